This is an optimization exercise on Yosys and OpenROAD, whose aim is small area, a short achievable clock period and few clock cycles per item, not a production implementation. At most, simulation tests tie the RTL to the original design; equivalence was not proved. Order is by start time. A run may have started before the one above it ended, and the first run may already hold edits. Some runs may be left out. An edit can pass the tests and still lose a function that they never use. Only the layout flow was run in run 1; the RTL was not checked for function there. Power and IR drop assume default switching activity.

==> flow/design.v <==
package bfsa_pkg;
   localparam int unsigned POOL_BYTES      = 16777216;
   localparam int unsigned MAX_SLICE_BYTES = 1048576;
   localparam int unsigned TABLE_SLOTS     = 64;
   localparam int unsigned ALIGN_BYTES     = 8;
   localparam int unsigned SLOT_W   = $clog2(TABLE_SLOTS);
   localparam int unsigned START_W  = 24;
   localparam int unsigned LEN_W    = 21;
   localparam int unsigned GAP_W    = 25;
   localparam int unsigned REQ_W    = 25;
   localparam int unsigned STATUS_W = 3;
   localparam int unsigned REQ_DATA_W = 56;
   localparam int unsigned RSP_DATA_W = 48;
   typedef logic [SLOT_W-1:0]  slot_type;
   typedef logic [START_W-1:0] start_type;
   typedef logic [LEN_W-1:0]   len_type;
   typedef logic [GAP_W-1:0]   gap_type;
   typedef enum logic [STATUS_W-1:0] {
      ST_OK       = 3'd0,
      ST_SIZE     = 3'd1,
      ST_NOFIT    = 3'd2,
      ST_NOTALLOC = 3'd3,
      ST_FULL     = 3'd4
   } status_type;
   typedef enum logic {
      FUNC_ALLOC = 1'b0,
      FUNC_FREE  = 1'b1
   } func_type;
   typedef struct packed {
      logic      valid;
      slot_type  slot;
      start_type start;
      len_type   length;
      gap_type   gap;
   } entry_type;
   typedef struct packed {
      logic      wr_full;
      logic      wr_gap;
      logic      clr;
      slot_type  slot;
      start_type start;
      len_type   length;
      gap_type   gap;
   } tbl_wr_type;
   typedef struct packed {
      logic      best_found;
      logic      best_root;
      slot_type  best_slot;
      gap_type   best_gap;
      gap_type   best_pos;
      logic      free_found;
      slot_type  free_slot;
      logic      hit_found;
      slot_type  hit_slot;
      len_type   hit_len;
      gap_type   hit_gap;
      logic      pred_found;
      slot_type  pred_slot;
      start_type pred_start;
      gap_type   pred_gap;
   } scan_res_type;
endpackage
module bfsa_tbl (
   input  logic       clock,
   input  logic       reset,
   input  bfsa_pkg::slot_type   rd_slot,
   input  bfsa_pkg::tbl_wr_type wr,
   output bfsa_pkg::entry_type  rd_entry
);
   logic [bfsa_pkg::TABLE_SLOTS-1:0] valid_ff;
   logic [bfsa_pkg::TABLE_SLOTS-1:0] valid_in;
   bfsa_pkg::start_type start_mem [bfsa_pkg::TABLE_SLOTS];
   bfsa_pkg::len_type   len_mem   [bfsa_pkg::TABLE_SLOTS];
   bfsa_pkg::gap_type   gap_mem   [bfsa_pkg::TABLE_SLOTS];
   bfsa_pkg::entry_type rd_ff;
   always_comb begin
      valid_in = valid_ff;
      if (wr.wr_full) begin
         valid_in[wr.slot] = 1'b1;
      end
      if (wr.clr) begin
         valid_in[wr.slot] = 1'b0;
      end
   end
   always_ff @(posedge clock) begin
      if (reset) begin
         valid_ff <= '0;
      end else begin
         valid_ff <= valid_in;
      end
   end
   always_ff @(posedge clock) begin
      if (wr.wr_full) begin
         start_mem[wr.slot] <= wr.start;
         len_mem[wr.slot]   <= wr.length;
      end
      if (wr.wr_full || wr.wr_gap) begin
         gap_mem[wr.slot] <= wr.gap;
      end
      rd_ff.valid  <= valid_ff[rd_slot];
      rd_ff.slot   <= rd_slot;
      rd_ff.start  <= start_mem[rd_slot];
      rd_ff.length <= len_mem[rd_slot];
      rd_ff.gap    <= gap_mem[rd_slot];
   end
   assign rd_entry = rd_ff;
endmodule
module bfsa_scan (
   input  logic         clock,
   input  logic         clear,
   input  logic         eval,
   input  bfsa_pkg::len_type      size,
   input  bfsa_pkg::start_type    offset,
   input  bfsa_pkg::gap_type      root_gap,
   input  bfsa_pkg::entry_type    entry,
   output bfsa_pkg::scan_res_type res
);
   bfsa_pkg::scan_res_type res_ff;
   bfsa_pkg::scan_res_type res_in;
   bfsa_pkg::gap_type      pos;
   logic         fits;
   logic         better;
   always_comb begin
      pos    = {1'b0, entry.start} + bfsa_pkg::GAP_W'(entry.length);
      fits   = entry.gap >= bfsa_pkg::GAP_W'(size);
      better = !res_ff.best_found || (entry.gap < res_ff.best_gap) ||
               ((entry.gap == res_ff.best_gap) && (pos < res_ff.best_pos));
      res_in = res_ff;
      if (clear) begin
         res_in = '0;
         if (root_gap >= bfsa_pkg::GAP_W'(size)) begin
            res_in.best_found = 1'b1;
            res_in.best_root  = 1'b1;
            res_in.best_gap   = root_gap;
         end
      end else if (eval) begin
         if (!entry.valid) begin
            if (!res_ff.free_found) begin
               res_in.free_found = 1'b1;
               res_in.free_slot  = entry.slot;
            end
         end else begin
            if (fits && better) begin
               res_in.best_found = 1'b1;
               res_in.best_root  = 1'b0;
               res_in.best_slot  = entry.slot;
               res_in.best_gap   = entry.gap;
               res_in.best_pos   = pos;
            end
            if (!res_ff.hit_found && (entry.start == offset)) begin
               res_in.hit_found = 1'b1;
               res_in.hit_slot  = entry.slot;
               res_in.hit_len   = entry.length;
               res_in.hit_gap   = entry.gap;
            end
            if ((entry.start < offset) &&
                (!res_ff.pred_found || (entry.start > res_ff.pred_start))) begin
               res_in.pred_found = 1'b1;
               res_in.pred_slot  = entry.slot;
               res_in.pred_start = entry.start;
               res_in.pred_gap   = entry.gap;
            end
         end
      end
   end
   always_ff @(posedge clock) begin
      res_ff <= res_in;
   end
   assign res = res_ff;
endmodule
module best_fit_slice_allocator (
   input  logic                  clock,
   input  logic                  reset,
   input  logic                  req_tvalid,
   output logic                  req_tready,
   input  logic [bfsa_pkg::REQ_DATA_W-1:0] req_tdata,   
   input  logic                  req_tuser,   
   output logic                  rsp_tvalid,
   input  logic                  rsp_tready,
   output logic [bfsa_pkg::RSP_DATA_W-1:0] rsp_tdata,   
   output logic [bfsa_pkg::STATUS_W-1:0]   rsp_tuser    
);
   typedef enum logic [2:0] {
      S_IDLE, S_SCAN, S_DRAIN, S_DECIDE, S_UPD1, S_UPD2, S_REPLY
   } state_type;
   state_type    state_ff, state_in;
   bfsa_pkg::slot_type     cnt_ff, cnt_in;
   logic         eval_ff, eval_in;
   bfsa_pkg::func_type     func_ff, func_in;
   bfsa_pkg::len_type      size_ff, size_in;
   bfsa_pkg::start_type    off_ff, off_in;
   bfsa_pkg::gap_type      root_gap_ff, root_gap_in;
   bfsa_pkg::status_type   res_status_ff, res_status_in;
   bfsa_pkg::start_type    res_off_ff, res_off_in;
   bfsa_pkg::len_type      res_grant_ff, res_grant_in;
   logic         rsp_valid_ff, rsp_valid_in;
   bfsa_pkg::status_type   rsp_status_ff, rsp_status_in;
   bfsa_pkg::start_type    rsp_off_ff, rsp_off_in;
   bfsa_pkg::len_type      rsp_grant_ff, rsp_grant_in;
   logic         accept;
   logic         scan_clear;
   logic [bfsa_pkg::REQ_W:0] rounded;
   logic         size_bad;
   bfsa_pkg::tbl_wr_type   wr;
   bfsa_pkg::entry_type    rd_entry;
   bfsa_pkg::scan_res_type res;
   bfsa_tbl u_tbl (
      .clock    (clock),
      .reset    (reset),
      .rd_slot  (cnt_ff),
      .wr       (wr),
      .rd_entry (rd_entry)
   );
   bfsa_scan u_scan (
      .clock    (clock),
      .clear    (scan_clear),
      .eval     (eval_ff),
      .size     (size_ff),
      .offset   (off_ff),
      .root_gap (root_gap_ff),
      .entry    (rd_entry),
      .res      (res)
   );
   assign req_tready = (state_ff == S_IDLE);
   assign accept     = req_tvalid && req_tready;
   assign scan_clear = (state_ff == S_IDLE) || ((state_ff == S_SCAN) && (cnt_ff == '0));
   localparam logic [bfsa_pkg::REQ_W:0] ALIGN_M1  = bfsa_pkg::ALIGN_BYTES - 1;
   localparam logic [bfsa_pkg::REQ_W:0] MAX_SLICE = bfsa_pkg::MAX_SLICE_BYTES;
   assign rounded    = ({1'b0, req_tdata[bfsa_pkg::REQ_W-1:0]} + ALIGN_M1) & ~ALIGN_M1;
   assign size_bad   = (rounded == '0) || (rounded > MAX_SLICE);
   always_comb begin
      state_in      = state_ff;
      cnt_in        = cnt_ff;
      eval_in       = (state_ff == S_SCAN);
      func_in       = func_ff;
      size_in       = size_ff;
      off_in        = off_ff;
      root_gap_in   = root_gap_ff;
      res_status_in = res_status_ff;
      res_off_in    = res_off_ff;
      res_grant_in  = res_grant_ff;
      rsp_valid_in  = rsp_valid_ff && !rsp_tready;
      rsp_status_in = rsp_status_ff;
      rsp_off_in    = rsp_off_ff;
      rsp_grant_in  = rsp_grant_ff;
      wr            = '0;
      case (state_ff)
         S_IDLE: begin
            cnt_in = '0;
            if (accept) begin
               func_in      = bfsa_pkg::func_type'(req_tuser);
               size_in      = rounded[bfsa_pkg::LEN_W-1:0];
               off_in       = req_tdata[bfsa_pkg::REQ_W +: bfsa_pkg::START_W];
               res_status_in = bfsa_pkg::ST_OK;
               res_off_in   = '0;
               res_grant_in = '0;
               if ((bfsa_pkg::func_type'(req_tuser) == bfsa_pkg::FUNC_ALLOC) && size_bad) begin
                  res_status_in = bfsa_pkg::ST_SIZE;
                  state_in      = S_REPLY;
               end else begin
                  state_in = S_SCAN;
               end
            end
         end
         S_SCAN: begin
            cnt_in = cnt_ff + 1'b1;
            if (cnt_ff == bfsa_pkg::slot_type'(bfsa_pkg::TABLE_SLOTS - 1)) begin
               state_in = S_DRAIN;
            end
         end
         S_DRAIN: begin
            state_in = S_DECIDE;
         end
         S_DECIDE: begin
            state_in = S_UPD1;
            if (func_ff == bfsa_pkg::FUNC_ALLOC) begin
               if (!res.best_found) begin
                  res_status_in = bfsa_pkg::ST_NOFIT;
                  state_in      = S_REPLY;
               end else if (!res.free_found) begin
                  res_status_in = bfsa_pkg::ST_FULL;
                  state_in      = S_REPLY;
               end else begin
                  res_off_in   = res.best_pos[bfsa_pkg::START_W-1:0];
                  res_grant_in = size_ff;
               end
            end else begin
               if (!res.hit_found) begin
                  res_status_in = bfsa_pkg::ST_NOTALLOC;
                  state_in      = S_REPLY;
               end else begin
                  res_grant_in = res.hit_len;
               end
            end
         end
         S_UPD1: begin
            state_in = S_UPD2;
            if (func_ff == bfsa_pkg::FUNC_ALLOC) begin
               wr.wr_full = 1'b1;
               wr.slot    = res.free_slot;
               wr.start   = res.best_pos[bfsa_pkg::START_W-1:0];
               wr.length  = size_ff;
               wr.gap     = res.best_gap - bfsa_pkg::GAP_W'(size_ff);
            end else begin
               wr.clr  = 1'b1;
               wr.slot = res.hit_slot;
            end
         end
         S_UPD2: begin
            state_in = S_REPLY;
            if (func_ff == bfsa_pkg::FUNC_ALLOC) begin
               if (res.best_root) begin
                  root_gap_in = '0;
               end else begin
                  wr.wr_gap = 1'b1;
                  wr.slot   = res.best_slot;
                  wr.gap    = '0;
               end
            end else begin
               if (res.pred_found) begin
                  wr.wr_gap = 1'b1;
                  wr.slot   = res.pred_slot;
                  wr.gap    = res.pred_gap + bfsa_pkg::GAP_W'(res.hit_len) + res.hit_gap;
               end else begin
                  root_gap_in = root_gap_ff + bfsa_pkg::GAP_W'(res.hit_len) + res.hit_gap;
               end
            end
         end
         S_REPLY: begin
            if (!rsp_valid_ff || rsp_tready) begin
               rsp_valid_in  = 1'b1;
               rsp_status_in = res_status_ff;
               rsp_off_in    = res_off_ff;
               rsp_grant_in  = res_grant_ff;
               state_in      = S_IDLE;
            end
         end
         default: begin
            state_in = S_IDLE;
         end
      endcase
   end
   always_ff @(posedge clock) begin
      if (reset) begin
         state_ff     <= S_IDLE;
         cnt_ff       <= '0;
         eval_ff      <= 1'b0;
         root_gap_ff  <= bfsa_pkg::GAP_W'(bfsa_pkg::POOL_BYTES);
         rsp_valid_ff <= 1'b0;
      end else begin
         state_ff     <= state_in;
         cnt_ff       <= cnt_in;
         eval_ff      <= eval_in;
         root_gap_ff  <= root_gap_in;
         rsp_valid_ff <= rsp_valid_in;
      end
      func_ff       <= func_in;
      size_ff       <= size_in;
      off_ff        <= off_in;
      res_status_ff <= res_status_in;
      res_off_ff    <= res_off_in;
      res_grant_ff  <= res_grant_in;
      rsp_status_ff <= rsp_status_in;
      rsp_off_ff    <= rsp_off_in;
      rsp_grant_ff  <= rsp_grant_in;
   end
   assign rsp_tvalid = rsp_valid_ff;
   assign rsp_tuser  = rsp_status_ff;
   assign rsp_tdata  = bfsa_pkg::RSP_DATA_W'({rsp_grant_ff, rsp_off_ff});
endmodule
==> flow/run.sh <==
#!/bin/bash
# synth_recipe.tcl (not shown) runs the flow's synth.tcl, then flattens the netlist and writes it again
# the make line also repeats each setting of config.mk as NAME=value (left out here)
make -C /OpenROAD-flow-scripts/flow DESIGN_CONFIG=/design/flow/config.mk WORK_HOME=/design/flow/orfs CLKGATE_MAP_FILE= SYNTH_SCRIPT=/design/flow/synth_recipe.tcl finish
==> flow/config.mk <==
export PLATFORM = sky130hd
export DESIGN_NAME = best_fit_slice_allocator
export DESIGN_NICKNAME = best_fit_slice_allocator
export VERILOG_FILES = /design/flow/design.v
export SDC_FILE = /design/flow/constraint.sdc
export NUM_CORES = 4
export LEC_CHECK = 0
export CAP_MARGIN = 20
export CORE_MARGIN = 2
export CORE_UTILIZATION = 45
export PLACE_DENSITY = 0.6
export SLEW_MARGIN = 20
==> flow/constraint.sdc <==
create_clock -name core_clock -period 5.5 [get_ports {clock}]
set_input_delay 1.1000 -clock core_clock [delete_from_list [all_inputs] [get_ports {clock}]]
set_output_delay 1.1000 -clock core_clock [all_outputs]
set_load 0.01 [all_outputs]
==> summary.md, run 1 <==
| Metric | Value |
|---|---|
| Tightest Pin Transition | approximately 1.2 ns |
| Final ANT Viol Nets | 0 |
| Setup WS pre-CTS | 0.552 ns |
| Wire per inst | about 35 µm |
| Die width | about 650 µm |
| Post-Synthesis Cells | 9030 |
| Final hold slack | between 0.4 and 0.5 ns |
| CP startpoint kind | flip-flop |
| Via density | ~6.3 |
| Layout Nets | between 9000 and 10000 |
| GRT Util Overall | about a quarter |
| Status | complete, no violations |
| Area of the multi-input gates | about 48000 µm² |
| EDFF count, synth | around 4400 |
| Post-CTS resize count | 0 |
| Skew-Pair Late Insertion Delay | between 1 and 1.5 ns |
| Row cnt | approximately 240 |
| GRT Residual Overflow | 0 |
| Root Buffer | clkbuf_16 |
| Setup TNS after final layout | 0 ns |
| Synth-to-layout area growth | 15.3% |
| Netlist Area Pre-Place | 189000 µm² |
| RSZ-0062 raised after global routing | false |
| Die ar. | ~420000 µm² |
| Ys flop type | edfxtp_1 |
| YS warnings | 3 |
| Num CTS Buffers | 466 |
| Peak VDD IR | roughly 0.00040 V |
| Fillcell total | between 30000 and 40000 |
| Share of cells above drive strength 1 | approximately 28% |
| Hold Crit Class | reg2reg |
| WS Path Type | reg2reg |
| Max Fclk | 0.199 GHz |
| Post-DP HPWL | between 300 and 400 mm |
| Reg area | 140000 µm² |
| Relative slew slack | a little under a fifth |
| Setup crit end kind | flip-flop |
| PwrDens | between 300 and 400 nW/µm² |
| Leakage | roughly 67 nW |
| Final WL | between 500 and 600 mm |
| Fin crit period | 5.02 ns |
| Arrival time at the worst endpoint | 5.93 ns |
| Chip height | about 650 µm |
| Max Buffers Root-to-Sink | 4 |
| Initial antenna violation count | 33 |
| DRT iter0 DRCs | 13700 |
| Maxcap violations | 0 |
| Final Hold Vio Count | 0 |
| Hold_buf cts | 0 |
| First-pass GRT wire length | around 760 mm |
| Post-CTS Setup Bufs | 0 |
| Post-route DRC | 0 |
| TritonCTS clock tree | done |
| Via count | 98400 |
| Register area share after synthesis | around three quarters |
| Period utilization | about nine tenths |
| Initial Utilization | between 40% and 50% |
| TritonRoute pass-1 iters | 6 |
| Clock-pin slew on the worst setup and hold paths | ~0.060 ns |
| GPL Wtd Cong | 0.916 |
| Fraction of registers with async set/reset | 0% |
| Number of I/O pins | ~110 |
| Final slew viol count | 0 |
| Core area | 417000 µm² |
| Synth cell types | 84 |
| Clk sinks | 4766 |
| Post-route setup slack | ~0.48 ns |
| Setup violations, final | 0 |
| Max Fanout on Critical Path | slightly above 60 |
| Largest net degree at the start of global routing | 118 |
| Required @ worst endpoint | between 6 and 7 ns |
| Total power | between 80 and 90 mW |
| Avg Cell Area, Syn | around 21 µm² |
| PortBufs | 100 |
| Number of global-route vias before repair | 96500 |
| Worst Skew | 0.0831 ns |
| #FFs+latches synth | about 4800 |
| CTS H-Tree Depth | 5 |
[cells in the final DEF (no fill, tap or decap), drive strengths merged, types with 10 or more instances in the layout]
cell	instances
o211ai	13
nand2	139
diode	13
a21o	35
nor2	428
nor3	55
xor2	32
nand4	25
nand3	130
nand2b	16
a221oi	10
clkinv	186
mux4	1353
inv	174
o21a	14
xnor2	57
or3	21
edfxtp	4448
o21ai	164
a22oi	13
a21oi	280
nor2b	21
a211oi	83
buf	472
mux2i	165
bufinv	43
a22o	30
clkdlybuf4s50	99
clkbuf	596
o221ai	29
a221o	10
clkinvlp	25
o22ai	46
dfxtp	318
mux2	27
and3	20
nor4	20
fa	40
ha	230
[synth_stat cells, types with 16 or more instances]
master / number / area share (%)
mux4_2: 1353 / 16
o221ai_1: 29 / 0.13
nor2_1: 427 / 0.85
a21o_1: 35 / 0.14
edfxtp_1: 4448 / 71
nand4_1: 25 / 0.083
nand2b_1: 16 / 0.053
a22o_1: 30 / 0.14
clkbuf_1: 326 / 0.65
buf_2: 42 / 0.11
nor3_1: 45 / 0.12
o22ai_1: 46 / 0.15
buf_1: 85 / 0.17
nor2b_1: 21 / 0.070
dfxtp_1: 318 / 3.4
xnor2_1: 56 / 0.26
mux2i_1: 165 / 0.88
a21oi_1: 280 / 0.74
nand2_1: 139 / 0.28
a211oi_1: 83 / 0.33
o21ai_0: 164 / 0.43
xor2_1: 32 / 0.15
inv_1: 161 / 0.32
nand3_1: 130 / 0.34
fa_1: 40 / 0.42
ha_1: 230 / 1.5
and3_1: 19 / 0.063
mux2_2: 27 / 0.16
or3_1: 21 / 0.070
[report_power, final]
part,leakage (nW),internal [mW],switching (mW)
Combinational,16.6,4.98,7.08
Sequential,42.7,40.6,0.561
Clock,7.39,18.2,13.7
Total,66.6,63.7,21.4
[logic make-up after synthesis]
kind of cell	count (synthesis)	synth area share [%]
AO/OA/AOI/OAI	809	2.72
adder cells (fa/ha/maj)	270	1.95
AND/OR/NAND/NOR	921	2.28
XOR/XNOR	89	0.417
flip-flops	4766	74.1
buffers and inverters	629	1.31
multiplexers	1545	17.2
other	1	0.00199
[routing by layer]
layer / track usage, % / wire length (µm)
met4: 6.96 / 16300
met2: 38.4 / 247000
met3: 5.53 / 55900
met5: 0 / 142
met1: 37.3 / 225000
[worst paths after layout]
path,start,endpoint,slack (ns),depth (start not counted)
min reg2reg,res_off_ff[11],rsp_off_ff[11],0.42,0
min,res_off_ff[11],rsp_off_ff[11],0.42,0
max reg2reg,u_tbl.rd_ff[49],u_scan.res_ff[120],0.48,21
max,u_tbl.rd_ff[49],u_scan.res_ff[120],0.48,21
[stage by stage]
stage          instance area, µm²  instances  util (%)
5_1_grt                    218000      15500      52.1
3_5_place_dp               202000      14600      48.4
4_1_cts                    217000      15500      52.0
3_3_place_gp               201000      14600      48.2
6_report                   218000      15500      52.2
2_1_floorplan              189000       9035         -
[state kept, by name, summed over array words and instances (netlist names), 3 cells and up]
register,flops
res_off_ff,24
size_ff,18
state_ff,3
off_ff,24
rsp_status_ff,3
u_tbl.start_mem,1536
rsp_off_ff,24
rsp_grant_ff,18
cnt_ff,6
u_tbl.len_mem,1152
u_scan.res_ff,171
u_tbl.rd_ff,74
res_status_ff,3
u_tbl.gap_mem,1600
root_gap_ff,25
res_grant_ff,18
u_tbl.valid_ff,64
[cell type report]
cell class | instances | area share [%]
diodes | 13 | 0.0150
clock buffers | 596 | 5.79
clock inverters | 266 | 1.22
inverters | 162 | 0.279
multi-input cells | 3640 | 22.1
flip-flops and latches | 4766 | 64.3
well taps | 5497 | 3.16
repair buffers | 571 | 3.10
[worst max-delay path, stage by stage, from the launching register on]
cell,delay [ns]
dfxtp_1,0.52
ha_1,0.27
inv_1,0.07
fa_1,0.42
nor2b_1,0.22
o31a_1,0.21
o31ai_1,0.14
a21oi_1,0.25
a221o_1,0.26
mux2i_1,0.25
nand2_1,0.09
ha_1,0.30
nand4_1,0.13
nor2_1,0.21
o21ai_0,0.16
o22ai_1,0.20
nor3_1,0.10
buf_4,0.15
o22ai_4,0.09
buf_4,0.52
nor2_1,0.08
a211oi_1,0.24
==> inputs of run 2 (changes only) <==
==> flow/design.v (replaced) <==
package bfsa_pkg;
   localparam int unsigned TABLE_SLOTS = 64;
   localparam int unsigned UW          = 21;   
   localparam int unsigned LW          = 18;   
   localparam int unsigned RW          = 6;    
   localparam int unsigned REQ_W       = 25;
   localparam int unsigned STATUS_W    = 3;
   localparam int unsigned REQ_DATA_W  = 56;
   localparam int unsigned RSP_DATA_W  = 48;
   localparam logic [2:0] ST_OK       = 3'd0;
   localparam logic [2:0] ST_SIZE     = 3'd1;
   localparam logic [2:0] ST_NOFIT    = 3'd2;
   localparam logic [2:0] ST_NOTALLOC = 3'd3;
   localparam logic [2:0] ST_FULL     = 3'd4;
endpackage
module bfsa_pick_le #(
   parameter int N  = 4,
   parameter int PW = 64
) (
   input  logic [N-1:0]         found,
   input  logic [N*(N-1)/2-1:0] le,
   input  logic [N*PW-1:0]      pay_in,
   output logic [N-1:0]         win,
   output logic                 any,
   output logic [PW-1:0]        pay
);
   always_comb begin
      win = found;
      for (int a = 0; a < N; a++) begin
         for (int b = a + 1; b < N; b++) begin
            win[a] = win[a] & (!found[b] | le[a*N - a*(a+1)/2 + b - a - 1]);
            win[b] = win[b] & (!found[a] | !le[a*N - a*(a+1)/2 + b - a - 1]);
         end
      end
      any = |found;
      pay = '0;
      for (int a = 0; a < N; a++) begin
         pay = pay | ({PW{win[a]}} & pay_in[a*PW +: PW]);
      end
   end
endmodule
module bfsa_pick #(
   parameter int N  = 4,
   parameter int KW = 42,
   parameter int PW = 64
) (
   input  logic [N-1:0]    found,
   input  logic [N*KW-1:0] key,
   input  logic [N*PW-1:0] pay_in,
   output logic [N-1:0]    win,
   output logic            any,
   output logic [PW-1:0]   pay
);
   function automatic logic gt32(input logic [31:0] x, input logic [31:0] y);
      logic [31:0] g, e;
      for (int i = 0; i < 32; i++) begin
         g[i] = x[i] & ~y[i];
         e[i] = ~(g[i] | (~x[i] & y[i]));
      end
      for (int s = 1; s < 32; s = s * 2) begin
         for (int i = 0; i + s < 32; i = i + 2 * s) begin
            g[i] = g[i + s] | (e[i + s] & g[i]);
            e[i] = e[i + s] & e[i];
         end
      end
      gt32 = g[0];
   endfunction
   logic [N*(N-1)/2-1:0] le;
   for (genvar a = 0; a < N; a++) begin : g_a
      for (genvar b = a + 1; b < N; b++) begin : g_b
         assign le[a*N - a*(a+1)/2 + b - a - 1] = !gt32(32'(key[a*KW +: KW]), 32'(key[b*KW +: KW]));
      end
   end
   bfsa_pick_le #(.N(N), .PW(PW)) u_pick (
      .found  (found),
      .le     (le),
      .pay_in (pay_in),
      .win    (win),
      .any    (any),
      .pay    (pay)
   );
endmodule
module best_fit_slice_allocator (
   input  logic                  clock,
   input  logic                  reset,
   input  logic                  req_tvalid,
   output logic                  req_tready,
   input  logic [bfsa_pkg::REQ_DATA_W-1:0] req_tdata,   
   input  logic                  req_tuser,   
   output logic                  rsp_tvalid,
   input  logic                  rsp_tready,
   output logic [bfsa_pkg::RSP_DATA_W-1:0] rsp_tdata,   
   output logic [bfsa_pkg::STATUS_W-1:0]   rsp_tuser    
);
   localparam int S  = bfsa_pkg::TABLE_SLOTS;
   localparam int GN = 16;                    
   localparam int G  = S / GN;                
   localparam int NP = GN * (GN - 1) / 2;     
   localparam int UW = bfsa_pkg::UW;
   localparam int LW = bfsa_pkg::LW;
   localparam int RW = bfsa_pkg::RW;
   localparam int KW = UW + RW;               
   localparam int PW = KW + UW + LW;          
   localparam int QW = UW + 1 + RW + UW;      
   function automatic logic gt32(input logic [31:0] x, input logic [31:0] y);
      logic [31:0] g, e;
      for (int i = 0; i < 32; i++) begin
         g[i] = x[i] & ~y[i];
         e[i] = ~(g[i] | (~x[i] & y[i]));
      end
      for (int s = 1; s < 32; s = s * 2) begin
         for (int i = 0; i + s < 32; i = i + 2 * s) begin
            g[i] = g[i + s] | (e[i + s] & g[i]);
            e[i] = e[i + s] & e[i];
         end
      end
      gt32 = g[0];
   endfunction
   function automatic logic holds(input logic [UW:0] gap, input logic [24:0] bytes);
      holds = !gt32(32'(bytes), 32'({gap, 3'b000}));
   endfunction
   logic          rsp_valid_ff;
   logic [2:0]    rsp_status_ff;
   logic [23:0]   rsp_off_ff;
   logic [20:0]   rsp_grant_ff;
   logic          p_valid;
   logic [1:0]    st;          
   logic          p_func;      
   logic          p_bad;       
   logic [LW-1:0] p_size;      
   logic [UW-1:0] p_off;       
   logic          p_mis;       
   logic [22:0]   req_units;
   logic          req_bad;
   logic          out_free;
   logic          proc1, proc2, proc2b, proc3, fast, accept;
   logic [24:0]   sel_bytes;   
   assign req_units  = 23'((26'(req_tdata[24:0]) + 26'd7) >> 3);
   assign req_bad    = (req_units == '0) || (req_units > 23'd131072);
   assign out_free   = !rsp_valid_ff || rsp_tready;
   assign proc1      = p_valid && (st == 2'd0);
   assign proc2      = p_valid && (st == 2'd1);
   assign proc2b     = p_valid && (st == 2'd2) && p_func;
   assign proc3      = p_valid && ((st == 2'd3) || ((st == 2'd2) && !p_func)) && out_free;
   assign fast       = proc1 && out_free && !p_func && p_bad;
   assign req_tready = !p_valid || proc3 || fast;
   assign accept     = req_tready && req_tvalid;
   assign sel_bytes  = req_tdata[24:0];
   logic [S-1:0]  valid;
   logic [UW-1:0] t_start [S];
   logic [LW-1:0] t_len   [S];
   logic [UW-1:0] t_gap   [S];
   logic [RW-1:0] t_rank  [S];
   logic [UW:0]   root_gap;
   logic [S-1:0]  fit;         
   logic          root_fit;    
   logic [NP-1:0] ord [G];     
   logic [S*PW-1:0] l1_pay;
   always_comb begin
      for (int j = 0; j < S; j++) begin
         l1_pay[j*PW +: PW] = {t_gap[j], t_rank[j], t_start[j], t_len[j]};
      end
   end
   logic [S-1:0]      l1_win;
   logic [G-1:0]      l1_any;
   logic [G*PW-1:0]   l1_out;
   for (genvar g = 0; g < G; g++) begin : g_l1
      bfsa_pick_le #(.N(GN), .PW(PW)) u_pick (
         .found  (fit[g*GN +: GN]),
         .le     (ord[g]),
         .pay_in (l1_pay[g*GN*PW +: GN*PW]),
         .win    (l1_win[g*GN +: GN]),
         .any    (l1_any[g]),
         .pay    (l1_out[g*PW +: PW])
      );
   end
   logic [S-1:0]  c_free_oh;
   always_comb begin
      for (int j = 0; j < S; j++) begin
         logic [S-1:0] m;
         m = (S'(1) << j) - 1'b1;
         c_free_oh[j] = !valid[j] && ((valid & m) == m);
      end
   end
   logic [S-1:0]  hit_oh;
   logic [UW-1:0] hit_gap;
   logic [LW-1:0] hit_len;
   logic [RW-1:0] hit_rank;
   always_comb begin
      hit_gap  = '0;
      hit_len  = '0;
      hit_rank = '0;
      for (int j = 0; j < S; j++) begin
         hit_oh[j] = valid[j] && !p_mis && (t_start[j] == p_off);
         hit_gap   = hit_gap  | ({UW{hit_oh[j]}} & t_gap[j]);
         hit_len   = hit_len  | ({LW{hit_oh[j]}} & t_len[j]);
         hit_rank  = hit_rank | ({RW{hit_oh[j]}} & t_rank[j]);
      end
   end
   logic [S-1:0]    a_oh;       
   logic [G-1:0]    a_any;
   logic [G*PW-1:0] a_pay;
   logic            a_rfit;
   logic [S-1:0]    free_oh;
   logic [G-1:0]    free_grp;
   logic            any_free;
   logic            h_found;
   logic [LW-1:0]   h_len;
   logic [UW-1:0]   h_gap;
   logic [RW-1:0]   h_rank;
   always_ff @(posedge clock) begin
      if (proc1) begin
         a_oh     <= p_func ? hit_oh : l1_win;
         a_any    <= l1_any;
         a_pay    <= l1_out;
         a_rfit   <= root_fit;
         free_oh  <= c_free_oh;
         for (int g = 0; g < G; g++) free_grp[g] <= |c_free_oh[g*GN +: GN];
         any_free <= ~&valid;
         h_found  <= |hit_oh;
         h_len    <= hit_len;
         h_gap    <= hit_gap;
         h_rank   <= hit_rank;
      end
   end
   logic [5*(KW+1)-1:0] l2_key;
   logic [5*QW-1:0]     l2_pay;
   logic [4:0]          l2_win;
   logic                l2_any;
   logic [QW-1:0]       l2_best;
   always_comb begin
      l2_key[0 +: KW+1] = {root_gap, {RW{1'b0}}};
      l2_pay[0 +: QW]   = {(UW+1)'(root_gap - (UW+1)'(p_size)), {RW{1'b0}}, {UW{1'b0}}};
      for (int g = 0; g < G; g++) begin
         logic [UW-1:0] gg, gs;
         logic [RW-1:0] gr;
         logic [LW-1:0] gl;
         {gg, gr, gs, gl} = a_pay[g*PW +: PW];
         l2_key[(g+1)*(KW+1) +: KW+1] = {1'b0, gg, gr};
         l2_pay[(g+1)*QW +: QW]       = {1'b0, UW'(gg - UW'(p_size)), gr, UW'(gs + UW'(gl))};
      end
   end
   bfsa_pick #(.N(5), .KW(KW+1), .PW(QW)) u_l2 (
      .found  ({a_any, a_rfit}),
      .key    (l2_key),
      .pay_in (l2_pay),
      .win    (l2_win),
      .any    (l2_any),
      .pay    (l2_best)
   );
   logic [RW-1:0] c_pred_rank;
   logic          c_pred_root;
   logic [S-1:0]  c_pred_oh;
   logic [UW:0]   c_pred_gap;
   always_comb begin
      c_pred_root = (h_rank == '0);
      c_pred_rank = RW'(h_rank - 1'b1);
      c_pred_gap  = c_pred_root ? root_gap : '0;
      for (int j = 0; j < S; j++) begin
         c_pred_oh[j] = valid[j] && !c_pred_root && (t_rank[j] == c_pred_rank);
         c_pred_gap   = c_pred_gap | ({(UW+1){c_pred_oh[j]}} & {1'b0, t_gap[j]});
      end
   end
   logic [S-1:0]  b_oh;        
   logic          b_found;
   logic          b_root;
   logic [UW:0]   b_diff;      
   logic [RW-1:0] b_rank;
   logic [UW-1:0] b_pos;
   logic [S-1:0]  q_oh;        
   logic          q_root;      
   logic [UW:0]   q_gap;
   logic [RW-1:0] q_rank;
   logic [UW:0]   h_sum;       
   always_ff @(posedge clock) begin
      if (proc2) begin
         h_sum   <= (UW+1)'(h_len) + (UW+1)'(h_gap);
         for (int j = 0; j < S; j++) begin
            b_oh[j] <= a_oh[j] && (p_func || l2_win[j/GN + 1]);
         end
         b_found <= l2_any;
         b_root  <= l2_win[0];
         {b_diff, b_rank, b_pos} <= l2_best;
         q_oh    <= c_pred_oh;
         q_root  <= c_pred_root;
         q_gap   <= c_pred_gap;
         q_rank  <= c_pred_rank;
      end
   end
   logic do_alloc, alloc_go, alloc_ok, free_ok;
   assign do_alloc = proc3 && !p_func && !p_bad;
   assign alloc_go = do_alloc && any_free;             
   assign alloc_ok = alloc_go && b_found;
   assign free_ok  = proc3 && p_func && h_found;
   logic [UW:0]   pred_sum;
   logic [UW-1:0] gap_bus;
   logic          new_fit;     
   always_ff @(posedge clock) begin
      if (proc2b) pred_sum <= q_gap + h_sum;
   end
   assign gap_bus  = p_func ? pred_sum[UW-1:0] : b_diff[UW-1:0];
   assign new_fit  = holds(p_func ? pred_sum : b_diff, sel_bytes);
   logic [G-1:0]  grp;         
   logic [GN-1:0] bef;         
   always_comb begin
      logic [UW:0]   key_gap;
      for (int g = 0; g < G; g++) grp[g] = p_func ? |q_oh[g*GN +: GN] : free_grp[g];
      key_gap = p_func ? pred_sum : b_diff;
      for (int k = 0; k < GN; k++) begin
         logic [UW-1:0] pg;
         logic [RW-1:0] pr;
         logic          later;    
         pg = '0;
         pr = '0;
         for (int g = 0; g < G; g++) begin
            pg = pg | ({UW{grp[g]}} & t_gap[g*GN + k]);
            pr = pr | ({RW{grp[g]}} & t_rank[g*GN + k]);
         end
         later  = p_func ? (pr > q_rank) : (b_root || (pr > b_rank));
         bef[k] = gt32(32'(pg), 32'(key_gap)) || ((32'(pg) == 32'(key_gap)) && later);
      end
   end
   always_ff @(posedge clock) begin
      if (reset) begin
         valid    <= '0;
         root_gap <= (UW+1)'(1 << UW);
      end else begin
         for (int j = 0; j < S; j++) begin
            if (alloc_ok && free_oh[j]) valid[j] <= 1'b1;
            if (free_ok && b_oh[j])     valid[j] <= 1'b0;
         end
         if (alloc_ok && b_root) root_gap <= '0;
         if (free_ok && q_root)  root_gap <= pred_sum;
      end
   end
   always_ff @(posedge clock) begin
      for (int j = 0; j < S; j++) begin
         if (alloc_go && free_oh[j]) begin
            t_start[j] <= b_pos;
            t_len[j]   <= p_size;
            t_rank[j]  <= b_root ? '0 : RW'(b_rank + 1'b1);
         end
         if (alloc_ok && valid[j] && (b_root || (t_rank[j] > b_rank))) begin
            t_rank[j] <= t_rank[j] + 1'b1;
         end
         if (free_ok && valid[j] && (t_rank[j] > h_rank)) begin
            t_rank[j] <= t_rank[j] - 1'b1;
         end
         if ((alloc_go && free_oh[j]) || (free_ok && q_oh[j])) begin
            t_gap[j] <= gap_bus;
         end
         if (alloc_ok && b_oh[j]) begin
            t_gap[j] <= '0;
         end
      end
   end
   always_ff @(posedge clock) begin
      for (int j = 0; j < S; j++) begin
         if (alloc_go && free_oh[j])      fit[j] <= b_found && new_fit;
         else if (alloc_ok && b_oh[j])    fit[j] <= 1'b0;
         else if (free_ok && b_oh[j])     fit[j] <= 1'b0;
         else if (free_ok && q_oh[j])     fit[j] <= new_fit;
         else fit[j] <= valid[j] && holds({1'b0, t_gap[j]}, sel_bytes);
      end
      if (alloc_ok && b_root)       root_fit <= 1'b0;
      else if (free_ok && q_root)   root_fit <= new_fit;
      else root_fit <= holds(root_gap, sel_bytes);
      for (int g = 0; g < G; g++) begin
         logic [GN-1:0] c;
         c = '0;
         if (alloc_go && free_grp[g])          c = free_oh[g*GN +: GN];
         if (free_ok && |q_oh[g*GN +: GN])     c = q_oh[g*GN +: GN];
         for (int a = 0; a < GN; a++) begin
            for (int b = a + 1; b < GN; b++) begin
               if (c[a]) ord[g][a*GN - a*(a+1)/2 + b - a - 1] <= bef[b];
               if (c[b]) ord[g][a*GN - a*(a+1)/2 + b - a - 1] <= !bef[a];
            end
         end
      end
   end
   always_ff @(posedge clock) begin
      if (reset) begin
         p_valid      <= 1'b0;
         st           <= 2'd0;
         rsp_valid_ff <= 1'b0;
      end else begin
         if (req_tready) begin
            p_valid <= req_tvalid;
            st      <= 2'd0;
         end else if (proc1 || proc2 || proc2b) begin
            st      <= st + 1'b1;
         end
         if (proc3 || fast) rsp_valid_ff <= 1'b1;
         else if (rsp_tready) rsp_valid_ff <= 1'b0;
      end
      if (accept) begin
         p_func <= req_tuser;
         p_bad  <= !req_tuser && req_bad;
         p_size <= req_units[LW-1:0];
         p_off  <= req_tdata[25+3 +: UW];
         p_mis  <= |req_tdata[25 +: 3];
      end
      if (fast) begin
         rsp_status_ff <= bfsa_pkg::ST_SIZE;
         rsp_off_ff    <= '0;
         rsp_grant_ff  <= '0;
      end
      if (proc3) begin
         rsp_status_ff <= bfsa_pkg::ST_OK;
         rsp_off_ff    <= '0;
         rsp_grant_ff  <= '0;
         if (p_func) begin
            if (h_found) rsp_grant_ff <= {h_len, 3'b000};
            else rsp_status_ff <= bfsa_pkg::ST_NOTALLOC;
         end else if (p_bad) begin
            rsp_status_ff <= bfsa_pkg::ST_SIZE;
         end else if (!b_found) begin
            rsp_status_ff <= bfsa_pkg::ST_NOFIT;
         end else if (!any_free) begin
            rsp_status_ff <= bfsa_pkg::ST_FULL;
         end else begin
            rsp_off_ff   <= {b_pos, 3'b000};
            rsp_grant_ff <= {p_size, 3'b000};
         end
      end
   end
   assign rsp_tvalid = rsp_valid_ff;
   assign rsp_tuser  = rsp_status_ff;
   assign rsp_tdata  = {3'b000, rsp_grant_ff, rsp_off_ff};
endmodule
==> run 2 against run 1 <==
Net effect:
- the flow now stops in 5_1_grt
- synthesized cell count rose to 4.0 times the previous value
- synthesized area increased by 93%
==> summary.md, run 2 <==
| Metric | Value |
|---|---|
| GRT Util Overall | 91.3% |
| Clk sinks | 5643 (+18%) |
| #FFs+latches synth | 5643 (+18%) |
| Compound-cell area share of the yosys netlist | 23.9% (+21 points) |
| Status | aborted with a tool error |
| EDFF count, synth | 4144 (-6.8%) |
| Cell taking the most area after synthesis | edfxtp_1 |
| Post-synthesis simple-gate area fraction | 10.0% (+7.7 points) |
| Fraction of registers with async set/reset | 0% (unchanged) |
| Share of the synthesized area in the top cell type | 34.2% (-37 points) |
| GRT Residual Overflow | 13700 |
| PortBufs | 97 (-3.0%) |
| Num CTS Buffers | 655 (+41%) |
| Xor and xnor fraction of the mapped netlist area | 5.32% (+4.9 points) |
| Adder and majority cell fraction of the synthesized area | 11.3% (+9.3 points) |
| Err | [ERROR GRT-0116] Global routing finished with congestion. Check the congestion regions in the DRC Viewer. |
| Number of global-route vias before repair | about 460k |
| GPL Wtd Cong | 1.40 (+53%) |
| Number of I/O pins | 114 (unchanged) |
| Netlist Area Pre-Place | 364000 µm² (+93%) |
| Ys flop type | edfxtp_1 |
| First-pass GRT wire length | approximately 5000 mm |
| Row cnt | 330 (+39%) |
| Top-count cell post-synth | edfxtp_1 |
| Stage reached | 5_1_grt |
| Register area share after synthesis | 42.5% (-32 points) |
| Largest net degree at the start of global routing | 132 |
| Avg Cell Area, Syn | 10.2 µm² (-51%) |
| Largest family of logic cells by synthesized area | compound AO/OA/AOI/OAI gates |
| Chip height | 903 µm (+39%) |
| Post-DP HPWL | 2500 mm (+690%) |
| Post-Synthesis Cells | 35700 (+300%) |
| Die width | 903 µm (+39%) |
| Hold_buf cts | 0 (unchanged) |
| Synth cell types | 85 (+1.2%) |
| YS warnings | 14 (+11) |
| Main area contributors after synthesis | edfxtp_1, ha_1, dfxtp_1 |
| Post-synth top cells | edfxtp_1, ha_1, clkbuf_1 |
| Mux contribution to synthesized area | 1.72% (-15 points) |
| Post-placement cell area | 412000 µm² (+100%) |
| Initial Utilization | 45.1% (-0.14 points) |
| Root Buffer | clkbuf_16 |
| Max Buffers Root-to-Sink | 4 (unchanged) |
| CTS H-Tree Depth | 6 (+1) |
## run 2: cell count changes after synthesis, moves of 884 or more
| cell | before | now |
|---|---|---|
| xor2_1 | 32 | 1464 |
| dfxtp_1 | 318 | 1499 |
| nand2_1 | 139 | 1844 |
| a211oi_1 | 83 | 1619 |
| a21oi_1 | 280 | 1164 |
| ha_1 | 230 | 3256 |
| clkbuf_1 | 326 | 2299 |
| a22oi_1 | 13 | 1308 |
| a221oi_1 | 7 | 2161 |
| inv_1 | 161 | 2287 |
| a22o_1 | 30 | 1998 |
| nor2_1 | 427 | 2260 |
| mux4_2 | 1353 | 0 |
## run 2: cell families after synthesis
| group | count (synthesis) |
|---|---|
| AOI/OAI and AO/OA | 11400 |
| xor gates and xnor gates | 2120 |
| adders and majority gates | 3267 |
| buffers and inverters | 5069 |
| DFF | 5643 |
| muxes | 617 |
| other | 1 |
| and+or+nand+nor | 7534 |
## run 2: how the worst max path moves through the flow
stage / slack (ns) / endpoint / start / cells past startpoint
after CTS: -0.71 / ord[0][79] / q_oh[7] / 25
after detailed placement: -1.60 / ord[0][51] / q_oh[0] / 25
after global placement: -2.07 / ord[0][51] / q_oh[7] / 25
after floorplan: 0.31 / ord[3][22] / p_func / 21
## run 2: power groups by stage
stage / Combinational, mW / Clock, mW / Sequential (mW)
detailed placement: 8.77 / 0 / 47.2
floorplan: 4.16 / 0 / 46.9
global placement: 8.65 / 0 / 47.2
CTS: 9.05 / 46.2 / 46.3
## run 2: per-stage QoR
stage | setup WS [ns] | util (%) | std cells
floorplan | 0.313 | - | 35700
global placement | -2.07 | 51.0 | 47900
detailed placement | -1.60 | 51.1 | 48000
CTS | -0.713 | 54.4 | 49300
## run 2: layer usage
metal / GRT overflow / global-route usage, %
met5: 197 / 71.2
met4: 3741 / 87.8
met3: 1472 / 85.7
met1: 1363 / 91.6
met2: 6940 / 98.9
## run 2: timing repair
item	CTS
gates cloned	41
setup buffers	132
endpoints found under the setup margin	481
hold endpoints to repair	0
pin swaps	143
gates resized for setup	504
Testbench counts for the RTL of run 2, summed over its fixed seeds: cycles 16,405, items 4,800.
==> inputs of run 3 (changes only) <==
--- a/flow/config.mk
+++ b/flow/config.mk
@@ -8,5 +8,5 @@
 export CAP_MARGIN = 20
 export CORE_MARGIN = 2
-export CORE_UTILIZATION = 45
-export PLACE_DENSITY = 0.6
+export CORE_UTILIZATION = 55
+export PLACE_DENSITY = 0.7
 export SLEW_MARGIN = 20
==> run 3 against run 2 <==
Net effect:
- synthesized area unchanged
- synthesized cell count unchanged
- the flow again stops in 5_1_grt
==> summary.md, run 3 <==
| Metric | Value |
|---|---|
| Max Buffers Root-to-Sink | 4 (unchanged) |
| Clk sinks | 5643 (unchanged) |
| EDFF count, synth | 4144 (unchanged) |
| YS warnings | 14 (unchanged) |
| Top-count cell post-synth | edfxtp_1 |
| Main area contributors after synthesis | edfxtp_1, ha_1, dfxtp_1 |
| Register area share after synthesis | 42.5% (unchanged) |
| GPL Wtd Cong | 1.50 (+7.4%) |
| PortBufs | 97 (unchanged) |
| Post-CTS Setup Bufs | 0 (-100%) |
| Post-Synthesis Cells | 35700 (unchanged) |
| Number of I/O pins | 114 (unchanged) |
| Root Buffer | clkbuf_16 |
| Chip height | 817 µm (-9.5%) |
| Num CTS Buffers | 630 (-3.8%) |
| Post-DP HPWL | 2130 mm (-15%) |
| Die width | 817 µm (-9.5%) |
| Hold_buf cts | 0 (unchanged) |
| First-pass GRT wire length | between 4000 and 5000 mm |
| #FFs+latches synth | 5643 (unchanged) |
| Netlist Area Pre-Place | 364000 µm² (unchanged) |
| Largest net degree at the start of global routing | 113 |
| GRT Util Overall | between 90% and 100% |
| Number of global-route vias before repair | approximately 440k |
| Avg Cell Area, Syn | 10.2 µm² (unchanged) |
| Synth cell types | 85 (unchanged) |
| GRT Residual Overflow | around 21000 |
| Ys flop type | edfxtp_1 |
| Stage reached | 5_1_grt |
| Share of the synthesized area in the top cell type | 34.2% (unchanged) |
| Placed insts | 45000 (-6.2%) |
| Post-synth top cells | edfxtp_1, ha_1, clkbuf_1 |
| Err | [ERROR GRT-0116] Global routing finished with congestion. Check the congestion regions in the DRC Viewer. |
| Fraction of registers with async set/reset | 0% (unchanged) |
| Cell taking the most area after synthesis | edfxtp_1 |
| Row cnt | 298 (-9.7%) |
| Initial Utilization | 55.2% (+10 points) |
| CTS H-Tree Depth | 6 (unchanged) |
| Status | aborted with a tool error |
-- run 3: cell counts after synthesis --
No cell type changed its count.
-- run 3: through the flow --
stage | area (µm²) | power (mW) | TNS (ns) | setup WS, ns
after floorplan | 364000 | 51.1 | 0 | 0.313
after global placement | 401000 | 55.2 | -206.31 | -1.73
after detailed placement | 402000 | 55.4 | -71.54 | -0.710
after CTS | 423000 | 99.0 | 0 | 0.00180
-- run 3: timing repair --
| item | 4_1_cts |
|---|---|
| endpoints found under the setup margin | 385 |
| pin swaps | 3 |
| resized for setup | 30 |
-- run 3: worst max path at each step --
| stage | from | endpoint | slack (ns) |
|---|---|---|---|
| CTS | q_oh[19] | ord[3][62] | 0.002 |
| detailed placement | q_oh[17] | ord[3][62] | -0.71 |
| global placement | q_oh[0] | ord[2][13] | -1.73 |
| floorplan | p_func | ord[3][22] | 0.31 |
-- run 3: cell families after synthesis --
family,share of synthesized area [%]
flip-flops,42.5
AND/OR/NAND/NOR,10.0
buffers and inverters,5.30
other,0.00103
XOR/XNOR,5.32
adder cells (fa/ha/maj),11.3
AO/OA/AOI/OAI,23.9
multiplexers,1.72
-- run 3: routing by layer --
layer	overflow	global-route usage, %
met5	311	82.5
met4	4790	96.5
met3	2691	93.1
met2	10500	105
met1	2593	95.7
-- run 3: power by group through the flow --
stage	clock network (mW)	logic (mW)	registers (mW)
2_1_floorplan	0	4.16	46.9
3_3_place_gp	0	8.09	47.2
3_5_place_dp	0	8.29	47.2
4_1_cts	44.4	8.37	46.2
==> inputs of run 4 (changes only) <==
==> flow/design.v (replaced) <==
package bfsa_pkg;
   localparam int unsigned POOL_BYTES      = 16777216;
   localparam int unsigned MAX_SLICE_BYTES = 1048576;
   localparam int unsigned TABLE_SLOTS     = 64;
   localparam int unsigned ALIGN_BYTES     = 8;
   localparam int unsigned SLOT_W   = $clog2(TABLE_SLOTS);
   localparam int unsigned START_W  = 24;
   localparam int unsigned LEN_W    = 21;
   localparam int unsigned GAP_W    = 25;
   localparam int unsigned REQ_W    = 25;
   localparam int unsigned STATUS_W = 3;
   localparam int unsigned REQ_DATA_W = 56;
   localparam int unsigned RSP_DATA_W = 48;
   typedef logic [SLOT_W-1:0]  slot_type;
   typedef logic [START_W-1:0] start_type;
   typedef logic [LEN_W-1:0]   len_type;
   typedef logic [GAP_W-1:0]   gap_type;
   typedef enum logic [STATUS_W-1:0] {
      ST_OK       = 3'd0,
      ST_SIZE     = 3'd1,
      ST_NOFIT    = 3'd2,
      ST_NOTALLOC = 3'd3,
      ST_FULL     = 3'd4
   } status_type;
   typedef enum logic {
      FUNC_ALLOC = 1'b0,
      FUNC_FREE  = 1'b1
   } func_type;
   typedef struct packed {
      logic      valid;
      slot_type  slot;
      start_type start;
      len_type   length;
      gap_type   gap;
   } entry_type;
   typedef struct packed {
      logic      wr_full;
      logic      wr_gap;
      logic      clr;
      slot_type  slot;
      start_type start;
      len_type   length;
      gap_type   gap;
   } tbl_wr_type;
   typedef struct packed {
      logic      best_found;
      logic      best_root;
      slot_type  best_slot;
      gap_type   best_gap;
      gap_type   best_pos;
      logic      free_found;
      slot_type  free_slot;
      logic      hit_found;
      slot_type  hit_slot;
      len_type   hit_len;
      gap_type   hit_gap;
      logic      pred_found;
      slot_type  pred_slot;
      start_type pred_start;
      gap_type   pred_gap;
   } scan_res_type;
endpackage
module bfsa_tbl (
   input  logic       clock,
   input  logic       reset,
   input  bfsa_pkg::slot_type   rd_slot,
   input  bfsa_pkg::tbl_wr_type wr,
   output bfsa_pkg::entry_type  rd_entry,
   output logic [bfsa_pkg::TABLE_SLOTS-1:0] valid_o
);
   logic [bfsa_pkg::TABLE_SLOTS-1:0] valid_ff;
   logic [bfsa_pkg::TABLE_SLOTS-1:0] valid_in;
   bfsa_pkg::start_type start_mem [bfsa_pkg::TABLE_SLOTS];
   bfsa_pkg::len_type   len_mem   [bfsa_pkg::TABLE_SLOTS];
   bfsa_pkg::gap_type   gap_mem   [bfsa_pkg::TABLE_SLOTS];
   bfsa_pkg::entry_type rd_ff;
   always_comb begin
      valid_in = valid_ff;
      if (wr.wr_full) begin
         valid_in[wr.slot] = 1'b1;
      end
      if (wr.clr) begin
         valid_in[wr.slot] = 1'b0;
      end
   end
   always_ff @(posedge clock) begin
      if (reset) begin
         valid_ff <= '0;
      end else begin
         valid_ff <= valid_in;
      end
   end
   always_ff @(posedge clock) begin
      if (wr.wr_full) begin
         start_mem[wr.slot] <= wr.start;
         len_mem[wr.slot]   <= wr.length;
      end
      if (wr.wr_full || wr.wr_gap) begin
         gap_mem[wr.slot] <= wr.gap;
      end
      rd_ff.valid  <= valid_ff[rd_slot];
      rd_ff.slot   <= rd_slot;
      rd_ff.start  <= start_mem[rd_slot];
      rd_ff.length <= len_mem[rd_slot];
      rd_ff.gap    <= gap_mem[rd_slot];
   end
   assign rd_entry = rd_ff;
   assign valid_o  = valid_ff;
endmodule
module bfsa_scan (
   input  logic         clock,
   input  logic         clear,
   input  logic         eval,
   input  bfsa_pkg::len_type      size,
   input  bfsa_pkg::start_type    offset,
   input  bfsa_pkg::gap_type      root_gap,
   input  bfsa_pkg::entry_type    entry,
   output bfsa_pkg::scan_res_type res
);
   bfsa_pkg::scan_res_type res_ff;
   bfsa_pkg::scan_res_type res_in;
   bfsa_pkg::gap_type      pos;
   logic         fits;
   logic         better;
   always_comb begin
      pos    = {1'b0, entry.start} + bfsa_pkg::GAP_W'(entry.length);
      fits   = entry.gap >= bfsa_pkg::GAP_W'(size);
      better = !res_ff.best_found || (entry.gap < res_ff.best_gap) ||
               ((entry.gap == res_ff.best_gap) && (pos < res_ff.best_pos));
      res_in = res_ff;
      if (clear) begin
         res_in = '0;
         if (root_gap >= bfsa_pkg::GAP_W'(size)) begin
            res_in.best_found = 1'b1;
            res_in.best_root  = 1'b1;
            res_in.best_gap   = root_gap;
         end
      end else if (eval) begin
         if (!entry.valid) begin
            if (!res_ff.free_found) begin
               res_in.free_found = 1'b1;
               res_in.free_slot  = entry.slot;
            end
         end else begin
            if (fits && better) begin
               res_in.best_found = 1'b1;
               res_in.best_root  = 1'b0;
               res_in.best_slot  = entry.slot;
               res_in.best_gap   = entry.gap;
               res_in.best_pos   = pos;
            end
            if (!res_ff.hit_found && (entry.start == offset)) begin
               res_in.hit_found = 1'b1;
               res_in.hit_slot  = entry.slot;
               res_in.hit_len   = entry.length;
               res_in.hit_gap   = entry.gap;
            end
            if ((entry.start < offset) &&
                (!res_ff.pred_found || (entry.start > res_ff.pred_start))) begin
               res_in.pred_found = 1'b1;
               res_in.pred_slot  = entry.slot;
               res_in.pred_start = entry.start;
               res_in.pred_gap   = entry.gap;
            end
         end
      end
   end
   always_ff @(posedge clock) begin
      res_ff <= res_in;
   end
   assign res = res_ff;
endmodule
module best_fit_slice_allocator (
   input  logic                  clock,
   input  logic                  reset,
   input  logic                  req_tvalid,
   output logic                  req_tready,
   input  logic [bfsa_pkg::REQ_DATA_W-1:0] req_tdata,   
   input  logic                  req_tuser,   
   output logic                  rsp_tvalid,
   input  logic                  rsp_tready,
   output logic [bfsa_pkg::RSP_DATA_W-1:0] rsp_tdata,   
   output logic [bfsa_pkg::STATUS_W-1:0]   rsp_tuser    
);
   typedef enum logic [2:0] {
      S_IDLE, S_SCAN, S_DRAIN, S_DECIDE, S_UPD1, S_UPD2, S_REPLY
   } state_type;
   state_type    state_ff, state_in;
   bfsa_pkg::slot_type     cnt_ff, cnt_in;
   bfsa_pkg::slot_type     last_ff, last_in;
   bfsa_pkg::slot_type     last_slot;
   logic [bfsa_pkg::TABLE_SLOTS-1:0] valid_v;
   logic         eval_ff, eval_in;
   bfsa_pkg::func_type     func_ff, func_in;
   bfsa_pkg::len_type      size_ff, size_in;
   bfsa_pkg::start_type    off_ff, off_in;
   bfsa_pkg::gap_type      root_gap_ff, root_gap_in;
   bfsa_pkg::status_type   res_status_ff, res_status_in;
   bfsa_pkg::start_type    res_off_ff, res_off_in;
   bfsa_pkg::len_type      res_grant_ff, res_grant_in;
   logic         rsp_valid_ff, rsp_valid_in;
   bfsa_pkg::status_type   rsp_status_ff, rsp_status_in;
   bfsa_pkg::start_type    rsp_off_ff, rsp_off_in;
   bfsa_pkg::len_type      rsp_grant_ff, rsp_grant_in;
   logic         accept;
   logic         scan_clear;
   logic [bfsa_pkg::REQ_W:0] rounded;
   logic         size_bad;
   bfsa_pkg::tbl_wr_type   wr;
   bfsa_pkg::entry_type    rd_entry;
   bfsa_pkg::scan_res_type res;
   bfsa_tbl u_tbl (
      .clock    (clock),
      .reset    (reset),
      .rd_slot  (cnt_ff),
      .wr       (wr),
      .rd_entry (rd_entry),
      .valid_o  (valid_v)
   );
   always_comb begin
      last_slot = '0;
      for (int j = 0; j < bfsa_pkg::TABLE_SLOTS - 1; j++) begin
         if (valid_v[j]) last_slot = bfsa_pkg::slot_type'(j + 1);
      end
      if (valid_v[bfsa_pkg::TABLE_SLOTS-1]) last_slot = bfsa_pkg::slot_type'(bfsa_pkg::TABLE_SLOTS - 1);
   end
   bfsa_scan u_scan (
      .clock    (clock),
      .clear    (scan_clear),
      .eval     (eval_ff),
      .size     (size_ff),
      .offset   (off_ff),
      .root_gap (root_gap_ff),
      .entry    (rd_entry),
      .res      (res)
   );
   assign req_tready = (state_ff == S_IDLE);
   assign accept     = req_tvalid && req_tready;
   assign scan_clear = (state_ff == S_IDLE) || ((state_ff == S_SCAN) && (cnt_ff == '0));
   localparam logic [bfsa_pkg::REQ_W:0] ALIGN_M1  = bfsa_pkg::ALIGN_BYTES - 1;
   localparam logic [bfsa_pkg::REQ_W:0] MAX_SLICE = bfsa_pkg::MAX_SLICE_BYTES;
   assign rounded    = ({1'b0, req_tdata[bfsa_pkg::REQ_W-1:0]} + ALIGN_M1) & ~ALIGN_M1;
   assign size_bad   = (rounded == '0) || (rounded > MAX_SLICE);
   always_comb begin
      state_in      = state_ff;
      cnt_in        = cnt_ff;
      last_in       = last_ff;
      eval_in       = (state_ff == S_SCAN);
      func_in       = func_ff;
      size_in       = size_ff;
      off_in        = off_ff;
      root_gap_in   = root_gap_ff;
      res_status_in = res_status_ff;
      res_off_in    = res_off_ff;
      res_grant_in  = res_grant_ff;
      rsp_valid_in  = rsp_valid_ff && !rsp_tready;
      rsp_status_in = rsp_status_ff;
      rsp_off_in    = rsp_off_ff;
      rsp_grant_in  = rsp_grant_ff;
      wr            = '0;
      case (state_ff)
         S_IDLE: begin
            cnt_in = '0;
            last_in = last_slot;
            if (accept) begin
               func_in      = bfsa_pkg::func_type'(req_tuser);
               size_in      = rounded[bfsa_pkg::LEN_W-1:0];
               off_in       = req_tdata[bfsa_pkg::REQ_W +: bfsa_pkg::START_W];
               res_status_in = bfsa_pkg::ST_OK;
               res_off_in   = '0;
               res_grant_in = '0;
               if ((bfsa_pkg::func_type'(req_tuser) == bfsa_pkg::FUNC_ALLOC) && size_bad) begin
                  res_status_in = bfsa_pkg::ST_SIZE;
                  state_in      = S_REPLY;
               end else begin
                  state_in = S_SCAN;
               end
            end
         end
         S_SCAN: begin
            cnt_in = cnt_ff + 1'b1;
            if (cnt_ff == last_ff) begin
               state_in = S_DRAIN;
            end
         end
         S_DRAIN: begin
            state_in = S_DECIDE;
         end
         S_DECIDE: begin
            state_in = S_UPD1;
            if (func_ff == bfsa_pkg::FUNC_ALLOC) begin
               if (!res.best_found) begin
                  res_status_in = bfsa_pkg::ST_NOFIT;
                  state_in      = S_REPLY;
               end else if (!res.free_found) begin
                  res_status_in = bfsa_pkg::ST_FULL;
                  state_in      = S_REPLY;
               end else begin
                  res_off_in   = res.best_pos[bfsa_pkg::START_W-1:0];
                  res_grant_in = size_ff;
               end
            end else begin
               if (!res.hit_found) begin
                  res_status_in = bfsa_pkg::ST_NOTALLOC;
                  state_in      = S_REPLY;
               end else begin
                  res_grant_in = res.hit_len;
               end
            end
         end
         S_UPD1: begin
            state_in = S_UPD2;
            if (func_ff == bfsa_pkg::FUNC_ALLOC) begin
               wr.wr_full = 1'b1;
               wr.slot    = res.free_slot;
               wr.start   = res.best_pos[bfsa_pkg::START_W-1:0];
               wr.length  = size_ff;
               wr.gap     = res.best_gap - bfsa_pkg::GAP_W'(size_ff);
            end else begin
               wr.clr  = 1'b1;
               wr.slot = res.hit_slot;
            end
         end
         S_UPD2: begin
            state_in = S_REPLY;
            if (func_ff == bfsa_pkg::FUNC_ALLOC) begin
               if (res.best_root) begin
                  root_gap_in = '0;
               end else begin
                  wr.wr_gap = 1'b1;
                  wr.slot   = res.best_slot;
                  wr.gap    = '0;
               end
            end else begin
               if (res.pred_found) begin
                  wr.wr_gap = 1'b1;
                  wr.slot   = res.pred_slot;
                  wr.gap    = res.pred_gap + bfsa_pkg::GAP_W'(res.hit_len) + res.hit_gap;
               end else begin
                  root_gap_in = root_gap_ff + bfsa_pkg::GAP_W'(res.hit_len) + res.hit_gap;
               end
            end
         end
         S_REPLY: begin
            if (!rsp_valid_ff || rsp_tready) begin
               rsp_valid_in  = 1'b1;
               rsp_status_in = res_status_ff;
               rsp_off_in    = res_off_ff;
               rsp_grant_in  = res_grant_ff;
               state_in      = S_IDLE;
            end
         end
         default: begin
            state_in = S_IDLE;
         end
      endcase
   end
   always_ff @(posedge clock) begin
      if (reset) begin
         state_ff     <= S_IDLE;
         cnt_ff       <= '0;
         eval_ff      <= 1'b0;
         root_gap_ff  <= bfsa_pkg::GAP_W'(bfsa_pkg::POOL_BYTES);
         rsp_valid_ff <= 1'b0;
      end else begin
         state_ff     <= state_in;
         cnt_ff       <= cnt_in;
         eval_ff      <= eval_in;
         root_gap_ff  <= root_gap_in;
         rsp_valid_ff <= rsp_valid_in;
      end
      func_ff       <= func_in;
      last_ff       <= last_in;
      size_ff       <= size_in;
      off_ff        <= off_in;
      res_status_ff <= res_status_in;
      res_off_ff    <= res_off_in;
      res_grant_ff  <= res_grant_in;
      rsp_status_ff <= rsp_status_in;
      rsp_off_ff    <= rsp_off_in;
      rsp_grant_ff  <= rsp_grant_in;
   end
   assign rsp_tvalid = rsp_valid_ff;
   assign rsp_tuser  = rsp_status_ff;
   assign rsp_tdata  = bfsa_pkg::RSP_DATA_W'({rsp_grant_ff, rsp_off_ff});
endmodule
--- a/flow/config.mk
+++ b/flow/config.mk
@@ -8,5 +8,5 @@
 export CAP_MARGIN = 20
 export CORE_MARGIN = 2
-export CORE_UTILIZATION = 55
-export PLACE_DENSITY = 0.7
+export CORE_UTILIZATION = 45
+export PLACE_DENSITY = 0.6
 export SLEW_MARGIN = 20
==> run 4 against run 3 <==
Net effect:
- the run now finishes clean
- synthesized area down 48%
- synthesized cell count decreased by 74%
==> summary.md, run 4 <==
| Metric | Value |
|---|---|
| Ys flop type | edfxtp_1 |
| Initial antenna violation count | 44 |
| Crit-path cells | ha_1 > fa_1 > a211oi_1 > o21a_1 > nor4_1 > o2111ai_1 > a31oi_1 > nand3_1 > xnor2_1 > ha_1 > a21oi_1 > o21ai_0 > nand2_1 > nand4b_1 > a221oi_2 > a21oi_1 > nor3_2 > buf_4 > or2_2 > buf_12 |
| #FFs+latches synth | 4772 (-15%) |
| WS Path Type | reg2reg |
| Status | complete, no violations |
| Max Fclk | approximately 0.19 GHz |
| Final ANT Viol Nets | 0 |
| Period utilization | a little over nine tenths |
| Wire per inst | 34.6 µm |
| Chip height | 652 µm (-20%) |
| Netlist Area Pre-Place | 189000 µm² (-48%) |
| Register area share after synthesis | 74.1% (+32 points) |
| Skew-Pair Late Insertion Delay | between 1 and 1.5 ns |
| Synth-to-layout area growth | 14.9% |
| GRT Util Overall | between 20% and 30% |
| DRT iter0 DRCs | roughly 13000 |
| Clk sinks | 4772 (-15%) |
| Largest registers | u_tbl.gap_mem x1600, u_tbl.start_mem x1536, u_tbl.len_mem x1152 |
| Post-route DRC | 0 |
| Relative slew slack | around 23% |
| Layout Nets | between 10000 and 15000 |
| Required @ worst endpoint | slightly above 6 ns |
| Maxcap violations | 0 |
| Final WL | ~540 mm |
| Final Hold Vio Count | 0 |
| YS warnings | 3 (-11) |
| Main area contributors after synthesis | edfxtp_1, mux4_2, dfxtp_1 |
| Root Buffer | clkbuf_16 |
| Fin crit period | between 5 and 6 ns |
| RSZ-0062 raised after global routing | false |
| Worst path slowest cell | nor4_1 |
| Initial Utilization | 45.1% (-10 points) |
| Synth cell types | 88 (+3.5%) |
| TritonCTS clock tree | done |
| Top-count cell post-synth | edfxtp_1 |
| Worst Skew | between 0.1 and 0.15 ns |
| Most frequent cells in the layout | edfxtp_1, mux4_2, clkbuf_16 |
| Tightest Pin Transition | ~1.2 ns |
| Most common cell after layout, fill and taps aside | edfxtp_1 |
| Number of I/O pins | 114 (unchanged) |
| Fraction of registers with async set/reset | 0% (unchanged) |
| Hold path startpoint | res_off_ff[19] |
| Cell taking the most area after synthesis | edfxtp_1 |
| Post-DP HPWL | 321 mm (-85%) |
| PortBufs | 100 (+3.1%) |
| Arrival time at the worst endpoint | around 6 ns |
| Avg Cell Area, Syn | 20.8 µm² (+100%) |
| Max Buffers Root-to-Sink | 4 (unchanged) |
| Setup violations, final | 0 |
| Peak VDD IR | approximately 0.00044 V |
| CP startpoint kind | flip-flop |
| Row cnt | 238 (-20%) |
| Startpoint of the worst-slack reg-to-reg timing path | u_tbl.rd_ff[49] |
| Setup TNS after final layout | 0 ns |
| Hold Crit Class | reg2reg |
| Setup crit end kind | flip-flop |
| Final Core Density | approximately half |
| Setup crit start | u_tbl.rd_ff[49] |
| Fillcell total | roughly 33000 |
| Largest net degree at the start of global routing | ~140 |
| EDFF count, synth | 4454 (+7.5%) |
| Final slew viol count | 0 |
| Post-Synthesis Cells | 9096 (-74%) |
| Core area | between 400000 and 500000 µm² |
| Max Fanout on Critical Path | 27 |
| Share of the synthesized area in the top cell type | 70.7% (+36 points) |
| GRT Residual Overflow | 0 |
| Clock-pin slew on the worst setup and hold paths | 0.06 ns |
| PwrDens | 377 nW/µm² |
| TritonRoute pass-1 iters | 6 |
| Num CTS Buffers | 478 (-24%) |
| Leakage | between 60 and 70 nW |
| Number of global-route vias before repair | around 96000 |
| GPL Wtd Cong | 0.899 (-40%) |
| Die ar. | 426000 µm² |
| Total power | around 82 mW |
| Post-synth top cells | edfxtp_1, mux4_2, nor2_1 |
| Die width | 652 µm (-20%) |
| Share of cells above drive strength 1 | 27.7% |
| First-pass GRT wire length | roughly 750 mm |
| Number of flip-flops in the largest register | 1600 |
| CTS H-Tree Depth | 5 (-1) |
| Via count | between 90000 and 100k |
| Via density | approximately 6.2 |
| Max incr delay on CP | about 0.47 ns |
| Register name with the most flops | u_tbl.gap_mem |
[run 4: cell count changes after synthesis, sizes merged, moves of 1427 or more]
| cell | previous run | this run |
|---|---|---|
| xor2 | 1464 | 37 |
| clkbuf | 2299 | 282 |
| a211oi | 1619 | 73 |
| inv | 2288 | 156 |
| nor2 | 2260 | 498 |
| nand2 | 1844 | 195 |
| a221oi | 2161 | 6 |
| ha | 3256 | 230 |
| a22o | 1998 | 28 |
[run 4: through the flow]
stage	cell area (µm²)	hold WS (ns)	setup WS [ns]	std cells
2_1_floorplan	189000	0.329	0.462	9101
3_3_place_gp	201000	0.406	0.0728	14700
3_5_place_dp	201000	0.405	0.0946	14700
4_1_cts	217000	0.391	0.0812	15600
5_1_grt	217000	0.418	0.00996	15600
6_report	217000	0.411	0.185	15600
[run 4: layout make-up]
cell class	instances	area (µm²)	share of cell area, %
tap	5520	6910	3.18
inverter	157	591	0.272
timing repair buffer	555	5820	2.68
sequential	4772	140000	64.5
multi-input combinational	3726	48200	22.2
antenna	6	15.0	0.00691
clock buffer	614	12800	5.90
clock inverter	273	2790	1.28
[run 4: kinds of logic after synthesis]
kind of cell	after synthesis	synth area share (%)
adders and majority gates	270	1.94
buffers and inverters	603	1.28
AOI/OAI and AO/OA	787	2.69
DFF	4772	74.1
and+or+nand+nor	975	2.33
other	1	0.00198
muxes	1581	17.2
xor gates and xnor gates	107	0.529
[run 4: where the power goes]
part	total, mW	switching, mW	internal (mW)
Combinational	8.84	5.20	3.64
Clock	32.3	14.0	18.4
Sequential	40.8	0.582	40.3
Total	82.0	19.7	62.3
[run 4: worst paths after layout]
kind                        end  slack (ns)  depth (start not counted)
max          u_scan.res_ff[153]        0.19                         20
max reg2reg  u_scan.res_ff[153]        0.19                         20
min              rsp_off_ff[19]        0.41                          0
min reg2reg      rsp_off_ff[19]        0.41                          0
[run 4: what timing repair did]
| action | in CTS | in global routing |
|---|---|---|
| gates resized for setup | 0 | 4 |
| setup endpoints to repair | 0 | 58 |
| setup buffers | 0 | 0 |
| hold buffers | 0 | 0 |
[run 4: per-layer routing]
layer / vias up / part of all wire (%) / global-route usage [%]
met5: - / 0.0098 / 0
met4: 8 / 3.0 / 6.99
met3: 774 / 9.3 / 4.89
met2: 4831 / 47 / 39.2
met1: 52900 / 41 / 36.1
li1: 39100 / - / -
[run 4: worst max-delay path, delay by kind of cell (launching register included)]
kind	cells	cell delay, ns
XOR/XNOR	1	0.31
AO/OA/AOI/OAI	8	1.71
buffers and inverters	2	0.41
flip-flops	1	0.44
AND/OR/NAND/NOR	6	1.29
adder cells (fa/ha/maj)	3	0.80
Testbench counts for the RTL of run 4, summed over its fixed seeds: cycles 227,636, items 4,800.
==> inputs of run 5 (changes only) <==
--- a/flow/config.mk
+++ b/flow/config.mk
@@ -8,5 +8,5 @@
 export CAP_MARGIN = 20
 export CORE_MARGIN = 2
-export CORE_UTILIZATION = 45
-export PLACE_DENSITY = 0.6
+export CORE_UTILIZATION = 55
+export PLACE_DENSITY = 0.7
 export SLEW_MARGIN = 20
==> run 5 against run 4 <==
Net effect:
- sequential power hardly changed
- synthesized cell count unchanged
- die area down 18%
- still clean
- critical path type unchanged
- largest power group unchanged
- critical path depth decreased by 1
- critical endpoint is now u_scan.res_ff[147]
==> summary.md, run 5 <==
| Metric | Value |
|---|---|
| Skew-Pair Late Insertion Delay | 1.02 ns (-0.05 ns) |
| Chip height | 590 µm (-9.5%) |
| #FFs+latches synth | 4772 (unchanged) |
| Register name with the most flops | u_tbl.gap_mem |
| Post-route setup slack | 0.271 ns (+0.0856 ns) |
| Setup crit end kind | flip-flop |
| Tightest Pin Transition | 1.18 ns (+0.0258 ns) |
| Most frequent cells in the layout | edfxtp_1, mux4_2, clkbuf_16 |
| Layout Nets | 9952 (-0.69%) |
| Root Buffer | clkbuf_16 |
| Avg Cell Area, Syn | 20.8 µm² (unchanged) |
| Final ANT Viol Nets | 0 (unchanged) |
| Via count | 98900 (+1.5%) |
| TritonCTS clock tree | done |
| First-pass GRT wire length | 737 mm (-1.7%) |
| Maxcap violations | 0 (unchanged) |
| Fin crit period | 5.23 ns (-0.0856 ns) |
| Buf/Inv on CP | 2 (unchanged) |
| Placed insts | 13700 (-7.0%) |
| Largest net degree at the start of global routing | 128 (-5.9%) |
| Worst Skew | 0.0854 ns (-0.0388 ns) |
| Final WL | 529 mm (-2.2%) |
| Post-route DRC | 0 (unchanged) |
| Peak VDD IR | 0.000284 V (-35%) |
| Clk sinks | 4772 (unchanged) |
| CP startpoint kind | flip-flop |
| Share of the synthesized area in the top cell type | 70.7% (unchanged) |
| TritonRoute pass-1 iters | 7 (+1) |
| Most common cell after layout, fill and taps aside | edfxtp_1 |
| Setup TNS after final layout | 0 ns (unchanged) |
| EDFF count, synth | 4454 (unchanged) |
| Final slew viol count | 0 (unchanged) |
| Max incr delay on CP | 0.53 ns (+0.06 ns) |
| Relative slew slack | 21.4% (-1.9 points) |
| Ys flop type | edfxtp_1 |
| GRT Util Overall | 30.2% (+5.2 points) |
| Worst Hold Path EP | rsp_off_ff[0] |
| Post-DP HPWL | 304 mm (-5.3%) |
| Post-Route M1 WL | 199 mm (-10%) |
| Max Buffers Root-to-Sink | 4 (unchanged) |
| Main area contributors after synthesis | edfxtp_1, mux4_2, dfxtp_1 |
| Top Layer Used | met5 |
| Reg2reg path depth | 19 (-5.0%) |
| Metal2 WL | 240 mm (-5.1%) |
| CTS H-Tree Depth | 5 (unchanged) |
| Required @ worst endpoint | 6.17 ns (+0.03 ns) |
| Post-Synthesis Cells | 9096 (unchanged) |
| YS warnings | 3 (unchanged) |
| FF-to-FF setup slack | 0.27 ns (+0.09 ns) |
| Area of the multi-input gates | 48200 µm² (-0.14%) |
| Hold Crit Class | reg2reg |
| Critical path's top delay family | compound AO/OA/AOI/OAI gates |
| Worst path slowest cell | a221oi_4 |
| Number of global-route vias before repair | 96900 (+0.58%) |
| Hold path startpoint | res_off_ff[0] |
| Post-synth top cells | edfxtp_1, mux4_2, nor2_1 |
| Share of cells above drive strength 1 | 27.2% (-0.54 points) |
| Final Hold Vio Count | 0 (unchanged) |
| Num CTS Buffers | 458 (-4.2%) |
| PortBufs | 100 (unchanged) |
| Clock-pin slew on the worst setup and hold paths | 0.06 ns (about the same) |
| Startpoint of the worst-slack reg-to-reg timing path | u_tbl.rd_ff[52] |
| Top-count cell post-synth | edfxtp_1 |
| Period utilization | 95.1% (-1.6 points) |
| Die ar. | 349000 µm² (-18%) |
| Largest registers | u_tbl.gap_mem x1600, u_tbl.start_mem x1536, u_tbl.len_mem x1152 |
| Cell taking the most area after synthesis | edfxtp_1 |
| Hold path depth | 0 (unchanged) |
| Most frequent CP cell | a21oi_1 |
| Fraction of registers with async set/reset | 0% (unchanged) |
| Fin cells | 14600 (-6.6%) |
| Met3 WL | 69.4 mm (+38%) |
| GPL Wtd Cong | 0.932 (+3.7%) |
| DRT iter0 DRCs | 15200 (+16%) |
| Setup violations, final | 0 (unchanged) |
| Initial Utilization | 55.2% (+10 points) |
| R2r endpoint | u_scan.res_ff[147] |
| Initial antenna violation count | 34 (-23%) |
| Number of I/O pins | 114 (unchanged) |
| Status | complete, no violations |
| Max Fanout on Critical Path | 27 (unchanged) |
| Number of flip-flops in the largest register | 1600 (unchanged) |
| Arrival time at the worst endpoint | 5.90 ns (-0.05 ns) |
| Via density | 6.78 (+8.7%) |
| RSZ-0062 raised after global routing | false |
| Core area | 343000 µm² (-18%) |
| Final Core Density | 62.9% (+11 points) |
| Max Fclk | 0.191 GHz (+1.6%) |
| Crit-path cells | ha_1 > and3_1 > a221o_1 > nor2b_2 > a21oi_1 > a21o_1 > a21oi_1 > xnor2_1 > ha_1 > a21oi_1 > o21ai_0 > a2111oi_1 > o21ai_1 > a221oi_4 > a21oi_1 > nor3_2 > buf_4 > or2_2 > buf_12 |
| WS Path Type | reg2reg |
| Die width | 590 µm (-9.5%) |
| Register area share after synthesis | 74.1% (unchanged) |
| Leakage | 64.5 nW (-0.69%) |
| Netlist Area Pre-Place | 189000 µm² (unchanged) |
| Synth cell types | 88 (unchanged) |
| Wire per inst | 36.3 µm (+4.8%) |
| Row cnt | 215 (-9.7%) |
| PwrDens | 375 nW/µm² (-0.75%) |
| Reg area | 140000 µm² (about the same) |
| Synth-to-layout area growth | 13.9% |
| GRT Residual Overflow | 0 (unchanged) |
| Setup WS pre-CTS | -0.245 ns (-0.340 ns) |
| Fillcell total | 22800 (-30%) |
## run 5: cell counts after synthesis
No cell type changed its count.
## run 5: through the flow
stage / cell area (µm²) / hold WS (ns) / power, mW
finish: 216000 / 0.395 / 80.7
global route: 216000 / 0.398 / 83.0
CTS: 215000 / 0.371 / 80.9
detailed placement: 200000 / 0.405 / 50.1
global placement: 200000 / 0.402 / 50.0
floorplan: 189000 / 0.329 / 47.1
## run 5: report_power, final
part	switching, mW	internal [mW]	total (mW)
clock	13.5	17.8	31.3
combinational	5.09	3.58	8.67
sequential	0.516	40.3	40.8
## run 5: layout make-up
| cell class | count | area share (%) |
|---|---|---|
| Tap cell | 4557 | 2.65 |
| Inverter | 157 | 0.274 |
| Multi-Input combinational cell | 3726 | 22.4 |
| Timing Repair Buffer | 506 | 2.79 |
| Sequential cell | 4772 | 65.0 |
| Clock buffer | 584 | 5.73 |
| Antenna cell | 13 | 0.0151 |
| Clock inverter | 270 | 1.18 |
## run 5: worst reg2reg max path: stages (launching register included)
cell       delay (ns)
dfxtp_1          0.44
ha_1             0.33
and3_1           0.19
a221o_1          0.36
nor2b_2          0.20
a21oi_1          0.16
a21o_1           0.21
a21oi_1          0.17
xnor2_1          0.18
ha_1             0.32
a21oi_1          0.17
o21ai_0          0.11
a2111oi_1        0.35
o21ai_1          0.23
a221oi_4         0.53
a21oi_1          0.11
nor3_2           0.31
buf_4            0.17
or2_2            0.12
buf_12           0.21
## run 5: cell families (layout without fill, tap and decap cells)
group                      Yosys count  after routing  share of synthesized area (%)
buffers and inverters              603           1517                           1.28
muxes                             1581           1581                           17.2
DFF                               4772           4772                           74.1
AOI/OAI and AO/OA                  787            787                           2.69
adders and majority gates          270            270                           1.94
and+or+nand+nor                    975            975                           2.33
xor gates and xnor gates           107            107                          0.529
other                                1             19                        0.00198
## run 5: what timing repair did
| item | in CTS | in global routing |
|---|---|---|
| pin swaps | 1 | 3 |
| resized for setup | 2 | 8 |
| setup buffers | 0 | 0 |
| hold buffers | 0 | 0 |
| endpoints found under the setup margin | 58 | 58 |
## run 5: layer usage
layer,up-vias,track usage (%)
li1,38900,-
met1,52500,43.6
met2,6569,45.3
met3,987,8.08
met4,22,10.3
met5,-,0
## run 5: worst max-delay path by stage
| stage | from | endpoint | slack, ns | cells past startpoint |
|---|---|---|---|---|
| after CTS | u_tbl.rd_ff[51] | u_scan.res_ff[147] | 0.06 | 19 |
| after global routing | u_tbl.rd_ff[52] | u_scan.res_ff[149] | 0.02 | 19 |
| final | u_tbl.rd_ff[52] | u_scan.res_ff[147] | 0.27 | 19 |
| after global placement | u_tbl.rd_ff[51] | u_scan.res_ff[144] | -0.42 | 19 |
| after floorplan | u_scan.res_ff[59] | u_tbl.gap_mem[0][24] | 0.46 | 11 |
| after detailed placement | u_tbl.rd_ff[51] | u_scan.res_ff[146] | -0.25 | 19 |

## afterwards: timing with drivers on the ports
In the flow no input, the clock included, has a driving cell. The finished layouts below were timed again as built, in two steps.
Step 1 (the two cells are an assumption about what drives the block):
set clk [get_ports {clock}]
set_driving_cell -lib_cell sky130_fd_sc_hd__clkbuf_16 $clk
set_driving_cell -lib_cell sky130_fd_sc_hd__buf_2 [delete_from_list [all_inputs] $clk]
Step 2 also shifts input and output timing later by t, the mid clock arrival at the registers, as if the neighbouring blocks saw the same clock.
Slacks: ideal ports / drivers / drivers and shift; pairs: ideal ports / drivers.
| run | t (ns) | slack for setup (ns) | hold WS [ns] | worst slew at a driven data input, ns |
|---|---|---|---|---|
| run 1 | 1.112 | 0.477 / 0.477 / 0.477 | 0.417 / 0.417 / 0.417 | 0.04 |
| run 4 | 1.119 | 0.185 / 0.185 / 0.185 | 0.411 / 0.377 / 0.411 | 0.08 |
| run 5 | 1.075 | 0.271 / 0.271 / 0.271 | 0.395 / 0.366 / 0.395 | 0.08 |
After both steps setup and hold are still met in every run listed.
